This design comes from an exercise in tuning for small area and few clock cycles per item on the open sky130 flow, not from production work.
The RTL was checked by simulation tests, not by an equivalence proof against the original design.
The runs stand in the order in which they began. Some may have run side by side, so a run need not build on the results above it, and the first need not be the original design.
Not every run is shown, and edits may drop behaviour that the tests do not exercise.
Power is estimated from default activity; no workload was simulated.

==> flow/run.sh <==
#!/bin/bash
# synth_recipe.tcl (not shown) runs the flow's synth.tcl, then flattens the netlist and writes it again
# the make line also repeats each setting of config.mk as NAME=value (left out here)
make -C /OpenROAD-flow-scripts/flow DESIGN_CONFIG=/design/flow/config.mk WORK_HOME=/design/flow/orfs CLKGATE_MAP_FILE= SYNTH_SCRIPT=/design/flow/synth_recipe.tcl finish
==> flow/config.mk <==
export PLATFORM = sky130hd
export DESIGN_NAME = rv_int_core
export DESIGN_NICKNAME = rv_int_core
export VERILOG_FILES = /design/flow/design.v
export SDC_FILE = /design/flow/constraint.sdc
export NUM_CORES = 4
export LEC_CHECK = 0
export CAP_MARGIN = 20
export CORE_MARGIN = 2
export CORE_UTILIZATION = 40
export SLEW_MARGIN = 20
==> flow/constraint.sdc <==
create_clock -name core_clock -period 5.5 [get_ports {clk}]
set_input_delay 1.1000 -clock core_clock [delete_from_list [all_inputs] [get_ports {clk}]]
set_output_delay 1.1000 -clock core_clock [all_outputs]
set_load 0.01 [all_outputs]
==> flow/design.v <==
package rv_int_pkg;
    localparam int REG_ADDR_W = 5;
    localparam int NUM_REGS   = 32;
    localparam int INSTR_W    = 32;
    typedef logic [REG_ADDR_W-1:0] reg_addr_t;
    typedef enum logic [6:0] {
        OPC_REG = 7'b0110011,
        OPC_IMM = 7'b0010011
    } opcode_e;
    typedef enum logic [2:0] {
        ALU_ADD = 3'b000,
        ALU_SUB = 3'b001,
        ALU_AND = 3'b010,
        ALU_OR  = 3'b011,
        ALU_SLT = 3'b101
    } alu_op_e;
    localparam logic [2:0] FUNCT3_ADD = 3'b000;  
    localparam logic [2:0] FUNCT3_SLT = 3'b010;
    localparam logic [2:0] FUNCT3_OR  = 3'b110;
    localparam logic [2:0] FUNCT3_AND = 3'b111;
    localparam int OPC_LSB    = 0;
    localparam int OPC_MSB    = 6;
    localparam int RD_LSB     = 7;
    localparam int RD_MSB     = 11;
    localparam int FUNCT3_LSB = 12;
    localparam int FUNCT3_MSB = 14;
    localparam int RS1_LSB    = 15;
    localparam int RS1_MSB    = 19;
    localparam int RS2_LSB    = 20;
    localparam int RS2_MSB    = 24;
    localparam int FUNCT7_B5  = 30;  
    localparam int IMM_I_LSB  = 20;
    localparam int IMM_I_MSB  = 31;  
endpackage
module register_file #(
    parameter int XLEN = 32
) (
    input  logic                   clk,
    input  logic                   rst,
    input  rv_int_pkg::reg_addr_t  rd_addr1,
    input  rv_int_pkg::reg_addr_t  rd_addr2,
    input  logic                   wr_en,
    input  rv_int_pkg::reg_addr_t  wr_addr,
    input  logic [XLEN-1:0]        wr_data,
    output logic [XLEN-1:0]        rd_data1,
    output logic [XLEN-1:0]        rd_data2
);
    logic [XLEN-1:0] regs [rv_int_pkg::NUM_REGS];
    logic            wr_live;
    logic            hit1;
    logic            hit2;
    assign wr_live = wr_en && (wr_addr != '0);
    always_ff @(posedge clk or posedge rst) begin
        if (rst) begin
            for (int i = 0; i < rv_int_pkg::NUM_REGS; i++) begin
                regs[i] <= '0;
            end
        end else if (wr_live) begin
            regs[wr_addr] <= wr_data;
        end
    end
    assign hit1 = wr_live && (wr_addr == rd_addr1);
    assign hit2 = wr_live && (wr_addr == rd_addr2);
    assign rd_data1 = hit1 ? wr_data : regs[rd_addr1];
    assign rd_data2 = hit2 ? wr_data : regs[rd_addr2];
endmodule
module decode_stage #(
    parameter int XLEN = 32
) (
    input  logic                              clk,
    input  logic                              rst,
    input  logic                              in_valid,
    input  logic [rv_int_pkg::INSTR_W-1:0]    in_instr,
    input  logic                              advance,
    input  logic                              wr_en,
    input  rv_int_pkg::reg_addr_t             wr_addr,
    input  logic [XLEN-1:0]                   wr_data,
    output logic                              issue_valid,
    output rv_int_pkg::alu_op_e               issue_alu_op,
    output logic                              issue_use_imm,
    output rv_int_pkg::reg_addr_t             issue_rs1,
    output rv_int_pkg::reg_addr_t             issue_rs2,
    output rv_int_pkg::reg_addr_t             issue_rd,
    output logic [XLEN-1:0]                   issue_rs1_data,
    output logic [XLEN-1:0]                   issue_rs2_data,
    output logic [XLEN-1:0]                   issue_imm,
    output logic                              issue_write_en,
    output logic                              issue_illegal
);
    localparam int IMM_W = rv_int_pkg::IMM_I_MSB - rv_int_pkg::IMM_I_LSB + 1;
    logic [6:0]             opcode;
    logic [2:0]             funct3;
    rv_int_pkg::reg_addr_t  rs1;
    rv_int_pkg::reg_addr_t  rs2;
    rv_int_pkg::reg_addr_t  rd;
    logic [XLEN-1:0]        imm_ext;
    logic [XLEN-1:0]        rs1_data;
    logic [XLEN-1:0]        rs2_data;
    rv_int_pkg::alu_op_e    alu_op;
    logic                   legal;
    logic                   use_imm;
    assign opcode = in_instr[rv_int_pkg::OPC_MSB:rv_int_pkg::OPC_LSB];
    assign funct3 = in_instr[rv_int_pkg::FUNCT3_MSB:rv_int_pkg::FUNCT3_LSB];
    assign rs1    = in_instr[rv_int_pkg::RS1_MSB:rv_int_pkg::RS1_LSB];
    assign rs2    = in_instr[rv_int_pkg::RS2_MSB:rv_int_pkg::RS2_LSB];
    assign rd     = in_instr[rv_int_pkg::RD_MSB:rv_int_pkg::RD_LSB];
    assign imm_ext = {{(XLEN-IMM_W){in_instr[rv_int_pkg::IMM_I_MSB]}},
                      in_instr[rv_int_pkg::IMM_I_MSB:rv_int_pkg::IMM_I_LSB]};
    always_comb begin
        alu_op  = rv_int_pkg::ALU_ADD;
        legal   = 1'b1;
        use_imm = 1'b0;
        case (opcode)
            rv_int_pkg::OPC_REG: begin
                case (funct3)
                    rv_int_pkg::FUNCT3_ADD: alu_op = in_instr[rv_int_pkg::FUNCT7_B5] ?
                                                     rv_int_pkg::ALU_SUB : rv_int_pkg::ALU_ADD;
                    rv_int_pkg::FUNCT3_SLT: alu_op = rv_int_pkg::ALU_SLT;
                    rv_int_pkg::FUNCT3_OR:  alu_op = rv_int_pkg::ALU_OR;
                    rv_int_pkg::FUNCT3_AND: alu_op = rv_int_pkg::ALU_AND;
                    default:                legal  = 1'b0;
                endcase
            end
            rv_int_pkg::OPC_IMM: begin
                use_imm = 1'b1;
                case (funct3)
                    rv_int_pkg::FUNCT3_ADD: alu_op = rv_int_pkg::ALU_ADD;  
                    rv_int_pkg::FUNCT3_SLT: alu_op = rv_int_pkg::ALU_SLT;
                    rv_int_pkg::FUNCT3_OR:  alu_op = rv_int_pkg::ALU_OR;
                    rv_int_pkg::FUNCT3_AND: alu_op = rv_int_pkg::ALU_AND;
                    default:                legal  = 1'b0;
                endcase
            end
            default: legal = 1'b0;
        endcase
    end
    register_file #(
        .XLEN(XLEN)
    ) u_register_file (
        .clk      (clk),
        .rst      (rst),
        .rd_addr1 (rs1),
        .rd_addr2 (rs2),
        .wr_en    (wr_en),
        .wr_addr  (wr_addr),
        .wr_data  (wr_data),
        .rd_data1 (rs1_data),
        .rd_data2 (rs2_data)
    );
    always_ff @(posedge clk or posedge rst) begin
        if (rst) begin
            issue_valid    <= 1'b0;
            issue_write_en <= 1'b0;
            issue_illegal  <= 1'b0;
        end else if (advance) begin
            issue_valid    <= in_valid;
            issue_write_en <= in_valid && legal;
            issue_illegal  <= in_valid && !legal;
        end
    end
    always_ff @(posedge clk) begin
        if (advance) begin
            issue_alu_op   <= alu_op;
            issue_use_imm  <= use_imm;
            issue_rs1      <= rs1;
            issue_rs2      <= rs2;
            issue_rd       <= rd;
            issue_rs1_data <= rs1_data;
            issue_rs2_data <= rs2_data;
            issue_imm      <= imm_ext;
        end
    end
endmodule
module execute_stage #(
    parameter int XLEN = 32
) (
    input  logic                   clk,
    input  logic                   rst,
    input  logic                   advance,
    input  logic                   issue_valid,
    input  rv_int_pkg::alu_op_e    issue_alu_op,
    input  logic                   issue_use_imm,
    input  rv_int_pkg::reg_addr_t  issue_rs1,
    input  rv_int_pkg::reg_addr_t  issue_rs2,
    input  rv_int_pkg::reg_addr_t  issue_rd,
    input  logic [XLEN-1:0]        issue_rs1_data,
    input  logic [XLEN-1:0]        issue_rs2_data,
    input  logic [XLEN-1:0]        issue_imm,
    input  logic                   issue_write_en,
    input  logic                   issue_illegal,
    output logic                   retire_valid,
    output rv_int_pkg::reg_addr_t  retire_rd,
    output logic [XLEN-1:0]        retire_data,
    output logic                   retire_write_en,
    output logic                   retire_illegal
);
    logic             fwd1;
    logic             fwd2;
    logic [XLEN-1:0]  op_a;
    logic [XLEN-1:0]  op_b_reg;
    logic [XLEN-1:0]  op_b;
    logic [XLEN-1:0]  result;
    logic             less;
    assign fwd1 = retire_write_en && (retire_rd != '0) && (retire_rd == issue_rs1);
    assign fwd2 = retire_write_en && (retire_rd != '0) && (retire_rd == issue_rs2);
    assign op_a     = fwd1 ? retire_data : issue_rs1_data;
    assign op_b_reg = fwd2 ? retire_data : issue_rs2_data;
    assign op_b     = issue_use_imm ? issue_imm : op_b_reg;
    assign less = $signed(op_a) < $signed(op_b);
    always_comb begin
        case (issue_alu_op)
            rv_int_pkg::ALU_ADD: result = op_a + op_b;
            rv_int_pkg::ALU_SUB: result = op_a - op_b;
            rv_int_pkg::ALU_AND: result = op_a & op_b;
            rv_int_pkg::ALU_OR:  result = op_a | op_b;
            rv_int_pkg::ALU_SLT: result = {{(XLEN-1){1'b0}}, less};
            default:             result = '0;
        endcase
    end
    always_ff @(posedge clk or posedge rst) begin
        if (rst) begin
            retire_valid    <= 1'b0;
            retire_write_en <= 1'b0;
            retire_illegal  <= 1'b0;
        end else if (advance) begin
            retire_valid    <= issue_valid;
            retire_write_en <= issue_write_en;
            retire_illegal  <= issue_illegal;
        end
    end
    always_ff @(posedge clk) begin
        if (advance) begin
            retire_rd   <= issue_rd;
            retire_data <= result;
        end
    end
endmodule
module result_stage #(
    parameter int XLEN = 32
) (
    input  logic                   out_ready,
    input  logic                   retire_valid,
    input  rv_int_pkg::reg_addr_t  retire_rd,
    input  logic [XLEN-1:0]        retire_data,
    input  logic                   retire_write_en,
    input  logic                   retire_illegal,
    output logic                   advance,
    output logic                   out_valid,
    output rv_int_pkg::reg_addr_t  out_rd,
    output logic [XLEN-1:0]        out_data,
    output logic                   out_illegal,
    output logic                   wr_en,
    output rv_int_pkg::reg_addr_t  wr_addr,
    output logic [XLEN-1:0]        wr_data
);
    logic take;  
    assign take = retire_valid && out_ready;
    assign advance = !retire_valid || out_ready;
    assign out_valid   = retire_valid;
    assign out_rd      = retire_rd;
    assign out_data    = retire_data;
    assign out_illegal = retire_illegal;
    assign wr_en   = take && retire_write_en;
    assign wr_addr = retire_rd;
    assign wr_data = retire_data;
endmodule
module rv_int_core #(
    parameter int XLEN = 32
) (
    input  logic                            clk,
    input  logic                            rst,
    input  logic                            in_valid,
    output logic                            in_ready,
    input  logic [rv_int_pkg::INSTR_W-1:0]  in_instr,
    output logic                            out_valid,
    input  logic                            out_ready,
    output rv_int_pkg::reg_addr_t           out_rd,
    output logic [XLEN-1:0]                 out_data,
    output logic                            out_illegal
);
    logic                   advance;
    logic                   wr_en;
    rv_int_pkg::reg_addr_t  wr_addr;
    logic [XLEN-1:0]        wr_data;
    logic                   issue_valid;
    rv_int_pkg::alu_op_e    issue_alu_op;
    logic                   issue_use_imm;
    rv_int_pkg::reg_addr_t  issue_rs1;
    rv_int_pkg::reg_addr_t  issue_rs2;
    rv_int_pkg::reg_addr_t  issue_rd;
    logic [XLEN-1:0]        issue_rs1_data;
    logic [XLEN-1:0]        issue_rs2_data;
    logic [XLEN-1:0]        issue_imm;
    logic                   issue_write_en;
    logic                   issue_illegal;
    logic                   retire_valid;
    rv_int_pkg::reg_addr_t  retire_rd;
    logic [XLEN-1:0]        retire_data;
    logic                   retire_write_en;
    logic                   retire_illegal;
    assign in_ready = advance;
    decode_stage #(
        .XLEN(XLEN)
    ) u_decode (
        .clk            (clk),
        .rst            (rst),
        .in_valid       (in_valid),
        .in_instr       (in_instr),
        .advance        (advance),
        .wr_en          (wr_en),
        .wr_addr        (wr_addr),
        .wr_data        (wr_data),
        .issue_valid    (issue_valid),
        .issue_alu_op   (issue_alu_op),
        .issue_use_imm  (issue_use_imm),
        .issue_rs1      (issue_rs1),
        .issue_rs2      (issue_rs2),
        .issue_rd       (issue_rd),
        .issue_rs1_data (issue_rs1_data),
        .issue_rs2_data (issue_rs2_data),
        .issue_imm      (issue_imm),
        .issue_write_en (issue_write_en),
        .issue_illegal  (issue_illegal)
    );
    execute_stage #(
        .XLEN(XLEN)
    ) u_execute (
        .clk             (clk),
        .rst             (rst),
        .advance         (advance),
        .issue_valid     (issue_valid),
        .issue_alu_op    (issue_alu_op),
        .issue_use_imm   (issue_use_imm),
        .issue_rs1       (issue_rs1),
        .issue_rs2       (issue_rs2),
        .issue_rd        (issue_rd),
        .issue_rs1_data  (issue_rs1_data),
        .issue_rs2_data  (issue_rs2_data),
        .issue_imm       (issue_imm),
        .issue_write_en  (issue_write_en),
        .issue_illegal   (issue_illegal),
        .retire_valid    (retire_valid),
        .retire_rd       (retire_rd),
        .retire_data     (retire_data),
        .retire_write_en (retire_write_en),
        .retire_illegal  (retire_illegal)
    );
    result_stage #(
        .XLEN(XLEN)
    ) u_result (
        .out_ready       (out_ready),
        .retire_valid    (retire_valid),
        .retire_rd       (retire_rd),
        .retire_data     (retire_data),
        .retire_write_en (retire_write_en),
        .retire_illegal  (retire_illegal),
        .advance         (advance),
        .out_valid       (out_valid),
        .out_rd          (out_rd),
        .out_data        (out_data),
        .out_illegal     (out_illegal),
        .wr_en           (wr_en),
        .wr_addr         (wr_addr),
        .wr_data         (wr_data)
    );
endmodule
==> summary.txt, run 1 <==
The switching portion of total power came out at 29.26%. The slowest cell on the critical path was sky130_fd_sc_hd__o41ai_1. For flop-to-flop paths, the worst setup slack is 0.22 ns. The root buffer cell chosen for the clock tree is sky130_fd_sc_hd__clkbuf_16.

Most common library cell in the layout ignoring fill and taps: sky130_fd_sc_hd__dfrtp_1. The maximum VDD drop was 0.2674 mV. In the synthesized netlist the dominant register cell turns out to be sky130_fd_sc_hd__dfrtp_1. Static timing analysis puts the maximum clock frequency at 189.3 MHz. The placer congestion estimate is 1.002, and the area overhead of the layout relative to synthesis is 15.98%. The total number of vias is 52490. In this run, flip-flops and latches consume 42.7% of the power.

The tools report the total congestion overflow after global routing as 0. In this run the number of H-tree levels came out at 4. The logs give 153400 um2 for the area enclosed by the die boundary and 60130 um2 for the post-synthesis cell area.

The origin of the worst setup path was u_execute.retire_rd[4]. Clock-pin slew was measured on the worst setup and hold paths at 0.06 ns. The number of synthesized flops with an enable pin is 127. Counting stages on the worst path, the most repeated cell is sky130_fd_sc_hd__o21ai_0. The number of cells on the critical path works out to 16.

The initial antenna violation count was 9. Timing analysis after detailed placement gives a worst setup slack of 0.08419 ns. The number of inserted filler cells in the final layout was 13620. Buffers added to address setup during post-CTS repair amount to 0. After layout, the minimum clock period comes to 5.282 ns. Walking the worst path, the cells encountered are xnor2_1 -> nand3_1 -> nor4_4 -> buf_4 -> mux2i_1 -> o21ai_0 -> ha_1 -> o21ai_0 -> o21ai_0 -> a221o_2 -> a2111oi_2 -> o41ai_1 -> or4b_1 -> a32oi_1 -> xnor2_1 -> o22ai_1. The initial utilization of the core area, before any placement, comes to 40.19%. At the pin with the least slew margin, the transition time is 1.368 ns.

Detailed router's first-iteration violation count: 9673. Global routing used 36.70% of the available tracks across all layers. The tools report the total net switching power as 0.006136 W. In this run the most critical hold path is launched from u_decode.u_register_file.regs[0][14].

The tightest min-delay check is of the reg2reg type. The tools report the number of buffers added by the clock tree synthesis step as 130. The fraction of registers with async set or reset after synthesis was 89.02%. The clock insertion delay at the later pin of the skew report was 0.80 ns; the I/O pin total was 76.

For this run, the post-layout net count is 5267. The logs give 0 ns for the summed negative setup slack over all endpoints and 8.594% for the relative slew slack. Setup repair after global routing left no endpoint under its margin. STA puts the critical path data required time at 6.01 ns. The flow ran to the end and the layout has no timing, DRC or antenna violations. Setup violations remaining at the end of the flow were counted as 0. Measured in cells, the most critical reg-to-reg path has a length of 16. The tools report the startpoint kind of the worst setup timing path as a flip-flop.

Sequential area share after synthesis: 49.21%. The global-route wire length before repair is 397000 um, and the final critical-path share of the clock period is 96.03%. The type of destination of the critical path was a flip-flop. The combined buffer and inverter count along the critical path is 1. The detail route stage leaves a number of antenna-violating nets equal to 0. In this run the core area contains 142 standard-cell rows. The analysis attributes to cell leakage a power of 31.27 nW.

Across all setup checks in the final design, the least slack found is 0.2183 ns. Number of slew-limit violations in the final report: 0. The per-cell via count in the routed design was 7.246; the worst-case clock skew was 0.02854 ns.

The data arrival time at the worst-slack endpoint is 5.79 ns, and the largest net degree at the start of global routing is 131. The sum of routed wire length over all layers is 286300 um. The die is 391.7 um tall. In this run the critical register-to-register path is captured at u_execute.retire_data[23]. The internal portion of total power was 0.01483 W.

The number of cells produced by synthesis is 5084. For the hold violation count in the final report, the log shows 0. The startpoint-to-endpoint class of the critical path is reg2reg. The largest stage delay on the critical path was 0.68 ns; the total of flip-flops plus latches after synthesis was 1157.

In this run the mean area of a mapped cell was 11.83 um2. Counting along the longest clock path gives a buffer depth of 3. For the count of yosys warnings during synthesis, the log shows 4.

Of all nets on the critical path, the largest fanout is 8. In the final layout, the share of cells above drive strength 1 is 32.25%. The tree built by TritonCTS fans out to 1157 sinks. In this run the worst setup path terminates at u_execute.retire_data[23]. The run gives 42.7% as the portion of total power attributed to the clock network.

In the layout the commonest cells are sky130_fd_sc_hd__dfrtp_1, sky130_fd_sc_hd__mux2_2, sky130_fd_sc_hd__a221oi_1, sky130_fd_sc_hd__a22o_1, sky130_fd_sc_hd__a22oi_1. After detailed routing, the average wire length per cell comes to 39.53 um. The logs give 11 for the first-pass iteration count of the detailed router and 0 for the remaining design rule violation count. The width of the die is 391.7 um, and the power share of the combinational group is 14.6%. The count of buffers added on input and output ports is 75.

The detailed-placement wirelength estimate is 171700 um, and the via count of the first global-routing pass is 50120. TritonCTS built the clock tree. The synthesized netlist contains 81 unique library cells. The area of the core was 149600 um2. The tool flagged a number of max-cap violations equal to 0. The family of cells with the greatest summed delay on the critical path was compound AO/OA/AOI/OAI gates. In this run the critical register-to-register path is launched from u_execute.retire_rd[4].

The ratio of total power to cell area works out to 300.7 nW/um2. For the synthesized net count, the log shows 5232.
[cell families after synthesis]
group | count (synthesis) | share of synthesized area, %
and+or+nand+nor | 637 | 5.219
xor gates and xnor gates | 46 | 0.6701
buffers and inverters | 609 | 4.041
AOI/OAI and AO/OA | 1455 | 18.58
DFF | 1157 | 49.21
muxes | 1068 | 19.93
adders and majority gates | 112 | 2.356
[per-layer routing]
metal	up-vias	global-route usage, %	wire (um)
met1	26170	46.34	105200
met3	1538	17.16	44850
met5	-	0	27
met4	4	22.55	22460
li1	19780	-	-
met2	5009	50.47	113800
[through the flow]
stage	std cells	instance area [um2]	util [%]	hold slack (ns)	power (W)
after floorplan	5084	60130	-	0.4003	0.01076
after global placement	6999	65300	43.65	0.3868	0.01205
after detailed placement	7001	65340	43.68	0.3927	0.01205
after CTS	7233	69650	46.56	0.4049	0.02088
after global routing	7236	69710	46.60	0.4149	0.02150
final	7244	69730	46.61	0.4053	0.02097
[worst min-delay path by stage]
stage                                                      end  cells past startpoint
after floorplan                         u_execute.retire_rd[0]                      0
after global placement    u_decode.u_register_file.regs[0][11]                      0
after detailed placement  u_decode.u_register_file.regs[0][12]                      0
after CTS                 u_decode.u_register_file.regs[0][14]                      0
after global routing      u_decode.u_register_file.regs[0][29]                      0
final                     u_decode.u_register_file.regs[0][14]                      0
[flip-flops by register name, summed over array words and instances, names as in the netlist]
register	cells
u_decode.u_register_file.regs	1024
u_decode.issue_rs1_data	32
u_decode.issue_rs2_data	32
u_execute.retire_data	32
u_decode.issue_imm	12
u_decode.issue_rd	5
u_decode.issue_rs1	5
u_execute.retire_rd	5
u_decode.issue_alu_op	3
u_decode.issue_illegal	1
u_decode.issue_use_imm	1
u_decode.issue_valid	1
u_decode.issue_write_en	1
u_execute.retire_illegal	1
u_execute.retire_valid	1
u_execute.retire_write_en	1
[cell type report]
type                       instances  area [um2]  share of cell area (%)
antenna                            9       22.52                 0.03230
timing repair buffer             412        4084                   5.856
multi-input combinational       3318       28820                   41.33
inverter                         100       384.1                  0.5508
tap                             2016        2522                   3.617
clock inverter                    43       447.9                  0.6423
sequential                      1157       29590                   42.43
clock buffer                     189        3862                   5.539
[Yosys cell counts (7+ instances only)]
library cell	count	area share [%]
sky130_fd_sc_hd__ha_1	110	2.3
sky130_fd_sc_hd__o21ai_0	132	1.1
sky130_fd_sc_hd__mux2i_1	45	0.75
sky130_fd_sc_hd__clkbuf_1	383	2.4
sky130_fd_sc_hd__nand3b_1	11	0.14
sky130_fd_sc_hd__nand2_1	149	0.93
sky130_fd_sc_hd__o211ai_1	8	0.10
sky130_fd_sc_hd__o32ai_1	65	0.95
sky130_fd_sc_hd__a211oi_1	16	0.20
sky130_fd_sc_hd__mux2_2	1021	19
sky130_fd_sc_hd__o22ai_1	15	0.16
sky130_fd_sc_hd__nand2b_1	16	0.17
sky130_fd_sc_hd__a22oi_1	318	4.0
sky130_fd_sc_hd__a22o_1	322	4.7
sky130_fd_sc_hd__a21o_1	15	0.19
sky130_fd_sc_hd__nor2b_1	15	0.16
sky130_fd_sc_hd__o31ai_1	11	0.14
sky130_fd_sc_hd__o21bai_1	19	0.24
sky130_fd_sc_hd__nor4_1	9	0.094
sky130_fd_sc_hd__xor2_1	14	0.20
sky130_fd_sc_hd__nand3_1	82	0.68
sky130_fd_sc_hd__edfxtp_1	127	6.3
sky130_fd_sc_hd__or2_2	8	0.083
sky130_fd_sc_hd__nand4_1	136	1.4
sky130_fd_sc_hd__a221oi_1	324	4.7
sky130_fd_sc_hd__nor3_1	17	0.14
sky130_fd_sc_hd__or3_1	7	0.073
sky130_fd_sc_hd__nor2_1	163	1.0
sky130_fd_sc_hd__buf_1	22	0.14
sky130_fd_sc_hd__xnor2_1	32	0.47
sky130_fd_sc_hd__buf_2	100	0.83
sky130_fd_sc_hd__a21oi_1	157	1.3
sky130_fd_sc_hd__and3_1	7	0.073
sky130_fd_sc_hd__inv_1	99	0.62
sky130_fd_sc_hd__dfrtp_1	1030	43
[power by group through the flow]
| stage | logic (W) | clock network [W] | registers (W) |
|---|---|---|---|
| detailed placement | 0.00294 | 0 | 0.00911 |
| floorplan | 0.00155 | 0 | 0.00920 |
| global placement | 0.00294 | 0 | 0.00911 |
| global route | 0.00321 | 0.00933 | 0.00896 |
| finish | 0.00306 | 0.00895 | 0.00895 |
| CTS | 0.00295 | 0.00897 | 0.00895 |
[repair_timing]
item / in CTS / in global routing
endpoints found under the setup margin: 0 / 3
gates resized for setup: 0 / 3
hold buffers: 0 / 0
Testbench counts, summed over its fixed seeds: cycles 12,016, items 12,000.
==> run 2: changes to the inputs <==
==> flow/design.v (replaced) <==
package rv_int_pkg;
    localparam int REG_ADDR_W = 5;
    localparam int NUM_REGS   = 32;
    localparam int INSTR_W    = 32;
    typedef logic [REG_ADDR_W-1:0] reg_addr_t;
    typedef enum logic [6:0] {
        OPC_REG = 7'b0110011,
        OPC_IMM = 7'b0010011
    } opcode_e;
    typedef enum logic [2:0] {
        ALU_ADD = 3'b000,
        ALU_SUB = 3'b001,
        ALU_AND = 3'b010,
        ALU_OR  = 3'b011,
        ALU_SLT = 3'b101
    } alu_op_e;
    localparam logic [2:0] FUNCT3_ADD = 3'b000;  
    localparam logic [2:0] FUNCT3_SLT = 3'b010;
    localparam logic [2:0] FUNCT3_OR  = 3'b110;
    localparam logic [2:0] FUNCT3_AND = 3'b111;
    localparam int OPC_LSB    = 0;
    localparam int OPC_MSB    = 6;
    localparam int RD_LSB     = 7;
    localparam int RD_MSB     = 11;
    localparam int FUNCT3_LSB = 12;
    localparam int FUNCT3_MSB = 14;
    localparam int RS1_LSB    = 15;
    localparam int RS1_MSB    = 19;
    localparam int RS2_LSB    = 20;
    localparam int RS2_MSB    = 24;
    localparam int FUNCT7_B5  = 30;  
    localparam int IMM_I_LSB  = 20;
    localparam int IMM_I_MSB  = 31;  
endpackage
module register_file #(
    parameter int XLEN = 32
) (
    input  logic                   clk,
    input  logic                   rst,
    input  rv_int_pkg::reg_addr_t  rd_addr1,
    input  rv_int_pkg::reg_addr_t  rd_addr2,
    input  logic                   wr_en,
    input  rv_int_pkg::reg_addr_t  wr_addr,
    input  logic [XLEN-1:0]        wr_data,
    output logic [XLEN-1:0]        rd_data1,
    output logic [XLEN-1:0]        rd_data2
);
    localparam int N = rv_int_pkg::NUM_REGS;
    logic [N-1:1][XLEN-1:0] regs;
    logic [N-1:1]           written;
    logic [N-1:1]           we;
    logic [N-1:1]           sel1;
    logic [N-1:1]           sel2;
    for (genvar i = 1; i < N; i++) begin : g_reg
        assign we[i]   = wr_en && (wr_addr == i);
        assign sel1[i] = written[i] && (rd_addr1 == i);
        assign sel2[i] = written[i] && (rd_addr2 == i);
        always_ff @(posedge clk or posedge rst) begin
            if (rst) begin
                written[i] <= 1'b0;
            end else if (we[i]) begin
                written[i] <= 1'b1;
            end
        end
        always_ff @(posedge clk) begin
            if (we[i]) begin
                regs[i] <= wr_data;
            end
        end
    end
    always_comb begin
        rd_data1 = '0;
        rd_data2 = '0;
        for (int i = 1; i < N; i++) begin
            rd_data1 = rd_data1 | ({XLEN{sel1[i]}} & regs[i]);
            rd_data2 = rd_data2 | ({XLEN{sel2[i]}} & regs[i]);
        end
    end
endmodule
module decode_stage (
    input  logic [rv_int_pkg::INSTR_W-1:0]  in_instr,
    output logic                            legal,
    output logic                            use_imm,
    output logic                            do_sub,
    output logic [2:0]                      funct3
);
    logic [6:0] opcode;
    assign opcode = in_instr[rv_int_pkg::OPC_MSB:rv_int_pkg::OPC_LSB];
    assign funct3 = in_instr[rv_int_pkg::FUNCT3_MSB:rv_int_pkg::FUNCT3_LSB];
    always_comb begin
        legal = 1'b0;
        if (opcode == rv_int_pkg::OPC_REG || opcode == rv_int_pkg::OPC_IMM) begin
            case (funct3)
                rv_int_pkg::FUNCT3_ADD,
                rv_int_pkg::FUNCT3_SLT,
                rv_int_pkg::FUNCT3_OR,
                rv_int_pkg::FUNCT3_AND: legal = 1'b1;
                default:                legal = 1'b0;
            endcase
        end
    end
    assign use_imm = !opcode[5];
    assign do_sub  = funct3[1] || (opcode[5] && in_instr[rv_int_pkg::FUNCT7_B5]);
endmodule
module execute_stage #(
    parameter int XLEN = 32
) (
    input  logic [XLEN-1:0]  op_a,
    input  logic [XLEN-1:0]  op_b,
    input  logic             do_sub,
    input  logic [2:0]       funct3,
    output logic [XLEN-1:0]  result
);
    logic [XLEN-1:0] sum;
    logic            less;
    assign sum  = op_a + (op_b ^ {XLEN{do_sub}}) + {{(XLEN-1){1'b0}}, do_sub};
    assign less = (op_a[XLEN-1] ^ op_b[XLEN-1]) ? op_a[XLEN-1] : sum[XLEN-1];
    always_comb begin
        if (funct3[2]) begin
            result = funct3[0] ? (op_a & op_b) : (op_a | op_b);
        end else begin
            result = funct3[1] ? {{(XLEN-1){1'b0}}, less} : sum;
        end
    end
endmodule
module result_stage #(
    parameter int XLEN = 32
) (
    input  logic                   clk,
    input  logic                   rst,
    input  logic                   in_valid,
    input  logic                   out_ready,
    input  rv_int_pkg::reg_addr_t  rd,
    input  logic [XLEN-1:0]        result,
    input  logic                   illegal,
    output logic                   advance,
    output logic                   out_valid,
    output rv_int_pkg::reg_addr_t  out_rd,
    output logic [XLEN-1:0]        out_data,
    output logic                   out_illegal
);
    assign advance = !out_valid || out_ready;
    always_ff @(posedge clk or posedge rst) begin
        if (rst) begin
            out_valid <= 1'b0;
        end else if (advance) begin
            out_valid <= in_valid;
        end
    end
    always_ff @(posedge clk) begin
        if (advance) begin
            out_rd      <= rd;
            out_data    <= result;
            out_illegal <= illegal;
        end
    end
endmodule
module rv_int_core #(
    parameter int XLEN = 32
) (
    input  logic                            clk,
    input  logic                            rst,
    input  logic                            in_valid,
    output logic                            in_ready,
    input  logic [rv_int_pkg::INSTR_W-1:0]  in_instr,
    output logic                            out_valid,
    input  logic                            out_ready,
    output rv_int_pkg::reg_addr_t           out_rd,
    output logic [XLEN-1:0]                 out_data,
    output logic                            out_illegal
);
    logic                   advance;
    logic                   legal;
    logic                   use_imm;
    logic                   do_sub;
    logic [2:0]             funct3;
    rv_int_pkg::reg_addr_t  rs1;
    rv_int_pkg::reg_addr_t  rs2;
    rv_int_pkg::reg_addr_t  rd;
    logic [XLEN-1:0]        imm_ext;
    logic [XLEN-1:0]        rs1_data;
    logic [XLEN-1:0]        rs2_data;
    logic [XLEN-1:0]        op_b;
    logic [XLEN-1:0]        result;
    logic                   wr_en;
    localparam int IMM_W = rv_int_pkg::IMM_I_MSB - rv_int_pkg::IMM_I_LSB + 1;
    assign rs1 = in_instr[rv_int_pkg::RS1_MSB:rv_int_pkg::RS1_LSB];
    assign rs2 = in_instr[rv_int_pkg::RS2_MSB:rv_int_pkg::RS2_LSB];
    assign rd  = in_instr[rv_int_pkg::RD_MSB:rv_int_pkg::RD_LSB];
    assign imm_ext = {{(XLEN-IMM_W){in_instr[rv_int_pkg::IMM_I_MSB]}},
                      in_instr[rv_int_pkg::IMM_I_MSB:rv_int_pkg::IMM_I_LSB]};
    assign in_ready = advance;
    assign wr_en    = in_valid && advance && legal;
    decode_stage u_decode (
        .in_instr (in_instr),
        .legal    (legal),
        .use_imm  (use_imm),
        .do_sub   (do_sub),
        .funct3   (funct3)
    );
    register_file #(
        .XLEN(XLEN)
    ) u_register_file (
        .clk      (clk),
        .rst      (rst),
        .rd_addr1 (rs1),
        .rd_addr2 (rs2),
        .wr_en    (wr_en),
        .wr_addr  (rd),
        .wr_data  (result),
        .rd_data1 (rs1_data),
        .rd_data2 (rs2_data)
    );
    assign op_b = use_imm ? imm_ext : rs2_data;
    execute_stage #(
        .XLEN(XLEN)
    ) u_execute (
        .op_a   (rs1_data),
        .op_b   (op_b),
        .do_sub (do_sub),
        .funct3 (funct3),
        .result (result)
    );
    result_stage #(
        .XLEN(XLEN)
    ) u_result (
        .clk         (clk),
        .rst         (rst),
        .in_valid    (in_valid),
        .out_ready   (out_ready),
        .rd          (rd),
        .result      (result),
        .illegal     (!legal),
        .advance     (advance),
        .out_valid   (out_valid),
        .out_rd      (out_rd),
        .out_data    (out_data),
        .out_illegal (out_illegal)
    );
endmodule
==> run 2 against run 1 <==
  * Now fails the layout checks on negative setup slack
  * Combinational power fell by 61%
  * Non-clock buffer count is 455 higher
  * Clock power fell by 6.7%
  * Total power fell by 12%
  * Critical path depth is 9 higher
  * Sequential power grew 0.7%
  * Critical path type is now in2reg
==> summary.txt, run 2 <==
Among all stages on the critical path, the largest delay is contributed by sky130_fd_sc_hd__o41ai_4. The checks that failed: negative setup slack. The hold violation count in the final report was 0 (unchanged); the number of cells on the critical path was 25 (+9).

The count of maximum capacitance violations was 0 (unchanged). The number of cells produced by synthesis was 3230 (-36%); the placer congestion estimate was 1.041 (+3.9%). The I/O pin total came out at 76 (unchanged). The reg2reg setup slack came out at -0.01 ns (-0.23 ns). STA classifies the critical path startpoint as an input port.

Number of H-tree levels: 3 (-1). The deepest clock path buffer count is 3 (unchanged). The clock insertion delay at the later pin of the skew report was 0.75 ns (-0.05 ns). The largest registers in the layout are u_register_file.regs: 992 flops, u_result.out_data: 32 flops, u_register_file.written: 31 flops.

The total of flip-flops plus latches after synthesis was 1062 (-8.2%). The most common cell in the synthesized netlist is sky130_fd_sc_hd__edfxtp_1. The tools report the net count reported at finish as 4050 (-23%). The tools report the buffer type at the clock tree root as sky130_fd_sc_hd__clkbuf_16.

The biggest area contributor in the post-synthesis netlist is sky130_fd_sc_hd__edfxtp_1. The number of port buffers works out to 75 (unchanged). The largest net degree at the start of global routing was 36 (-73%). The portion of synthesized cell area occupied by the leading cell type came out at 66.51% (+24 points).

The origin of the worst setup path was in_instr[23]. The largest stage delay on the critical path was 0.55 ns (-0.13 ns). In this run the critical register-to-register path is captured at u_register_file.regs[574]. The overall die height works out to 345.0 um (-12%).

The global-route wire length before repair is 345200 um (-13%). The post-detailed-route wirelength per cell was 46.51 um (+18%). The tools report the destination of the critical timing path as u_register_file.regs[574]. The run gives -23.33 ns (-23.33 ns) as the summed negative setup slack over all endpoints.

The tools report the detailed-placement wirelength estimate as 167600 um (-2.4%). The library cells used most frequently in the layout, excluding fill and tap cells, are sky130_fd_sc_hd__edfxtp_1, sky130_fd_sc_hd__buf_4, sky130_fd_sc_hd__a22oi_1, sky130_fd_sc_hd__a22o_1, sky130_fd_sc_hd__a221oi_1. The logs give 114 (-12%) for the number of buffers added by the clock tree synthesis step and 3299 (-37%) for the synthesized net count.

The area of the core was 115700 um2 (-23%). For the instance count after placement with tap cells included, the log shows 5305 (-24%). The maximum fanout count along the critical path was 6 (-2). The flow ran to the end, but the layout failed its checks. For the required arrival time at the worst endpoint, the log shows 6.00 ns (about the same). The startpoint-to-endpoint class of the critical path is in2reg.

On the critical path the largest part of the delay comes from compound AO/OA/AOI/OAI gates. Global-route usage over all layers: 43.21% (+6.5 points). The ratio of total power to cell area came out at 297.9 nW/um2 (-0.94%). The sum of routed wire length over all layers is 260800 um (-8.9%). The first-pass iteration count of the detailed router was 12 (+1). The fraction of registers with async set or reset after synthesis works out to 3.013% (-86 points). The final critical-path setup slack came out at -0.2688 ns (-0.4872 ns).

The per-cell via count in the routed design came out at 7.551 (+4.2%). The count of cells along the worst register-to-register path is 23 (+7). Setup repair after global routing could not meet its margin everywhere. The commonest cells after synthesis are sky130_fd_sc_hd__edfxtp_1, sky130_fd_sc_hd__a22oi_1, sky130_fd_sc_hd__a221oi_1. Type of destination of the critical path: a flip-flop. Ranked by total cell area, the synthesized netlist is headed by sky130_fd_sc_hd__edfxtp_1, sky130_fd_sc_hd__a22oi_1, sky130_fd_sc_hd__a221oi_1. The number of sinks on the clock net is 1062 (-8.2%), and the highest attainable clock frequency is 173.3 MHz (-8.4%). Number of synthesized flops with an enable pin: 1030 (+710%). Effective utilization at floorplan: 40.18% (about the same). The combined buffer and inverter count along the critical path is 8 (+7), and the clock-pin slew of the registers on the worst-case setup and hold paths is 0.07 ns (about the same).

The width of the die is 345.0 um (-12%). The run gives 0.2806 mV (+4.9%) as the maximum VDD drop. More flip-flops sit in one register than any other, and that register is u_register_file.regs.

The sequential area share after synthesis was 68.23% (+19 points); the overall power after layout was 0.01854 W (-12%). The logs give 6.27 ns (+0.48 ns) for the data arrival time at the worst-slack endpoint and 176 (+176) for the count of endpoints failing setup in the final report. The tools report the remaining design rule violation count as 0 (unchanged). Total congestion overflow after global routing: 0 (unchanged).

Kind of path behind the tightest hold check: reg2reg. TritonCTS built the clock tree. The tools report the relative slew slack as 19.99% (+11 points).

Count of yosys warnings during synthesis: 4 (unchanged). The final critical-path share of the clock period works out to 104.9% (+8.9 points). For the instance area at placement, the log shows 56040 um2 (-14%).

The run gives 62240 um2 (-11%) as the post-route cell area. The placement row count is 125 (-12%), and the filler-free cell count of the finished design is 5608 (-23%). The mean instance size in the synthesized netlist is 14.40 um2 (+22%), and the post-detailed-route count of antenna-violating nets is 0 (unchanged). The area enclosed by the die boundary was 119000 um2 (-22%); the number of flip-flops in the largest register was 992 (-3.1%). The leakage power total is 22.23 nW (-29%).

The number of cells traversed by the worst hold path is 1 (+1). For the number of slew-limit violations in the final report, the log shows 0 (unchanged). Share of layout cells above drive strength 1: 32.41% (+0.16 points). The post-layout minimum cycle time is 5.769 ns (+0.4872 ns). The flip-flop cell with the highest count after synthesis was sky130_fd_sc_hd__edfxtp_1. Relative to the synthesized area, the layout overhead comes to 33.83%. The detailed router's first-iteration violation count came out at 9759 (+0.89%). The transition time at the pin with the least slew margin came out at 1.200 ns (-0.1677 ns).

For the initial antenna violation count, the log shows 4 (-5). The logs give 42350 (-19%) for the total number of vias and 81 (unchanged) for the number of different library cells in the post-synthesis netlist. The via count of the first global-routing pass was 39440 (-21%). The run gives 46500 um2 (-23%) as the post-synthesis cell area. Leaving out fill and tap cells, the most frequent cell in the layout is sky130_fd_sc_hd__edfxtp_1.

The startpoint identified for the worst register-to-register timing path is u_register_file.written[1]. The cell that appears most often on the critical path is sky130_fd_sc_hd__buf_4. The number of inserted filler cells in the final layout was 9555 (-30%); the worst-case clock skew was 0.03125 ns (+0.002713 ns).
## run 2: cell count changes in the layout (fill, tap and decap cells not counted), sizes merged, moves of 78 or more
cell,before,now
mux2,1022,0
dfrtp,1030,32
edfxtp,127,1030
buf,337,797
a22oi,318,444
a21oi,157,35
a22o,322,219
nor2,163,64
a221oi,324,237
inv,106,22
o21ai,133,52
ha,110,32
## run 2: worst min path at each step
stage / endpoint / startpoint / slack [ns]
after detailed placement: u_register_file.written[3] / u_register_file.written[3] / 0.48
after CTS: u_register_file.written[2] / u_register_file.written[2] / 0.50
final: u_register_file.written[3] / u_register_file.written[3] / 0.51
after global placement: u_register_file.written[3] / u_register_file.written[3] / 0.47
after floorplan: u_register_file.written[3] / u_register_file.written[3] / 0.45
after global routing: u_register_file.written[3] / u_register_file.written[3] / 0.53
## run 2: cell type report
class                   instances  area (um2)  share of cell area, %
diodes                          5       12.51                0.02010
clock buffers                 124        2900                  4.660
clock inverters                90        1104                  1.773
inverters                      14       52.55                0.08444
multi-input cells            1922       15580                  25.04
flip-flops and latches       1062       31730                  50.98
well taps                    1524        1907                  3.064
repair buffers                867        8946                  14.37
## run 2: through the flow
step | setup slack (ns) | hold WS [ns] | util (%)
2_1_floorplan | -0.3183 | 0.4455 | -
3_3_place_gp | -1.942 | 0.4665 | 48.42
3_5_place_dp | -1.887 | 0.4774 | 48.42
4_1_cts | -0.1815 | 0.5013 | 53.21
5_1_grt | -0.3964 | 0.5262 | 53.77
6_report | -0.2688 | 0.5138 | 53.78
## run 2: timing repair
item | 4_1_cts | 5_1_grt
hold buffers | 0 | 0
setup buffers | 50 | 22
gates resized for setup | 236 | 95
endpoints found under the setup margin | 608 | 448
cloned | 14 | 2
pin swaps | 49 | 83
## run 2: cells by family after synthesis
group                    Yosys count  synth area share [%]
AND/OR/NAND/NOR                  673                 7.776
adder cells (fa/ha/maj)           64                 1.571
buffers and inverters            249                 2.080
AO/OA/AOI/OAI                   1124                 19.23
XOR/XNOR                          56                 1.055
multiplexers                       2               0.05111
flip-flops                      1062                 68.23
## run 2: power by group
part	total (W)	leakage, nW	switching (W)	internal [W]
sequential	0.00901	10.2	0.0000137	0.00900
combinational	0.00118	10.1	0.000685	0.000491
clock	0.00835	1.94	0.00353	0.00482
## run 2: metal layers
metal | vias to the layer above | share of wire (%) | global-route usage [%]
li1 | 15280 | - | -
met1 | 20950 | 35 | 56.98
met2 | 4828 | 40 | 59.72
met3 | 1296 | 17 | 17.14
met4 | 4 | 7.9 | 25.92
met5 | - | 0.0096 | 0
Testbench counts for the RTL of run 2, summed over its fixed seeds: cycles 12,008, items 12,000.
==> run 3: changes to the inputs <==
--- a/flow/design.v
+++ b/flow/design.v
@@ -41,3 +41,6 @@
     input  rv_int_pkg::reg_addr_t  rd_addr2,
-    input  logic                   wr_en,
+    input  logic                   use_imm,
+    input  logic [XLEN-1:0]        imm,
+    input  logic                   wr_pend,    
+    input  logic                   wr_go,      
     input  rv_int_pkg::reg_addr_t  wr_addr,
@@ -51,8 +54,12 @@
     logic [N-1:1]           we;
-    logic [N-1:1]           sel1;
-    logic [N-1:1]           sel2;
+    logic                   fwd1;
+    logic                   fwd2;
+    logic [N:0]             sel1;    
+    logic [N+1:0]           sel2;    
+    assign fwd1 = wr_pend && (rd_addr1 == wr_addr);
+    assign fwd2 = wr_pend && !use_imm && (rd_addr2 == wr_addr);
     for (genvar i = 1; i < N; i++) begin : g_reg
-        assign we[i]   = wr_en && (wr_addr == i);
-        assign sel1[i] = written[i] && (rd_addr1 == i);
-        assign sel2[i] = written[i] && (rd_addr2 == i);
+        assign we[i]   = wr_pend && wr_go && (wr_addr == i);
+        assign sel1[i] = written[i] && !fwd1 && (rd_addr1 == i);
+        assign sel2[i] = written[i] && !fwd2 && !use_imm && (rd_addr2 == i);
         always_ff @(posedge clk or posedge rst) begin
@@ -70,10 +77,51 @@
     end
-    always_comb begin
-        rd_data1 = '0;
-        rd_data2 = '0;
-        for (int i = 1; i < N; i++) begin
-            rd_data1 = rd_data1 | ({XLEN{sel1[i]}} & regs[i]);
-            rd_data2 = rd_data2 | ({XLEN{sel2[i]}} & regs[i]);
-        end
-    end
+    assign sel1[0] = fwd1;
+    assign sel1[N] = 1'b0;
+    assign sel2[0] = fwd2;
+    assign sel2[N] = use_imm;
+    assign sel2[N+1] = 1'b0;
+    for (genvar b = 0; b < XLEN; b++) begin : g_bit
+        logic [N:0]   col1;
+        logic [N+1:0] col2;
+        assign col1[0]   = wr_data[b];
+        assign col2[0]   = wr_data[b];
+        assign col1[N]   = 1'b0;
+        assign col2[N]   = imm[b];
+        assign col2[N+1] = 1'b0;
+        for (genvar i = 1; i < N; i++) begin : g_col
+            assign col1[i] = regs[i][b];
+            assign col2[i] = regs[i][b];
+        end
+        rf_read_bit #(.NIN(N))   u_rd1 (.sel(sel1[N-1:0]), .d(col1[N-1:0]), .q(rd_data1[b]));
+        rf_read_bit #(.NIN(N+1)) u_rd2 (.sel(sel2[N:0]),   .d(col2[N:0]),   .q(rd_data2[b]));
+    end
+endmodule
+module rf_read_bit #(
+    parameter int NIN = 32
+) (
+    input  logic [NIN-1:0] sel,
+    input  logic [NIN-1:0] d,
+    output logic           q
+);
+    localparam int NG = (NIN + 2) / 3;
+    logic [3*NG-1:0] s;
+    logic [3*NG-1:0] x;
+    logic [NG-1:0]   grp_n;
+    assign s = {{(3*NG-NIN){1'b0}}, sel};
+    assign x = {{(3*NG-NIN){1'b0}}, d};
+    for (genvar g = 0; g < NG; g++) begin : g_grp
+        if (3*g+2 < NIN) begin : g_full
+            rf_aoi3 u_aoi (.s(s[3*g+2:3*g]), .d(x[3*g+2:3*g]), .y_n(grp_n[g]));
+        end else begin : g_part
+            assign grp_n[g] = !((s[3*g] && x[3*g]) || (s[3*g+1] && x[3*g+1]));
+        end
+    end
+    assign q = !(&grp_n);
+endmodule
+module rf_aoi3 (
+    input  logic [2:0] s,
+    input  logic [2:0] d,
+    output logic       y_n
+);
+    assign y_n = !((s[0] && d[0]) || (s[1] && d[1]) || (s[2] && d[2]));
 endmodule
@@ -102,3 +150,3 @@
     assign use_imm = !opcode[5];
-    assign do_sub  = funct3[1] || (opcode[5] && in_instr[rv_int_pkg::FUNCT7_B5]);
+    assign do_sub  = !funct3[2] && (funct3[1] || (opcode[5] && in_instr[rv_int_pkg::FUNCT7_B5]));
 endmodule
@@ -113,9 +161,41 @@
 );
+    localparam int LEVELS = 5;  
+    logic [XLEN-1:0] b_x;
+    logic [XLEN-1:0] gen;
+    logic [XLEN-1:0] prop;
+    logic [XLEN-1:0] grp_g;    
+    logic [XLEN-1:0] grp_p;
+    logic [XLEN-1:0] carry;    
     logic [XLEN-1:0] sum;
     logic            less;
-    assign sum  = op_a + (op_b ^ {XLEN{do_sub}}) + {{(XLEN-1){1'b0}}, do_sub};
-    assign less = (op_a[XLEN-1] ^ op_b[XLEN-1]) ? op_a[XLEN-1] : sum[XLEN-1];
+    assign b_x  = op_b ^ {XLEN{do_sub}};
+    assign gen  = op_a & b_x;
+    assign prop = op_a ^ b_x;
+    always_comb begin
+        grp_g    = gen;
+        grp_p    = prop;
+        grp_g[0] = gen[0] | (prop[0] & do_sub);
+        for (int l = 0; l < LEVELS; l++) begin
+            for (int i = 0; i < XLEN; i++) begin
+                if ((i + 1) % (2 << l) == 0) begin
+                    grp_g[i] = grp_g[i] | (grp_p[i] & grp_g[i - (1 << l)]);
+                    grp_p[i] = grp_p[i] & grp_p[i - (1 << l)];
+                end
+            end
+        end
+        for (int l = LEVELS - 2; l >= 0; l--) begin
+            for (int i = 0; i < XLEN; i++) begin
+                if ((i + 1) % (2 << l) == (1 << l) && i >= (2 << l)) begin
+                    grp_g[i] = grp_g[i] | (grp_p[i] & grp_g[i - (1 << l)]);
+                    grp_p[i] = grp_p[i] & grp_p[i - (1 << l)];
+                end
+            end
+        end
+    end
+    assign carry = {grp_g[XLEN-2:0], do_sub};
+    assign sum   = prop ^ carry;
+    assign less  = prop[XLEN-1] ? sum[XLEN-1] : op_a[XLEN-1];
     always_comb begin
         if (funct3[2]) begin
-            result = funct3[0] ? (op_a & op_b) : (op_a | op_b);
+            result = gen | (prop & {XLEN{!funct3[0]}});
         end else begin
@@ -133,4 +213,7 @@
     input  rv_int_pkg::reg_addr_t  rd,
-    input  logic [XLEN-1:0]        result,
-    input  logic                   illegal,
+    input  logic [XLEN-1:0]        op_a,
+    input  logic [XLEN-1:0]        op_b,
+    input  logic                   do_sub,
+    input  logic [2:0]             funct3,
+    input  logic                   legal,
     output logic                   advance,
@@ -138,4 +221,7 @@
     output rv_int_pkg::reg_addr_t  out_rd,
-    output logic [XLEN-1:0]        out_data,
-    output logic                   out_illegal
+    output logic [XLEN-1:0]        slot_a,
+    output logic [XLEN-1:0]        slot_b,
+    output logic                   slot_sub,
+    output logic [2:0]             slot_funct3,
+    output logic                   slot_legal
 );
@@ -152,4 +238,7 @@
             out_rd      <= rd;
-            out_data    <= result;
-            out_illegal <= illegal;
+            slot_a      <= op_a;
+            slot_b      <= op_b;
+            slot_sub    <= do_sub;
+            slot_funct3 <= funct3;
+            slot_legal  <= legal;
         end
@@ -171,2 +260,3 @@
 );
+    localparam int IMM_W = rv_int_pkg::IMM_I_MSB - rv_int_pkg::IMM_I_LSB + 1;
     logic                   advance;
@@ -180,8 +270,11 @@
     logic [XLEN-1:0]        imm_ext;
-    logic [XLEN-1:0]        rs1_data;
-    logic [XLEN-1:0]        rs2_data;
+    logic [XLEN-1:0]        op_a;
     logic [XLEN-1:0]        op_b;
+    logic [XLEN-1:0]        slot_a;
+    logic [XLEN-1:0]        slot_b;
+    logic                   slot_sub;
+    logic [2:0]             slot_funct3;
+    logic                   slot_legal;
     logic [XLEN-1:0]        result;
-    logic                   wr_en;
-    localparam int IMM_W = rv_int_pkg::IMM_I_MSB - rv_int_pkg::IMM_I_LSB + 1;
+    logic                   wr_pend;
     assign rs1 = in_instr[rv_int_pkg::RS1_MSB:rv_int_pkg::RS1_LSB];
@@ -191,4 +284,6 @@
                       in_instr[rv_int_pkg::IMM_I_MSB:rv_int_pkg::IMM_I_LSB]};
-    assign in_ready = advance;
-    assign wr_en    = in_valid && advance && legal;
+    assign in_ready    = advance;
+    assign out_data    = result;
+    assign out_illegal = !slot_legal;
+    assign wr_pend     = out_valid && slot_legal && (out_rd != '0);
     decode_stage u_decode (
@@ -207,17 +302,10 @@
         .rd_addr2 (rs2),
-        .wr_en    (wr_en),
-        .wr_addr  (rd),
+        .use_imm  (use_imm),
+        .imm      (imm_ext),
+        .wr_pend  (wr_pend),
+        .wr_go    (out_ready),
+        .wr_addr  (out_rd),
         .wr_data  (result),
-        .rd_data1 (rs1_data),
-        .rd_data2 (rs2_data)
-    );
-    assign op_b = use_imm ? imm_ext : rs2_data;
-    execute_stage #(
-        .XLEN(XLEN)
-    ) u_execute (
-        .op_a   (rs1_data),
-        .op_b   (op_b),
-        .do_sub (do_sub),
-        .funct3 (funct3),
-        .result (result)
+        .rd_data1 (op_a),
+        .rd_data2 (op_b)
     );
@@ -231,4 +319,7 @@
         .rd          (rd),
-        .result      (result),
-        .illegal     (!legal),
+        .op_a        (op_a),
+        .op_b        (op_b),
+        .do_sub      (do_sub),
+        .funct3      (funct3),
+        .legal       (legal),
         .advance     (advance),
@@ -236,5 +327,17 @@
         .out_rd      (out_rd),
-        .out_data    (out_data),
-        .out_illegal (out_illegal)
+        .slot_a      (slot_a),
+        .slot_b      (slot_b),
+        .slot_sub    (slot_sub),
+        .slot_funct3 (slot_funct3),
+        .slot_legal  (slot_legal)
     );
-endmodule
+    execute_stage #(
+        .XLEN(XLEN)
+    ) u_execute (
+        .op_a   (slot_a),
+        .op_b   (slot_b),
+        .do_sub (slot_sub),
+        .funct3 (slot_funct3),
+        .result (result)
+    );
+endmodule
--- a/flow/config.mk
+++ b/flow/config.mk
@@ -9,3 +9,6 @@
 export CORE_MARGIN = 2
-export CORE_UTILIZATION = 40
+export CORE_UTILIZATION = 60
+export CTS_BUF_LIST = sky130_fd_sc_hd__clkbuf_8
 export SLEW_MARGIN = 20
+export SYNTH_HIERARCHICAL = 1
+export SYNTH_MINIMUM_KEEP_SIZE = 0
==> run 3 against run 2 <==
  * The layout still fails its checks (negative setup slack)
  * Sequential power increased by 8.3%
  * Final area decreased by 15%
  * Wire length decreased by 28%
  * Register-to-register slack improved by 0.34 ns
  * Synthesized cell count decreased by 20%
  * Total power decreased by 2.0%
  * Worst hold slack got worse by 0.11 ns
  * Area after synthesis decreased by 3.0%
  * Critical endpoint is now out_data[29]
  * Largest cell class unchanged
  * Highest routed layer unchanged
==> summary.txt, run 3 <==
The run finished, with violations left. A clean result was blocked by negative setup slack. The combined buffer and inverter count along the critical path was 5 (-3); the number of slew-limit violations in the final report was 0 (unchanged). The mean instance size in the synthesized netlist came out at 17.35 um2 (+21%). The worst hold slack across all endpoints was 0.4075 ns (-0.1064 ns); the detailed router's first-iteration violation count was 10320 (+5.8%). The flip-flop cell with the highest count after synthesis was sky130_fd_sc_hd__edfxtp_1. The tools report the worst-case clock skew as 0.06580 ns (+0.03454 ns).

Post-layout minimum cycle time: 5.667 ns (-0.1016 ns). The logs give 76 (unchanged) for the I/O pin total and 4.57 ns (-1.70 ns) for the data arrival time at the worst-slack endpoint. For the total number of vias, the log shows 36040 (-15%).

By area, the combinational part of the netlist is dominated by compound AO/OA/AOI/OAI gates. The logs give 0 (unchanged) for the remaining design rule violation count and 77400 um2 (-35%) for the area enclosed by the die boundary. The number of flip-flops in the largest register is 992 (unchanged), and the first-pass iteration count of the detailed router is 14 (+2). The kind of path behind the tightest hold check is in2async. The number of H-tree levels is 4 (+1), and the fraction of the mapped netlist area in simple logic gates is 6.795% (-0.98 points). The family of cells with the greatest summed delay on the critical path was compound AO/OA/AOI/OAI gates. The number of different library cells in the post-synthesis netlist was 63 (-22%). The largest registers in the layout are u_register_file.regs: 992 flops, u_result.slot_a: 32 flops, u_result.slot_b: 32 flops. Traced cell by cell, the critical path runs through buf_6 -> buf_12 -> xor2_2 -> ha_1 -> nand2_2 -> o21ai_2 -> or2b_1 -> a211oi_4 -> o21ai_2 -> buf_4 -> buf_4 -> and2_1 -> fa_2 -> xor2_1 -> o22ai_2 -> buf_2. The largest stage delay on the critical path is 0.49 ns (-0.06 ns), and the number of buffers inserted by hold repair at cts is 0 (unchanged). The number of buffers added by the clock tree synthesis step was 172 (+51%). The startpoint-to-endpoint class of the critical path was reg2out. For the placer congestion estimate, the log shows 0.9690 (-6.9%).

TritonCTS built the clock tree. The type of destination of the critical path was an output port. The number of port buffers works out to 75 (unchanged).

The tools report the post-detailed-route count of antenna-violating nets as 0 (unchanged). The post-detailed-route wirelength per cell is 45.38 um (-2.4%). The overall die height came out at 278.2 um (-19%).

Compared with the post-synthesis result, the final layout area differs by 17.78%. Leaving out fill and tap cells, the most frequent cell in the layout is sky130_fd_sc_hd__edfxtp_1. Instance count after placement with tap cells included: 3814 (-28%). The tools report the count of yosys warnings during synthesis as 10 (+6). The count of maximum capacitance violations is 0 (unchanged), and the sum of routed wire length over all layers is 187900 um (-28%). The logs give 100 (-20%) for the placement row count and 176.5 MHz (+1.8%) for the highest attainable clock frequency.

Most flop-heavy register: u_register_file.regs. The run gives 112200 um (-33%) as the detailed-placement wirelength estimate. The number of sinks on the clock net is 1098 (+3.4%), and the final critical-path share of the clock period is 103.0% (-1.8 points).

The slowest stage of the critical path belongs to the cell sky130_fd_sc_hd__edfxtp_1. The sequential area share after synthesis was 72.73% (+4.5 points); the xor/xnor share of the synthesized area was 1.107% (+0.052 points). After synthesis, the most frequently instantiated cells are sky130_fd_sc_hd__edfxtp_1, sky130_fd_sc_hd__a222oi_1, sky130_fd_sc_hd__nand4_1. The synthesized net count is 2684 (-19%).

The library cells used most frequently in the layout, excluding fill and tap cells, are sky130_fd_sc_hd__edfxtp_1, sky130_fd_sc_hd__a222oi_1, sky130_fd_sc_hd__buf_4, sky130_fd_sc_hd__clkbuf_8, sky130_fd_sc_hd__nand4_1. The adder and majority cell fraction of the synthesized area was 1.598% (+0.026 points). The share of layout cells above drive strength 1 works out to 21.07% (-11 points). Area of the core: 74450 um2 (-36%). The run gives 34570 (-12%) as the via count of the first global-routing pass. The required arrival time at the worst endpoint was 4.40 ns (-1.60 ns).

The width of the die came out at 278.2 um (-19%). The portion of synthesized cell area occupied by the leading cell type came out at 70.96% (+4.4 points). The tools report the hold violation count in the final report as 0 (unchanged).

Setup repair after global routing could not meet its margin everywhere. The clock-pin slew of the registers on the worst-case setup and hold paths was 0.07 ns (about the same). The maximum VDD drop is 0.2692 mV (-4.1%). The total of flip-flops plus latches after synthesis was 1098 (+3.4%); the count of endpoints failing setup in the final report was 5 (-97%).

The initial antenna violation count came out at 8 (+4). The final critical-path setup slack is -0.1672 ns (+0.1016 ns), and the number of synthesized flops with an enable pin is 1066 (+3.5%). Tracing the worst setup path back leads to its startpoint at u_result.slot_sub.

The logs give 60.60% (+20 points) for the effective utilization at floorplan and 0 (unchanged) for the total congestion overflow after global routing. By area the synthesized netlist is led by sky130_fd_sc_hd__edfxtp_1, sky130_fd_sc_hd__a222oi_1, sky130_fd_sc_hd__nand4_1. The net count reported at finish is 3120 (-23%), and the maximum fanout count along the critical path is 11 (+5).

The run gives 3 (unchanged) as the deepest clock path buffer count. The fraction of the mapped netlist area in compound gates is 17.17% (-2.1 points). The most frequent cell after synthesis was sky130_fd_sc_hd__edfxtp_1. The tools report the buffer type at the clock tree root as sky130_fd_sc_hd__clkbuf_8.

The clock insertion delay at the later pin of the skew report was 0.87 ns (+0.12 ns); the leakage power total was 17.64 nW (-21%). The per-cell via count in the routed design came out at 8.702 (+15%). Transition time at the pin with the least slew margin: 1.306 ns (+0.1057 ns).

The run gives 2600 (-20%) as the number of cells produced by synthesis. The filler-free cell count of the finished design is 4141 (-26%). The startpoint of the worst register-to-register path was u_result.slot_sub.

Startpoint kind of the worst setup timing path: a flip-flop. Cell taking the most area after synthesis: sky130_fd_sc_hd__edfxtp_1. The fraction of registers with async set or reset after synthesis is 2.914% (-0.099 points), and the largest net degree at the start of global routing is 70 (+94%). The tools report the post-synthesis cell area as 45110 um2 (-3.0%). The global-route wire length before repair is 255700 um (-26%).

The global-route usage over all layers was 47.81% (+4.6 points). The relative slew slack was 12.94% (-7.0 points); the portion of netlist area occupied by mux cells was 0.04715% (-0.0040 points). Ratio of total power to cell area: 342.1 nW/um2 (+15%).
==> run 3: cell types whose count changed in the layout (fill, tap and decap cells not counted), sizes merged, moves of 69 or more <==
cell / delta
nand3: -75
buf: -565
a22oi: -444
and3: -69
a221oi: -237
a22o: -187
inv: +72
a222oi: +637
==> run 3: cell type report <==
class / count / area (um2)
Fill cell: 4851 / 21310
Clock inverter: 129 / 849.6
Tap cell: 969 / 1212
Timing Repair Buffer: 299 / 2720
Multi-Input combinational cell: 1443 / 13030
Sequential cell: 1098 / 32810
Antenna cell: 6 / 15.01
Inverter: 22 / 82.58
Clock buffer: 175 / 2409
==> run 3: what timing repair did <==
action / CTS / global route
gates cloned: 0 / 1
setup buffers: 4 / 11
pin swaps: 12 / 16
setup endpoints to repair: 18 / 23
hold endpoints to repair: 0 / 0
gates resized for setup: 49 / 50
==> run 3: final timing paths <==
kind | to | slack [ns] | cells after the start
min in group core_clock | u_register_file.written[20] | 0.49 | 1
worst max register to register | u_result.slot_b[27] | 0.33 | 19
worst min-delay path | u_result.out_valid | 0.41 | 2
worst min register to register | u_register_file.written[20] | 0.49 | 1
max in group asynchronous | u_register_file.written[25] | 4.46 | 3
worst max-delay path | out_data[29] | -0.17 | 16
==> run 3: cells by family after synthesis <==
logic type	Yosys count
buffers and inverters	59
flip-flops	1098
multiplexers	2
AO/OA/AOI/OAI	820
XOR/XNOR	57
AND/OR/NAND/NOR	516
adder cells (fa/ha/maj)	48
==> run 3: metrics by stage <==
step | instance area [um2] | power (W) | setup WS [ns] | TNS, ns | util [%]
finish | 53130 | 0.01818 | -0.1672 | -0.4222 | 71.37
global route | 53120 | 0.01860 | -0.1926 | -1.034 | 71.35
CTS | 52840 | 0.01802 | -0.2069 | -0.2335 | 70.97
detailed placement | 49500 | 0.01152 | 0.1159 | 0 | 66.49
global placement | 49470 | 0.01146 | 0.1140 | 0 | 66.46
floorplan | 45130 | 0.01074 | 0.003673 | 0 | -
==> run 3: metal layers <==
layer  wire length, um  global-route usage, %  up-vias
li1                  -                      -    13370
met1             58110                  59.08    17550
met2             80080                  70.24     4103
met3             33960                  18.63     1011
met4             15660                  31.55        8
met5               116                  1.376        -
==> run 3: where the power goes <==
part | internal [W] | switching [W]
logic | 0.000561 | 0.00119
registers | 0.00967 | 0.0000881
clock network | 0.00337 | 0.00330
==> run 3: Yosys stat by module (local to each module, per instance), excerpt <==
| module | area (um2) | copies in the design | flops+latches |
|---|---|---|---|
| decode_stage | 73.82 | 1 | 0 |
| rf_aoi3 | 10.01 | 672 | 0 |
| rv_int_core | 20.02 | 1 | 0 |
Testbench counts for the RTL of run 3, summed over its fixed seeds: cycles 12,008, items 12,000.
==> run 4: changes to the inputs <==
--- a/flow/design.v
+++ b/flow/design.v
@@ -155,4 +155,4 @@
 ) (
-    input  logic [XLEN-1:0]  op_a,
-    input  logic [XLEN-1:0]  op_b,
+    input  logic [XLEN-1:0]  gen,
+    input  logic [XLEN-1:0]  prop,
     input  logic             do_sub,
@@ -161,14 +161,32 @@
 );
+    logic [XLEN-1:0] carry;    
+    alu_carry #(
+        .XLEN(XLEN)
+    ) u_carry (
+        .gen    (gen),
+        .prop   (prop),
+        .cin    (do_sub),
+        .carry  (carry)
+    );
+    alu_result #(
+        .XLEN(XLEN)
+    ) u_res (
+        .gen    (gen),
+        .prop   (prop),
+        .carry  (carry),
+        .funct3 (funct3),
+        .result (result)
+    );
+endmodule
+module alu_carry #(
+    parameter int XLEN = 32
+) (
+    input  logic [XLEN-1:0]  gen,
+    input  logic [XLEN-1:0]  prop,
+    input  logic             cin,
+    output logic [XLEN-1:0]  carry
+);
     localparam int LEVELS = 5;  
-    logic [XLEN-1:0] b_x;
-    logic [XLEN-1:0] gen;
-    logic [XLEN-1:0] prop;
     logic [XLEN-1:0] grp_g;    
     logic [XLEN-1:0] grp_p;
-    logic [XLEN-1:0] carry;    
-    logic [XLEN-1:0] sum;
-    logic            less;
-    assign b_x  = op_b ^ {XLEN{do_sub}};
-    assign gen  = op_a & b_x;
-    assign prop = op_a ^ b_x;
     always_comb begin
@@ -176,3 +194,3 @@
         grp_p    = prop;
-        grp_g[0] = gen[0] | (prop[0] & do_sub);
+        grp_g[0] = gen[0] | (prop[0] & cin);
         for (int l = 0; l < LEVELS; l++) begin
@@ -194,5 +212,17 @@
     end
-    assign carry = {grp_g[XLEN-2:0], do_sub};
-    assign sum   = prop ^ carry;
-    assign less  = prop[XLEN-1] ? sum[XLEN-1] : op_a[XLEN-1];
+    assign carry = {grp_g[XLEN-2:0], cin};
+endmodule
+module alu_result #(
+    parameter int XLEN = 32
+) (
+    input  logic [XLEN-1:0]  gen,
+    input  logic [XLEN-1:0]  prop,
+    input  logic [XLEN-1:0]  carry,
+    input  logic [2:0]       funct3,
+    output logic [XLEN-1:0]  result
+);
+    logic [XLEN-1:0] sum;
+    logic            less;
+    assign sum  = prop ^ carry;
+    assign less = prop[XLEN-1] ? sum[XLEN-1] : gen[XLEN-1];
     always_comb begin
@@ -205,2 +235,16 @@
 endmodule
+module alu_front #(
+    parameter int XLEN = 32
+) (
+    input  logic [XLEN-1:0]  op_a,
+    input  logic [XLEN-1:0]  op_b,
+    input  logic             do_sub,
+    output logic [XLEN-1:0]  gen,
+    output logic [XLEN-1:0]  prop
+);
+    logic [XLEN-1:0] b_x;
+    assign b_x  = op_b ^ {XLEN{do_sub}};
+    assign gen  = op_a & b_x;
+    assign prop = op_a ^ b_x;
+endmodule
 module result_stage #(
@@ -272,4 +316,6 @@
     logic [XLEN-1:0]        op_b;
-    logic [XLEN-1:0]        slot_a;
-    logic [XLEN-1:0]        slot_b;
+    logic [XLEN-1:0]        gen;
+    logic [XLEN-1:0]        prop;
+    logic [XLEN-1:0]        slot_g;
+    logic [XLEN-1:0]        slot_p;
     logic                   slot_sub;
@@ -311,2 +357,11 @@
     );
+    alu_front #(
+        .XLEN(XLEN)
+    ) u_alu_front (
+        .op_a   (op_a),
+        .op_b   (op_b),
+        .do_sub (do_sub),
+        .gen    (gen),
+        .prop   (prop)
+    );
     result_stage #(
@@ -319,4 +374,4 @@
         .rd          (rd),
-        .op_a        (op_a),
-        .op_b        (op_b),
+        .op_a        (gen),
+        .op_b        (prop),
         .do_sub      (do_sub),
@@ -327,4 +382,4 @@
         .out_rd      (out_rd),
-        .slot_a      (slot_a),
-        .slot_b      (slot_b),
+        .slot_a      (slot_g),
+        .slot_b      (slot_p),
         .slot_sub    (slot_sub),
@@ -336,4 +391,4 @@
     ) u_execute (
-        .op_a   (slot_a),
-        .op_b   (slot_b),
+        .gen    (slot_g),
+        .prop   (slot_p),
         .do_sub (slot_sub),
--- a/flow/config.mk
+++ b/flow/config.mk
@@ -7,7 +7,10 @@
 export LEC_CHECK = 0
-export CAP_MARGIN = 20
+export CAP_MARGIN = 10
 export CORE_MARGIN = 2
-export CORE_UTILIZATION = 60
-export CTS_BUF_LIST = sky130_fd_sc_hd__clkbuf_8
-export SLEW_MARGIN = 20
+export CORE_UTILIZATION = 50
+export CTS_BUF_LIST = sky130_fd_sc_hd__clkbuf_16
+export CTS_CLUSTER_DIAMETER = 70
+export CTS_CLUSTER_SIZE = 24
+export SETUP_SLACK_MARGIN = 0.05
+export SLEW_MARGIN = 10
 export SYNTH_HIERARCHICAL = 1
==> run 4 against run 3 <==
  * Now clean on timing, DRC and antenna
  * Count of clock-buffer cells in the layout down 116
  * Synthesized cell count up 0.42%
  * Flip-flop and latch count unchanged
  * Register-to-register slack better by 0.26 ns
  * Clock power down 27%
  * Critical endpoint unchanged
  * Critical path type unchanged
  * Sequential power down 0.9%
  * Via count down 4.6%
  * Maximum frequency up 5.4%
  * Combinational power down 25%
  * Largest cell class unchanged
==> summary.txt, run 4 <==
The portion of total power attributed to the clock network is 30.7% (-6.0 points), and the leakage power total is 16.63 nW (-5.8%). The count of yosys warnings during synthesis is 11 (+1). The share of layout cells above drive strength 1 was 16.44% (-4.6 points).

The detailed-placement wirelength estimate came out at 113800 um (+1.4%). The run gives 65 (-7.1%) as the largest net degree at the start of global routing. The logs give 0 (unchanged) for the remaining design rule violation count and 2611 (+0.42%) for the number of cells produced by synthesis. The summed negative setup slack over all endpoints was 0 ns (+0.4222 ns); the number of cells traversed by the worst hold path was 1. The maximum fanout count along the critical path came out at 17 (+6).

The total net switching power came out at 0.003757 W (-18%). The ratio of total power to cell area is 306.6 nW/um2 (-10%), and the transition time at the pin with the least slew margin is 1.413 ns (+0.1074 ns). The detailed router's first-iteration violation count is 9070 (-12%), and the post-detailed-route count of antenna-violating nets is 0 (unchanged). The combined buffer and inverter count along the critical path is 2 (-3), and the filler-free cell count of the finished design is 4127 (-0.34%). The worst hold path belongs to the class reg2reg.

Synthesized net count: 2679 (-0.19%). The mean instance size in the synthesized netlist is 17.36 um2 (about the same), and the via count of the first global-routing pass is 32990 (-4.6%). Number of buffers added by the clock tree synthesis step: 57 (-67%).

The run gives 0.9578 (-1.2%) as the placer congestion estimate. Setup repair after global routing left no endpoint under its margin. The worst-case clock skew is 0.02868 ns (-0.03712 ns), and the reg2reg setup slack is 0.59 ns (+0.26 ns). The slowest cell on the critical path is sky130_fd_sc_hd__clkdlybuf4s50_1. The initial antenna violation count was 2 (-6). The logs give 0 (unchanged) for the number of slew-limit violations in the final report and 14 (unchanged) for the first-pass iteration count of the detailed router.

Area of the core: 89870 um2 (+21%). The worst hold path terminates at u_register_file.written[16]. In the final layout, the registers with the most flip-flops are u_register_file.regs: 992 flops, u_result.slot_a: 32 flops, u_result.slot_b: 32 flops. The post-synthesis cell area came out at 45340 um2 (+0.50%). The maximum VDD drop is 0.2695 mV (about the same), and the clock insertion delay at the later pin of the skew report is 0.68 ns (-0.19 ns). The total of flip-flops plus latches after synthesis was 1098 (unchanged). After synthesis, the cell types taking the most area are sky130_fd_sc_hd__edfxtp_1, sky130_fd_sc_hd__a222oi_1, sky130_fd_sc_hd__nand4_1.

The clock-pin slew of the registers on the worst-case setup and hold paths works out to 0.10 ns (+0.03 ns). By area, the combinational part of the netlist is dominated by compound AO/OA/AOI/OAI gates. The family of cells with the greatest summed delay on the critical path was compound AO/OA/AOI/OAI gates. The I/O pin total was 76 (unchanged); the final critical-path share of the clock period was 97.75% (-5.3 points). The xor/xnor share of the synthesized area came out at 1.430% (+0.32 points).

The post-detailed-route wirelength per cell came out at 44.35 um (-2.3%). The overall die height is 305.1 um (+9.7%), and the global-route wire length before repair is 249900 um (-2.3%). The fraction of registers with async set or reset after synthesis came out at 2.914% (unchanged). The net count reported at finish is 2985 (-4.3%). The critical register-to-register path endpoint was u_result.slot_b[5]. Of all cell types, the one taking the most synthesized area is sky130_fd_sc_hd__edfxtp_1. The relative slew slack came out at 5.558% (-7.4 points). Counting instances in the post-synthesis netlist gives the leading cell types as sky130_fd_sc_hd__edfxtp_1, sky130_fd_sc_hd__a222oi_1, sky130_fd_sc_hd__nand4_1.

The run gives 61.1% (+7.4 points) as the register share of total power. Leaving out fill and tap cells, the most frequent cell in the layout is sky130_fd_sc_hd__edfxtp_1. The deepest clock path buffer count was 3 (unchanged); the per-cell via count in the routed design was 8.329 (-4.3%). The worst register-to-register path begins at u_result.out_rd[2]. The portion of netlist area occupied by mux cells is 0% (-0.047 points).

Most frequent cell after synthesis: sky130_fd_sc_hd__edfxtp_1. The logs give 0 (unchanged) for the total congestion overflow after global routing and 186.0 MHz (+5.4%) for the highest attainable clock frequency. The width of the die works out to 305.1 um (+9.7%). The tree is rooted in a sky130_fd_sc_hd__clkbuf_16. TritonCTS built the clock tree.

Post-layout minimum cycle time: 5.376 ns (-0.2911 ns). The critical path goes through a21oi_1 -> buf_4 -> o21ai_2 -> a21oi_2 -> o41ai_4 -> a41o_1 -> xnor2_1 -> o22ai_4 -> clkdlybuf4s50_1. Among all flip-flop cells after synthesis, the most frequent one is sky130_fd_sc_hd__edfxtp_1. The type of destination of the critical path was an output port. The portion of synthesized cell area occupied by the leading cell type was 70.60% (-0.35 points); the hold violation count in the final report was 0 (unchanged).

The count of maximum capacitance violations is 0 (unchanged). The fraction of the mapped netlist area in simple logic gates was 6.637% (-0.16 points). By startpoint and endpoint, the worst setup path is classified as reg2out.

The tools report the number of sinks on the clock net as 1098 (unchanged). The antenna cell count came out at 0 (-6). The area enclosed by the die boundary came out at 93100 um2 (+20%). The switching portion of total power is 23.71% (-1.5 points). Placement row count: 110 (+10%). Number of different library cells in the post-synthesis netlist: 66 (+4.8%). The largest stage delay on the critical path came out at 0.67 ns (+0.18 ns). The run gives 50.45% (-10 points) as the effective utilization at floorplan. The internal portion of total power is 0.01209 W (-11%). For the sequential area share after synthesis, the log shows 72.37% (-0.36 points). The most flop-heavy register is u_register_file.regs. The total number of vias was 34370 (-4.6%). For the overall power after layout, the log shows 0.01585 W (-13%).

Data arrival time at the worst-slack endpoint: 4.28 ns (-0.29 ns). Required arrival time at the worst endpoint: 4.40 ns (about the same). The startpoint kind of the worst setup timing path was a flip-flop. The run finished with no timing, DRC or antenna violations. The sum of routed wire length over all layers was 183000 um (-2.6%). The adder and majority cell fraction of the synthesized area is 0.8831% (-0.71 points), and the worst hold slack across all endpoints is 0.5132 ns (+0.1058 ns). The number of H-tree levels was 2 (-2); the power share of the combinational group was 8.3% (-1.3 points). The global-route usage over all layers was 38.26% (-9.6 points); the instance count after placement with tap cells included was 4032 (+5.7%).

The number of flip-flops in the largest register came out at 992 (unchanged). The number of synthesized flops with an enable pin was 1066 (unchanged); the fraction of the mapped netlist area in compound gates was 17.92% (+0.74 points). The count of cells along the worst register-to-register path came out at 12 (-7). The startpoint identified for the worst hold timing path is u_register_file.written[16].

The tools report the count of endpoints failing setup in the final report as 0 (-5). The number of port buffers came out at 75 (unchanged). The top cell types in the final layout, fill and taps aside, are sky130_fd_sc_hd__edfxtp_1, sky130_fd_sc_hd__a222oi_1, sky130_fd_sc_hd__buf_4, sky130_fd_sc_hd__nand4_1, sky130_fd_sc_hd__nand2_1. The area overhead of the layout relative to synthesis is 13.97%.
run 4: power by group through the flow:
stage          Combinational (W)  Sequential (W)  Clock [W]
2_1_floorplan           0.000672         0.00981          0
3_3_place_gp             0.00122         0.00985          0
3_5_place_dp             0.00127         0.00985          0
4_1_cts                  0.00127         0.00966    0.00489
5_1_grt                  0.00139         0.00968    0.00517
6_report                 0.00131         0.00967    0.00486
run 4: worst max path at each step:
stage	from	to	slack, ns	depth (start not counted)
global route	u_result.slot_b[0]	out_data[29]	0.06	9
detailed placement	in_instr[5]	u_result.slot_b[5]	-0.28	12
global placement	in_instr[5]	u_result.slot_b[5]	-0.18	12
CTS	u_result.slot_b[0]	out_data[29]	0.01	9
floorplan	in_instr[18]	u_result.slot_b[10]	0.11	8
finish	u_result.slot_b[0]	out_data[29]	0.12	9
run 4: cells by family after synthesis:
logic type | after synthesis
AOI/OAI and AO/OA | 846
xor gates and xnor gates | 74
adders and majority gates | 32
buffers and inverters | 57
DFF | 1098
and+or+nand+nor | 504
run 4: per-module statistics from Yosys, one instance, submodules excluded, a selection:
module        area (um2)  times used  cells
rv_int_core        20.02           1      3
decode_stage       73.82           1     11
rf_aoi3            10.01         672      1
run 4: final cells by class:
cell class              count  area [um2]
clock inverters            34       311.5
inverters                  18       67.56
flip-flops and latches   1098       32810
repair buffers            285        2603
clock buffers              59        1476
multi-input cells        1457       12930
well taps                1176        1471
fillers                  6875       38200
run 4: metal layers:
metal / routed length, um / GRT usage (%)
met3: 29300 / 12.27
met2: 79200 / 56.83
met1: 62840 / 50.24
met5: 27 / 0
met4: 11650 / 20.63
run 4: metrics by stage:
step	worst slack, ns	instance area (um2)	utilization (%)
after floorplan	0.1112	45430	-
after global placement	-0.1826	49840	55.45
after detailed placement	-0.2782	49840	55.45
after CTS	0.01400	51640	57.46
after global routing	0.05559	51670	57.50
final	0.1239	51670	57.50
run 4: timing repair:
item	in CTS	in global routing
hold endpoints to repair	0	0
setup buffers	1	0
cloned	0	1
pin swaps	1	2
resized for setup	1	3
endpoints found under the setup margin	3	6
hold buffers	0	0
run 4: worst reg2reg max path, cell delays in order (launching register included):
cell	delay, ns
sky130_fd_sc_hd__edfxtp_1	0.56
sky130_fd_sc_hd__or3_1	0.17
sky130_fd_sc_hd__o311a_1	0.37
sky130_fd_sc_hd__nand2b_1	0.16
sky130_fd_sc_hd__nor4_4	0.32
sky130_fd_sc_hd__and3_1	0.53
sky130_fd_sc_hd__nor2_4	0.35
sky130_fd_sc_hd__buf_4	0.30
sky130_fd_sc_hd__a222oi_1	0.90
sky130_fd_sc_hd__nand4_1	0.17
sky130_fd_sc_hd__or3_1	0.41
sky130_fd_sc_hd__xor2_1	0.16
sky130_fd_sc_hd__ha_1	0.28
Testbench counts for the RTL of run 4, summed over its fixed seeds: cycles 12,008, items 12,000.
==> run 5: changes to the inputs <==
==> flow/flow/run.sh (new file) <==
#!/bin/bash
set -e
export BUFFER_PORTS_ARGS="-buffer_cell sky130_fd_sc_hd__buf_1"
export CTS_ARGS="-sink_clustering_enable -repair_clock_nets -sink_clustering_size 24 -sink_clustering_max_diameter 70 -buf_list sky130_fd_sc_hd__clkbuf_16 -dont_use_dummy_load"
bash standard.sh > standard_sh.log 2>&1
==> flow/standard.sh (new file) <==
#!/bin/bash
# synth_recipe.tcl (not shown) runs the flow's synth.tcl, then flattens the netlist and writes it again
# the make line also repeats each setting of config.mk as NAME=value (left out here)
make -C /OpenROAD-flow-scripts/flow DESIGN_CONFIG=/design/flow/config.mk WORK_HOME=/design/flow/orfs CLKGATE_MAP_FILE= SYNTH_SCRIPT=/design/flow/synth_recipe.tcl "${@:-finish}"
removed: flow/run.sh
==> run 5 against run 4 <==
  * Final area down 1.9%
  * Largest cell class unchanged
  * Via count fell by 0.61%
  * Flip-flop and latch count stayed put
  * Worst hold slack worse by 0.34 ns
  * Clock skew is 0.044 ns higher
  * Sequential power about the same
  * Utilization fell by 1.1 points
  * Still clean
  * Maximum frequency down 0.12%
==> summary.txt, run 5 <==
The run finished with no timing, DRC or antenna violations. The most common library cell in the layout ignoring fill and taps is sky130_fd_sc_hd__edfxtp_1. The number of port buffers was 75 (unchanged). The run gives 110 (unchanged) as the placement row count. The buffer type at the clock tree root is sky130_fd_sc_hd__clkbuf_16. The per-cell via count in the routed design is 8.374 (+0.54%), and the total congestion overflow after global routing is 0 (unchanged).

The post-layout minimum cycle time works out to 5.382 ns (+0.006358 ns). In the synthesized netlist, the cells that appear most often are sky130_fd_sc_hd__edfxtp_1, sky130_fd_sc_hd__a222oi_1, sky130_fd_sc_hd__nand4_1. For the global-route usage over all layers, the log shows 38.49% (+0.23 points). Setup repair after global routing could not meet its margin everywhere. The effective utilization at floorplan was 50.45% (unchanged); the number of synthesized flops with an enable pin was 1066 (unchanged). The most frequent cell after synthesis was sky130_fd_sc_hd__edfxtp_1. The number of buffers added by the clock tree synthesis step was 58 (+1.8%); the antenna cell count was 0 (unchanged).

The portion of synthesized cell area occupied by the leading cell type is 70.60% (unchanged), and the clock insertion delay at the later pin of the skew report is 0.73 ns (+0.05 ns). The most flop-heavy register is u_register_file.regs. The clock-pin slew of the registers on the worst-case setup and hold paths came out at 0.10 ns (about the same). TritonCTS built the clock tree. The number of flip-flops in the largest register was 992 (unchanged); the hold violation count in the final report was 0 (unchanged). The required arrival time at the worst endpoint was 4.40 ns (about the same); the number of cells on the critical path was 7 (-2). The final critical-path share of the clock period was 97.86% (+0.12 points); the total number of vias was 34170 (-0.61%). For the post-CTS setup buffer count, the log shows 0 (-1).

The slowest cell on the critical path was sky130_fd_sc_hd__o41ai_4. STA classifies the critical path startpoint as a flip-flop. The number of cells produced by synthesis is 2611 (unchanged), and the post-synthesis cell area is 45340 um2 (unchanged). The run gives 4080 (-1.1%) as the filler-free cell count of the finished design. The largest stage delay on the critical path came out at 0.91 ns (+0.24 ns). The remaining design rule violation count is 0 (unchanged).

The number of different library cells in the post-synthesis netlist is 66 (unchanged). The fraction of registers with async set or reset after synthesis works out to 2.914% (unchanged). Startpoint-to-endpoint class of the critical path: reg2out. The number of slew-limit violations in the final report came out at 0 (unchanged). For the data arrival time at the worst-slack endpoint, the log shows 4.28 ns (about the same).

The number of buffers inserted by hold repair at cts is 0 (unchanged), and the via count of the first global-routing pass is 33210 (+0.66%). The global routing met1 resource utilization came out at 48.38% (-1.9 points). The placer congestion estimate is 0.9451 (-1.3%), and the number of sinks on the clock net is 1098 (unchanged).

Most heavily used metal layer in global routing: met2. The share of layout cells above drive strength 1 came out at 15.77% (-0.66 points). The post-detailed-route wirelength per cell was 44.90 um (+1.2%); the overall power after layout was 0.01537 W (-3.0%). The sequential area share after synthesis is 72.37% (unchanged), and the width of the die is 305.1 um (unchanged).

Traced cell by cell, the critical path runs through nand4_1 -> o41ai_4 -> a41o_2 -> a31o_1 -> xnor2_1 -> o22ai_4 -> buf_1. The first-pass iteration count of the detailed router is 17 (+3). For the instance area at placement, the log shows 49200 um2 (-1.3%). In the layout the commonest cells are sky130_fd_sc_hd__edfxtp_1, sky130_fd_sc_hd__a222oi_1, sky130_fd_sc_hd__buf_4, sky130_fd_sc_hd__nand4_1, sky130_fd_sc_hd__nand2_1.

The count of maximum capacitance violations came out at 0 (unchanged). The post-route cell area is 50690 um2 (-1.9%). For the I/O pin total, the log shows 76 (unchanged). The maximum fanout count along the critical path was 17 (unchanged). The logs give 89870 um2 (unchanged) for the area of the core and 0.2563 mV (-4.9%) for the maximum VDD drop. In the final layout, the registers with the most flip-flops are u_register_file.regs: 992 flops, u_result.slot_a: 32 flops, u_result.slot_b: 32 flops.

The worst-case clock skew was 0.07265 ns (+0.04398 ns). Met3 track demand over resource: 13.10% (+0.83 points). The worst setup path is captured at an output port. Among cell families on the critical path, the largest total delay comes from compound AO/OA/AOI/OAI gates. The ratio of total power to cell area is 303.2 nW/um2 (-1.1%). The combined buffer and inverter count along the critical path was 1 (-1); the worst hold slack across all endpoints was 0.1757 ns (-0.3375 ns).

The relative slew slack was 12.77% (+7.2 points). The detailed router's first-iteration violation count is 9298 (+2.5%). Sorting the synthesized cells by area gives the leading types as sky130_fd_sc_hd__edfxtp_1, sky130_fd_sc_hd__a222oi_1, sky130_fd_sc_hd__nand4_1. The run gives 2679 (unchanged) as the synthesized net count. The run gives 2974 (-0.37%) as the net count reported at finish. The run gives 8 (+6) as the initial antenna violation count. Cell taking the most area after synthesis: sky130_fd_sc_hd__edfxtp_1.

Kind of path behind the tightest hold check: in2async. The instance count after placement with tap cells included was 4020 (-0.30%). The run gives 250900 um (+0.38%) as the global-route wire length before repair. The mean instance size in the synthesized netlist works out to 17.36 um2 (unchanged). The area overhead of the layout relative to synthesis works out to 11.81%. The leakage power total was 16.15 nW (-2.9%). The count of endpoints failing setup in the final report came out at 0 (unchanged). Among all flip-flop cells after synthesis, the most frequent one is sky130_fd_sc_hd__edfxtp_1. The highest attainable clock frequency was 185.8 MHz (-0.12%); the post-detailed-route count of antenna-violating nets was 0 (unchanged). Sum of routed wire length over all layers: 183200 um (about the same).

The number of H-tree levels came out at 2 (unchanged). Count of yosys warnings during synthesis: 11 (unchanged). The summed negative setup slack over all endpoints is 0 ns (unchanged). The total of flip-flops plus latches after synthesis was 1098 (unchanged).

The transition time at the pin with the least slew margin was 1.303 ns (-0.1104 ns). The overall die height came out at 305.1 um (unchanged). The count of cells along the worst register-to-register path came out at 13 (+1).

The deepest clock path buffer count came out at 3 (unchanged). The run gives 93100 um2 (unchanged) as the area enclosed by the die boundary. The global-route met2 utilization is 58.48% (+1.7 points), and the detailed-placement wirelength estimate is 113400 um (-0.29%). Largest net degree at the start of global routing: 59 (-9.2%).
[run 5: cell types whose count changed in the layout (fill, tap and decap cells not counted), sizes merged]
| cell | delta |
|---|---|
| inv | -16 |
| bufinv | -3 |
| clkinv | -13 |
| clkinvlp | -2 |
| buf | +62 |
| clkdlybuf4s50 | -75 |
| clkbuf | -1 |
| o22ai | +1 |
[run 5: layout make-up]
type | instances | area (um2)
Multi-Input combinational cell | 1458 | 12940
Tap cell | 1176 | 1471
Timing Repair Buffer | 272 | 1948
Fill cell | 6987 | 39180
Inverter | 18 | 67.56
Sequential cell | 1098 | 32810
Clock buffer | 58 | 1451
[run 5: kinds of logic after synthesis]
logic type               after synthesis  share of synthesized area [%]
AND/OR/NAND/NOR                      504                          6.637
XOR/XNOR                              74                          1.430
flip-flops                          1098                          72.37
AO/OA/AOI/OAI                        846                          17.92
adder cells (fa/ha/maj)               32                         0.8831
buffers and inverters                 57                         0.7644
[run 5: modules after synthesis, one instance, submodules excluded, excerpt]
module        area, um2  flops+latches  times used  cells inside
decode_stage      73.82              0           1            11
rf_aoi3           10.01              0         672             1
rv_int_core       20.02              0           1             3
[run 5: per-layer routing]
| metal | vias to the layer above | wire, um |
|---|---|---|
| met5 | - | 123 |
| met4 | 6 | 12210 |
| met3 | 755 | 28440 |
| met2 | 3444 | 80730 |
| met1 | 16920 | 61690 |
| li1 | 13040 | - |
[run 5: path summary, 6_finish.rpt]
path | from | endpoint | slack, ns
setup reg to reg | u_result.slot_b[21] | u_result.slot_b[31] | 0.49
max in group asynchronous | rst | u_register_file.written[22] | 4.64
setup / recovery | u_result.slot_b[10] | out_data[31] | 0.12
hold reg to reg | u_register_file.written[9] | u_register_file.written[9] | 0.49
min in group core_clock | u_register_file.written[9] | u_register_file.written[9] | 0.49
hold / removal | rst | u_result.out_valid | 0.18
[run 5: report_power, final]
part | internal [W] | leakage (nW) | switching, W | total (W)
sequential | 0.00953 | 10.2 | 0.000137 | 0.00967
combinational | 0.000358 | 5.22 | 0.000886 | 0.00124
clock | 0.00187 | 0.715 | 0.00259 | 0.00445
total | 0.0118 | 16.2 | 0.00361 | 0.0154
[run 5: per-stage QoR]
| stage | util, % | setup slack (ns) |
|---|---|---|
| after floorplan | - | 0.1112 |
| after global placement | 54.74 | 0.4069 |
| after detailed placement | 54.74 | 0.3895 |
| after CTS | 56.37 | 0.03658 |
| after global routing | 56.41 | 0.03950 |
| final | 56.41 | 0.1176 |
[run 5: timing repair]
action	CTS	global route
resized for setup	3	1
pin swaps	2	3
gates cloned	0	2
endpoints found under the setup margin	2	7
[run 5: worst reg2reg max path: cells and delay by family (launching register included)]
family,cells,cell delay [ns]
AO/OA/AOI/OAI,8,2.76
AND/OR/NAND/NOR,2,0.56
flip-flops,1,0.44
adder cells (fa/ha/maj),1,0.30
XOR/XNOR,2,0.69
==> run 6: changes to the inputs <==
==> flow/flow/run.sh (replaced) <==
#!/bin/bash
set -e
export BUFFER_PORTS_ARGS="-buffer_cell sky130_fd_sc_hd__buf_1"
export CTS_ARGS="-sink_clustering_enable -repair_clock_nets -sink_clustering_size 30 -sink_clustering_max_diameter 80 -buf_list sky130_fd_sc_hd__clkbuf_16 -dont_use_dummy_load"
bash standard.sh > standard_sh.log 2>&1
--- a/flow/config.mk
+++ b/flow/config.mk
@@ -11,4 +11,4 @@
 export CTS_BUF_LIST = sky130_fd_sc_hd__clkbuf_16
-export CTS_CLUSTER_DIAMETER = 70
-export CTS_CLUSTER_SIZE = 24
+export CTS_CLUSTER_DIAMETER = 80
+export CTS_CLUSTER_SIZE = 30
 export SETUP_SLACK_MARGIN = 0.05
==> run 6 against run 5 <==
  * Critical path type unchanged
  * Cell count decreased by 0.20%
  * Sequential power hardly changed
  * Non-clock buffer count did not move
  * Worst hold slack better by 0.053 ns
  * Register-to-register slack gained 0.14 ns
==> summary.txt, run 6 <==
The maximum fanout count along the critical path works out to 17 (unchanged). Initial antenna violation count: 6 (-2). TritonCTS built the clock tree. The worst setup path is captured at an output port. The count of maximum capacitance violations is 0 (unchanged).

The total of flip-flops plus latches after synthesis was 1098 (unchanged). Flip-flop cell with the highest count after synthesis: sky130_fd_sc_hd__edfxtp_1. The number of cells produced by synthesis was 2611 (unchanged); the net count reported at finish was 2963 (-0.37%).

The layer flagged by global routing as most heavily used is met2. The summed negative setup slack over all endpoints came out at 0 ns (unchanged). The logs give 0.09166 ns (+0.01901 ns) for the worst-case clock skew and 0.2669 ns (+0.1494 ns) for the final critical-path setup slack. The logs give 2 (unchanged) for the number of H-tree levels and 0 (unchanged) for the post-detailed-route count of antenna-violating nets. The final critical-path share of the clock period was 95.15% (-2.7 points).

The width of the die was 305.1 um (unchanged); the overall die height was 305.1 um (unchanged). The kind of path behind the tightest hold check was in2async. For the number of slew-limit violations in the final report, the log shows 0 (unchanged).

Post-layout minimum cycle time: 5.233 ns (-0.1494 ns). The detailed-placement wirelength estimate came out at 113400 um (unchanged). The worst slack after detailed placement came out at 0.3895 ns (unchanged). Ranked by total cell area, the synthesized netlist is headed by sky130_fd_sc_hd__edfxtp_1, sky130_fd_sc_hd__a222oi_1, sky130_fd_sc_hd__nand4_1. The tools report the data arrival time at the worst-slack endpoint as 4.13 ns (-0.15 ns).

The global-route met2 utilization is 58.41% (-0.069 points), and the mean instance size in the synthesized netlist is 17.36 um2 (unchanged). The logs give 11 (unchanged) for the count of yosys warnings during synthesis and 0 (unchanged) for the hold violation count in the final report. The largest net degree at the start of global routing is 59 (unchanged), and the relative slew slack is 11.21% (-1.6 points). The tools report the leakage power total as 16.03 nW (-0.78%). The number of sinks on the clock net is 1098 (unchanged), and the fraction of registers with async set or reset after synthesis is 2.914% (unchanged). The first-pass iteration count of the detailed router came out at 11 (-6). The worst setup path is launched from a flip-flop. In the layout the commonest cells are sky130_fd_sc_hd__edfxtp_1, sky130_fd_sc_hd__a222oi_1, sky130_fd_sc_hd__buf_4, sky130_fd_sc_hd__nand4_1, sky130_fd_sc_hd__nand2_1. The placement row count was 110 (unchanged); the effective utilization at floorplan was 50.45% (unchanged). The run gives 4.40 ns (about the same) as the required arrival time at the worst endpoint. For the number of buffers inserted by hold repair at cts, the log shows 0 (unchanged). The number of synthesized flops with an enable pin came out at 1066 (unchanged).

The ratio of total power to cell area was 296.9 nW/um2 (-2.1%); the deepest clock path buffer count was 3 (unchanged). The logs give 249800 um (-0.40%) for the global-route wire length before repair and 76 (unchanged) for the I/O pin total. The most frequent cell after synthesis was sky130_fd_sc_hd__edfxtp_1.

Of all cell types, the one taking the most synthesized area is sky130_fd_sc_hd__edfxtp_1. The highest attainable clock frequency was 191.1 MHz (+2.9%); the count of endpoints failing setup in the final report was 0 (unchanged). The logs give 89870 um2 (unchanged) for the area of the core and 0 (unchanged) for the total congestion overflow after global routing. The per-cell via count in the routed design came out at 8.428 (+0.65%). The portion of synthesized cell area occupied by the leading cell type is 70.60% (unchanged). u_register_file.regs holds more flip-flops than any other register.

The sum of routed wire length over all layers is 182600 um (-0.33%). The tree is rooted in a sky130_fd_sc_hd__clkbuf_16. The share of layout cells above drive strength 1 works out to 15.45% (-0.32 points). The overall power after layout is 0.01498 W (-2.6%), and the clock-pin slew of the registers on the worst-case setup and hold paths is 0.12 ns (+0.02 ns). After synthesis, the most frequently instantiated cells are sky130_fd_sc_hd__edfxtp_1, sky130_fd_sc_hd__a222oi_1, sky130_fd_sc_hd__nand4_1. The via count of the first global-routing pass was 32930 (-0.83%); the remaining design rule violation count was 0 (unchanged). The tools report the worst hold slack across all endpoints as 0.2285 ns (+0.05278 ns). Startpoint-to-endpoint class of the critical path: reg2out. The clock insertion delay at the later pin of the skew report was 0.67 ns (-0.06 ns). The number of port buffers came out at 75 (unchanged).

The library cell used most frequently in the layout, excluding fill and tap cells, is sky130_fd_sc_hd__edfxtp_1. The run gives 9077 (-2.4%) as the detailed router's first-iteration violation count. Maximum VDD drop: 0.3296 mV (+29%).

Number of different library cells in the post-synthesis netlist: 66 (unchanged). The total number of vias came out at 34320 (+0.45%). From synthesis to final layout, the design area changed by 11.25%.

The area enclosed by the die boundary is 93100 um2 (unchanged). The tools report the met3 track demand over resource as 11.65% (-1.5 points). The run gives 45340 um2 (unchanged) as the post-synthesis cell area.

The transition time at the pin with the least slew margin came out at 1.326 ns (+0.02330 ns). The global routing met1 resource utilization is 48.85% (+0.47 points). The number of flip-flops in the largest register was 992 (unchanged); the filler-free cell count of the finished design was 4072 (-0.20%). In the final layout, the registers with the most flip-flops are u_register_file.regs: 992 flops, u_result.slot_a: 32 flops, u_result.slot_b: 32 flops. Post-detailed-route wirelength per cell: 44.84 um (-0.13%). The sequential area share after synthesis was 72.37% (unchanged). The number of buffers added by the clock tree synthesis step was 48 (-17%); the synthesized net count was 2679 (unchanged).

The global-route usage over all layers came out at 38.23% (-0.25 points). The flow ran to the end and the layout has no timing, DRC or antenna violations. The run gives 0.9451 (unchanged) as the placer congestion estimate.

For the instance count after placement with tap cells included, the log shows 4020 (unchanged). Setup repair after global routing left no endpoint under its margin.
-- run 6: cell types whose count changed in the layout (fill, tap and decap cells not counted), sizes merged --
cell,delta
clkbuf,-10
diode,+3
o22ai,-1
-- run 6: final timing paths --
check / depth (start not counted) / to / startpoint / slack, ns
hold reg to reg: 1 / u_register_file.written[9] / u_register_file.written[9] / 0.49
setup reg to reg: 13 / u_result.slot_b[31] / u_result.slot_b[21] / 0.63
min in group core_clock: 1 / u_register_file.written[9] / u_register_file.written[9] / 0.49
max in group asynchronous: 3 / u_register_file.written[9] / rst / 4.55
hold / removal: 2 / u_result.out_valid / rst / 0.23
setup / recovery: 7 / out_data[31] / u_result.slot_b[10] / 0.27
-- run 6: per-layer routing --
| layer | part of all wire, % | up-vias |
|---|---|---|
| met5 | 0.055 | - |
| met4 | 6.3 | 2 |
| met3 | 15 | 708 |
| met2 | 44 | 3481 |
| met1 | 34 | 17120 |
| li1 | - | 13010 |
-- run 6: per-stage QoR --
stage,util [%],area (um2)
3_5_place_dp,54.74,49200
5_1_grt,56.11,50430
3_3_place_gp,54.74,49200
2_1_floorplan,-,45430
6_report,56.12,50440
4_1_cts,56.10,50420
-- run 6: area by class of cell --
class / count / area (um2)
antenna: 3 / 7.507
clock buffer: 48 / 1201
fill: 7007 / 39430
inverter: 18 / 67.56
multi-input combinational: 1457 / 12930
sequential: 1098 / 32810
tap: 1176 / 1471
timing repair buffer: 272 / 1948
-- run 6: cells by family after synthesis --
group / Yosys count / share of synthesized area (%)
adders and majority gates: 32 / 0.8831
xor gates and xnor gates: 74 / 1.430
AOI/OAI and AO/OA: 846 / 17.92
buffers and inverters: 57 / 0.7644
and+or+nand+nor: 504 / 6.637
DFF: 1098 / 72.37
-- run 6: timing repair --
item	in CTS	in global routing
setup buffers	0	0
cloned	0	1
endpoints found under the setup margin	2	4
gates resized for setup	3	1
pin swaps	2	3
-- run 6: critical path, cell delays in order (launching register included) --
cell and delay [ns]:
sky130_fd_sc_hd__edfxtp_1 0.59, sky130_fd_sc_hd__nand4_1 0.36, sky130_fd_sc_hd__o41ai_4 0.86, sky130_fd_sc_hd__a41o_2 0.42, sky130_fd_sc_hd__a31o_1 0.34, sky130_fd_sc_hd__xnor2_1 0.23, sky130_fd_sc_hd__o22ai_4 0.44, sky130_fd_sc_hd__buf_1 0.22
-- run 6: Yosys stat by module (local to each module, per instance), excerpt --
| module | times used | area (um2) |
|---|---|---|
| rf_aoi3 | 672 | 10.01 |
| rv_int_core | 1 | 20.02 |
| decode_stage | 1 | 73.82 |
-- run 6: power by group --
group	switching [W]	internal, W
clock	0.00250	0.00157
combinational	0.000880	0.000357
sequential	0.000138	0.00953

## afterwards: timing with drivers on the ports
The results above use ideal ports. As a check the final layouts listed here were re-extracted and re-timed, cells and wires unchanged.
Step 1 (the two cells are an assumption about what drives the block):
set clk [get_ports {clk}]
set_driving_cell -lib_cell sky130_fd_sc_hd__clkbuf_16 $clk
set_driving_cell -lib_cell sky130_fd_sc_hd__buf_2 [delete_from_list [all_inputs] $clk]
Step 2 moves the port delays by t, midway between the first and last clock arrival at a register: inputs arrive t later, outputs are due t later. That takes back most of the time a late clock gives input paths.
a / b / c = ideal ports / drivers / drivers and shift; a / b = the first two.
run	t, ns	slack for setup (ns)	worst setup path after step 2	pins driven straight from the clock port
run 1	0.873	0.218 / 0.218 / 0.171	input to register	1
run 2	0.817	-0.269 / -0.230 / -1.047	input to register	1
run 3	0.900	-0.167 / -0.234 / 0.309	input to register	1
run 4	0.730	0.124 / 0.057 / -0.525	input to register	1
run 5	0.763	0.118 / 0.048 / 0.107	input to register	1
run 6	0.699	0.267 / 0.191 / 0.175	input to register	1
Met with ideal ports but missed after step 2: setup timing in run 4. The setup slack of run 2, which loses most, moves by +0.039 ns with the drivers and by -0.778 ns with both steps.
